This is an optimization exercise on Yosys and OpenROAD, whose aim is small area, a short achievable clock period and few clock cycles, not a production implementation.
In this exercise RTL edits were held to simulation tests only and were not proved equivalent to the original.
The runs stand in the order in which they began. Some may have run side by side, so a run need not build on the results above it, and the first need not be the original design.
The series may have gaps, and a smaller design here may also do less where the tests do not look.
Power is estimated from default activity; no workload was simulated.

==> design/flow/design.v <==
module our_multicycle_cpu #(
  parameter int              XLEN     = 32,
  parameter int              NREGS    = 32,
  parameter logic [XLEN-1:0] RESET_PC = '0
) (
  input  logic            clk,
  input  logic            reset,
  output logic            imem_req,
  output logic [XLEN-1:0] imem_addr,
  input  logic            imem_ready,
  input  logic [31:0]     imem_rdata,
  output logic            dmem_req,
  output logic            dmem_we,
  output logic [XLEN-1:0] dmem_addr,
  output logic [XLEN-1:0] dmem_wdata,
  input  logic            dmem_ready,
  input  logic [XLEN-1:0] dmem_rdata,
  output logic            halt
);
  localparam int RW = $clog2(NREGS);
  typedef enum logic [2:0] {S_FETCH, S_DECODE, S_EXEC, S_MEM, S_WB, S_HALT} state_t;
  typedef enum logic [3:0] {OP_ADD, OP_SUB, OP_AND, OP_OR, OP_SLT, OP_ADDI, OP_LW, OP_SW, OP_BEQ} op_t;
  state_t          state;
  op_t             op;
  op_t             dec_op;
  logic            dec_ok;
  logic [31:0]     ir;
  logic [4:0]      rd;
  logic [XLEN-1:0] pc, opa, opb, imm, result;
  logic [XLEN-1:0] dec_imm, alu, alu_b;
  logic [XLEN-1:0] rf [NREGS];
  logic [6:0] opcode, funct7;
  logic [2:0] funct3;
  logic [4:0] rs1_i, rs2_i, rd_i;
  logic [XLEN-1:0] imm_i, imm_s, imm_b;
  assign opcode = ir[6:0];
  assign rd_i   = ir[11:7];
  assign funct3 = ir[14:12];
  assign rs1_i  = ir[19:15];
  assign rs2_i  = ir[24:20];
  assign funct7 = ir[31:25];
  assign imm_i  = {{(XLEN-12){ir[31]}}, ir[31:20]};
  assign imm_s  = {{(XLEN-12){ir[31]}}, ir[31:25], ir[11:7]};
  assign imm_b  = {{(XLEN-13){ir[31]}}, ir[31], ir[7], ir[30:25], ir[11:8], 1'b0};
  assign imem_addr = pc;
  function automatic logic reg_ok(input logic [4:0] idx);
    reg_ok = {27'd0, idx} < NREGS;
  endfunction
  function automatic logic [XLEN-1:0] rf_read(input logic [4:0] idx);
    if (idx == 5'd0 || !reg_ok(idx)) rf_read = '0;
    else rf_read = rf[idx[RW-1:0]];
  endfunction
  always_comb begin
    dec_op  = OP_ADD;
    dec_ok  = 1'b0;
    dec_imm = '0;
    case (opcode)
      7'b0110011: begin
        dec_ok = 1'b1;
        case ({funct7, funct3})
          {7'h00, 3'b000}: dec_op = OP_ADD;
          {7'h20, 3'b000}: dec_op = OP_SUB;
          {7'h00, 3'b111}: dec_op = OP_AND;
          {7'h00, 3'b110}: dec_op = OP_OR;
          {7'h00, 3'b010}: dec_op = OP_SLT;
          default:         dec_ok = 1'b0;
        endcase
        dec_ok = dec_ok && reg_ok(rd_i) && reg_ok(rs1_i) && reg_ok(rs2_i);
      end
      7'b0010011: begin
        dec_op  = OP_ADDI;
        dec_imm = imm_i;
        dec_ok  = (funct3 == 3'b000) && reg_ok(rd_i) && reg_ok(rs1_i);
      end
      7'b0000011: begin
        dec_op  = OP_LW;
        dec_imm = imm_i;
        dec_ok  = (funct3 == 3'b010) && reg_ok(rd_i) && reg_ok(rs1_i);
      end
      7'b0100011: begin
        dec_op  = OP_SW;
        dec_imm = imm_s;
        dec_ok  = (funct3 == 3'b010) && reg_ok(rs1_i) && reg_ok(rs2_i);
      end
      7'b1100011: begin
        dec_op  = OP_BEQ;
        dec_imm = imm_b;
        dec_ok  = (funct3 == 3'b000) && reg_ok(rs1_i) && reg_ok(rs2_i);
      end
      default: dec_ok = 1'b0;
    endcase
  end
  assign alu_b = (op == OP_ADDI) ? imm : opb;
  always_comb begin
    alu = opa + alu_b;
    case (op)
      OP_SUB:  alu = opa - alu_b;
      OP_AND:  alu = opa & alu_b;
      OP_OR:   alu = opa | alu_b;
      OP_SLT:  alu = {{(XLEN-1){1'b0}}, ($signed(opa) < $signed(alu_b))};
      default: alu = opa + alu_b;
    endcase
  end
  always_ff @(posedge clk) begin
    if (reset) begin
      state      <= S_FETCH;
      pc         <= RESET_PC;
      ir         <= '0;
      halt       <= 1'b0;
      imem_req   <= 1'b1;
      dmem_req   <= 1'b0;
      dmem_we    <= 1'b0;
      dmem_addr  <= '0;
      dmem_wdata <= '0;
      op         <= OP_ADD;
      opa        <= '0;
      opb        <= '0;
      imm        <= '0;
      result     <= '0;
      rd         <= '0;
      for (int i = 0; i < NREGS; i++) rf[i] <= '0;
    end else begin
      case (state)
        S_FETCH: begin
          if (imem_ready) begin
            ir       <= imem_rdata;
            imem_req <= 1'b0;
            state    <= S_DECODE;
          end
        end
        S_DECODE: begin
          if (!dec_ok) begin
            halt  <= 1'b1;
            state <= S_HALT;
          end else begin
            op    <= dec_op;
            opa   <= rf_read(rs1_i);
            opb   <= rf_read(rs2_i);
            imm   <= dec_imm;
            rd    <= rd_i;
            state <= S_EXEC;
          end
        end
        S_EXEC: begin
          case (op)
            OP_BEQ: begin
              pc       <= (opa == opb) ? pc + imm : pc + XLEN'(4);
              imem_req <= 1'b1;
              state    <= S_FETCH;
            end
            OP_LW, OP_SW: begin
              dmem_req   <= 1'b1;
              dmem_we    <= (op == OP_SW);
              dmem_addr  <= opa + imm;
              dmem_wdata <= opb;
              state      <= S_MEM;
            end
            default: begin
              result <= alu;
              state  <= S_WB;
            end
          endcase
        end
        S_MEM: begin
          if (dmem_ready) begin
            dmem_req <= 1'b0;
            dmem_we  <= 1'b0;
            if (dmem_we) begin
              pc       <= pc + XLEN'(4);
              imem_req <= 1'b1;
              state    <= S_FETCH;
            end else begin
              result <= dmem_rdata;
              state  <= S_WB;
            end
          end
        end
        S_WB: begin
          if (rd != 5'd0) rf[rd[RW-1:0]] <= result;
          pc       <= pc + XLEN'(4);
          imem_req <= 1'b1;
          state    <= S_FETCH;
        end
        default: begin
          halt     <= 1'b1;
          imem_req <= 1'b0;
          dmem_req <= 1'b0;
        end
      endcase
    end
  end
endmodule
==> design/flow/run.sh <==
#!/bin/bash
# synth_recipe.tcl (not shown) runs the flow's synth.tcl, then flattens the netlist and writes it again
# the make line also repeats each setting of config.mk as NAME=value (left out here)
make -C /OpenROAD-flow-scripts/flow DESIGN_CONFIG=/design/flow/config.mk WORK_HOME=/design/flow/orfs CLKGATE_MAP_FILE= SYNTH_SCRIPT=/design/flow/synth_recipe.tcl finish
==> design/flow/config.mk <==
export PLATFORM = sky130hd
export DESIGN_NAME = our_multicycle_cpu
export DESIGN_NICKNAME = our_multicycle_cpu
export VERILOG_FILES = /design/flow/design.v
export SDC_FILE = /design/flow/constraint.sdc
export NUM_CORES = 4
export LEC_CHECK = 0
export CAP_MARGIN = 20
export CORE_MARGIN = 2
export CORE_UTILIZATION = 45
export SLEW_MARGIN = 20
==> design/flow/constraint.sdc <==
create_clock -name core_clock -period 6.5 [get_ports {clk}]
set_input_delay 1.3000 -clock core_clock [delete_from_list [all_inputs] [get_ports {clk}]]
set_output_delay 1.3000 -clock core_clock [all_outputs]
set_load 0.01 [all_outputs]
==> qor.log, run 1 <==
INFO  run            drv.max_cap_violation_count=0
INFO  clock_tree     cts.htree.levels=4
INFO  yosys          yosys_warnings=1
INFO  clock_tree     cts_sinks=1287
INFO  setup_path     start_kind=flop
INFO  hold_path      worst_hold_path_type=reg -> reg
INFO  clock_tree     clkTransAtPathRegs=0.06ns
INFO  timing         max_slew.worst_pin.slew=1.16ns
INFO  yosys          yosys_register_bits=1287
INFO  yosys          synthSimpleGateAreaFrac=14.6%
INFO  final_layout   register_area=0.0361sqmm
INFO  yosys          synthAdderAreaFrac=2.89%
INFO  final_layout   final-instance-count-excl-fill=7804
INFO  timing         hold_viol_final=0
INFO  timing         min_period=5.07ns
INFO  floorplanning  core-area=0.159sqmm
INFO  run_status     result_of_the_run=no timing/DRC/antenna violations
INFO  grt            grt_first_pass_wirelength=349000microns
INFO  route          postRouteAntennaNets=0
INFO  timing         rsz0062_at_grt=false
INFO  route          detail_route.wirelength=244000microns
INFO  final_layout   fraction_of_final_layout_cells_with_drive_strength_greater_than_1=20.1%
INFO  timing         hold_slack=0.448ns
INFO  floorplanning  full_die_area=0.164sqmm
INFO  route          detailed_route_vias_per_instance=6.35
INFO  clock_tree     cts_tree=done
INFO  grt            via_count_of_the_first_global_routing_pass=48700
INFO  timing         finalMaxSlewViolations=0
INFO  clock_tree     ctsRootBufferMaster=clkbuf_16
INFO  yosys          count_of_cell_types_in_the_netlist=85
INFO  place          post-place-cells=7534
INFO  pwr            vdd_ir_drop_max=0.271mV
INFO  final_layout   final_design_area_no_fill=0.0807sqmm
INFO  yosys          synth_area_leader_cell=edfxtp_1
INFO  timing         max_freq=197MHz
INFO  yosys          yosys.area.top_type_share=42.6%
INFO  yosys          synth.area.mux_share=21.2%
INFO  setup_path     critical_path_peak_fanout=33
INFO  setup_path     max_stage_delay=0.54ns
INFO  yosys          synth-main-ff-cell=edfxtp_1
INFO  floorplanning  dieWidth=404microns
INFO  clock_tree     cts-buffers-inserted=147
INFO  route          wire_per_inst=31.2microns
INFO  yosys          compound_gate_fraction_of_synth_area=6.94%
INFO  grt            grt-ovfl-total=0
INFO  final_layout   flip_flop_count_of_the_largest_register_after_layout=1024
INFO  yosys          synth_async_sr_flop_share=0%
INFO  yosys          netlist_top_cells_area=edfxtp_1 43%, mux4_2 20%, and2_1 8.7%
INFO  final_layout   finish.net_count=5843
INFO  yosys          post_synthesis_average_cell_area=12.8squm
INFO  clock_tree     post_cts_hold_buffer_count=0
INFO  yosys          portion_of_the_post_synthesis_area_used_by_sequential_elements=49.9%
INFO  final_layout   synthToLayoutAreaGrowth=11.9%
INFO  route          post-route-drc-count=0
INFO  final_layout   final_core_util=50.9%
INFO  setup_path     critical_path.slowest_cell=a21oi_1
INFO  clock_tree     clock_latency=0.80ns
INFO  clock_tree     cts_resized=0
INFO  timing         final.setup.tns=0ns
INFO  timing         finalCritPeriodShare=77.9%
INFO  place          detailedPlace.worstSlack=1.62ns
INFO  setup_path     critical_path_buffers_and_inverters=2
INFO  setup_path     cp.required=7.12ns
INFO  yosys          synth_comb_area_leader=multiplexers
INFO  clock_tree     cts_max_path_buffers=3
INFO  setup_path     critical-path-top-cell-by-count=a21oi_1
INFO  yosys          synth_enable_flop_cells=1024
INFO  route          drt_first_pass_iters=8
INFO  pwr            cellPowerDensity=240mW/mm^2
INFO  timing         postLayoutSetupSlackWorst=1.43ns
INFO  place          post_dp_cell_area=0.0760sqmm
INFO  setup_path     worstSetupEndpointType=flop
INFO  floorplanning  start_util=45.4%
INFO  yosys          synth.cell_area=0.0721sqmm
INFO  timing         slew_headroom=22.4%
INFO  place          detailedPlacementHpwl=151000microns
INFO  grt            grt_util_all_layers=29.8%
INFO  grt            grt_antenna_before_repair=29
INFO  setup_path     worstPathCellList=nand2b_1, nor2_1, nand2_1, buf_4, mux2_2, inv_1, ha_1, nor3b_1, nor3_1, a21oi_1, o31ai_2, o221ai_1, a21oi_1, o21ai_1, a211oi_1, mux2_1, a31oi_1, o41ai_1
INFO  route          routed-via-count=49600
INFO  clock_tree     cts_setup_buffers=0
INFO  floorplanning  floorplan.io_pins=168
INFO  route          iteration_0_drc_count_of_the_detailed_router=6385
INFO  final_layout   n_fill_cell=13500
INFO  setup_path     worst_path_dominant_cell_family=compound AO/OA/AOI/OAI gates
INFO  floorplanning  die_height=404microns
INFO  pwr            cellLeakagePower=28.3nW
INFO  yosys          synthCells=5629
INFO  grt            pin_count_of_the_biggest_net_entering_global_routing=132
INFO  yosys          synth_xor_xnor_area_share=1.36%
INFO  setup_path     crit_arrival=5.69ns
INFO  timing         setup_viol_count_final=0
INFO  final_layout   multiInputGateArea=0.0343sqmm
INFO  setup_path     path_class=reg -> reg
INFO  final_layout   top_register=rf
INFO  timing         fin_worst_skew=0.0410ns
INFO  pwr            totalPowerFinal=19.4mW
INFO  floorplanning  placementRows=146
INFO  place          io_buffers=167
INFO  place          gp_congestion=0.926
==> synth_stat cells, drive strengths merged, types with 16 or more instances <==
master	n
a211oi	23
nand3b	16
nor2	283
a21oi	310
a21o	48
xnor2	66
buf	61
nand2	387
mux4	640
or2	40
ha	160
o21ai	139
a221oi	20
o211ai	23
nand3	49
edfxtp	1024
and3	21
mux2	70
a31oi	27
a22oi	68
nand4	25
dfxtp	263
inv	109
nor3	52
clkbuf	423
and2	1001
nand2b	18
o21bai	26
xor2	46
==> metal layers <==
| metal | vias to the layer above | GRT usage, % | part of all wire, % |
|---|---|---|---|
| met3 | 436 | 7.87 | 11 |
| met1 | 25400 | 40.1 | 39 |
| li1 | 21100 | - | - |
| met4 | 0 | 9.60 | 3.3 |
| met5 | - | 0 | 0 |
| met2 | 2647 | 47.1 | 47 |
==> power breakdown <==
group	total [mW]	internal (mW)	switching [mW]	leakage, nW
clock	8.18	4.61	3.57	2.26
sequential	9.33	9.12	0.210	12.7
combinational	1.87	0.858	1.01	13.3
==> cells by family after synthesis <==
group           count (synthesis)
simple gates                 1956
flops                        1287
compound gates                797
mux                           719
buf+inv                       593
fa+ha+maj                     164
xor+xnor                      112
other cells                     1
==> layout by cell type, fill, tap and decap left out, types with 15 or more instances in the layout <==
cell / instances
buf_4: 108
edfxtp_1: 1024
o21ai_0: 101
dfxtp_2: 15
inv_1: 105
clkinv_1: 28
o21bai_1: 26
nand2b_1: 17
clkbuf_1: 39
clkbuf_16: 151
nor2_1: 250
a22oi_1: 67
and3_1: 20
dfxtp_1: 240
xor2_1: 46
mux2_2: 69
and2_1: 1001
a21oi_1: 308
nor3_1: 50
conb_1: 32
nand4_1: 25
nor2_4: 19
a221oi_1: 18
a211oi_1: 21
ha_1: 160
nand2_1: 387
nand3_1: 47
a31oi_1: 27
clkinv_2: 19
mux4_2: 640
o211ai_1: 23
a21o_1: 48
clkdlybuf4s50_1: 166
xnor2_1: 66
or2_2: 26
o21a_1: 15
nor2b_1: 15
nand3b_1: 16
o21ai_1: 37
==> path summary, 6_finish.rpt <==
check / from / to / slack, ns / depth (start not counted)
min: dmem_addr[17] / dmem_addr[17] / 0.45 / 2
max: op[3] / result[31] / 1.43 / 18
min reg2reg: dmem_addr[17] / dmem_addr[17] / 0.45 / 2
max reg2reg: op[3] / result[31] / 1.43 / 18
==> worst register-to-register path: cells and delay by family (launching register included) <==
family	cells	cell delay [ns]
AOI/OAI and AO/OA	8	2.26
adders and majority gates	1	0.20
buffers and inverters	2	0.51
DFF	1	0.50
muxes	2	0.77
and+or+nand+nor	5	0.67
==> final cells by class <==
cell class	count	area share [%]
Inverter	109	0.507
Sequential cell	1287	44.7
Tap cell	2072	3.21
Clock buffer	198	4.98
Multi-Input combinational cell	3780	42.5
Timing Repair Buffer	286	3.35
Clock inverter	69	0.789
Antenna cell	3	0.00930
Testbench counts, summed over its fixed seeds: cycles 62,362.
==> run 2: changes to the inputs <==
==> design/flow/design.v (replaced) <==
module our_multicycle_cpu #(
  parameter int              XLEN     = 32,
  parameter int              NREGS    = 32,
  parameter logic [XLEN-1:0] RESET_PC = '0
) (
  input  logic            clk,
  input  logic            reset,
  output logic            imem_req,
  output logic [XLEN-1:0] imem_addr,
  input  logic            imem_ready,
  input  logic [31:0]     imem_rdata,
  output logic            dmem_req,
  output logic            dmem_we,
  output logic [XLEN-1:0] dmem_addr,
  output logic [XLEN-1:0] dmem_wdata,
  input  logic            dmem_ready,
  input  logic [XLEN-1:0] dmem_rdata,
  output logic            halt
);
  logic [31:0] pc_f;
  logic        redir_pend;
  logic        valid_d, pred_d;
  logic [31:0] ir_d, alt_d;
  logic        valid_e, pred_e;
  logic        e_alu, e_sub, e_and, e_or, e_slt, e_imm, e_lw, e_sw, e_beq, e_ill;
  logic [4:0]  rd_e;
  logic        fa_e, fb_e;
  logic [31:0] opa_e, opb_e, imm_e, alt_e;
  logic        wb_valid;
  logic [4:0]  wb_rd;
  logic [31:0] wb_val;
  logic [4:0]  ld_rd;
  logic [31:0] rf [1:31];
  logic [31:1] rf_ok;
  assign imem_addr = pc_f;
  logic [31:0] immb_f, tgt_f, seq_f, next_f, alt_f;
  logic        pred_f;
  assign immb_f = {{20{imem_rdata[31]}}, imem_rdata[7], imem_rdata[30:25], imem_rdata[11:8], 1'b0};
  assign tgt_f  = pc_f + immb_f;
  assign seq_f  = pc_f + 32'd4;
  assign pred_f = (imem_rdata[6:0] == 7'b1100011) &&
                  (imem_rdata[31] || (imem_rdata[19:15] == imem_rdata[24:20]));
  assign next_f = pred_f ? tgt_f : seq_f;
  assign alt_f  = pred_f ? seq_f : tgt_f;
  logic [6:0] d_opc, d_f7;
  logic [2:0] d_f3;
  logic [4:0] d_rs1, d_rs2, d_rd;
  assign d_opc = ir_d[6:0];
  assign d_f3  = ir_d[14:12];
  assign d_f7  = ir_d[31:25];
  assign d_rs1 = ir_d[19:15];
  assign d_rs2 = ir_d[24:20];
  assign d_rd  = ir_d[11:7];
  logic d_rtype, d_alu, d_sub, d_and, d_or, d_slt, d_addi, d_lw, d_sw, d_beq, d_ill;
  logic d_use1, d_use2, d_wr;
  logic [31:0] d_imm;
  assign d_rtype = (d_opc == 7'b0110011);
  assign d_sub   = d_rtype && d_f3 == 3'b000 && d_f7 == 7'h20;
  assign d_and   = d_rtype && d_f3 == 3'b111 && d_f7 == 7'h00;
  assign d_or    = d_rtype && d_f3 == 3'b110 && d_f7 == 7'h00;
  assign d_slt   = d_rtype && d_f3 == 3'b010 && d_f7 == 7'h00;
  assign d_alu   = d_rtype && d_f3 == 3'b000 && d_f7 == 7'h00;    
  assign d_addi  = (d_opc == 7'b0010011) && d_f3 == 3'b000;
  assign d_lw    = (d_opc == 7'b0000011) && d_f3 == 3'b010;
  assign d_sw    = (d_opc == 7'b0100011) && d_f3 == 3'b010;
  assign d_beq   = (d_opc == 7'b1100011) && d_f3 == 3'b000;
  assign d_ill   = !(d_alu || d_sub || d_and || d_or || d_slt || d_addi || d_lw || d_sw || d_beq);
  assign d_use1  = !d_ill;
  assign d_use2  = d_rtype || d_sw || d_beq;
  assign d_wr    = (d_alu || d_sub || d_and || d_or || d_slt || d_addi) && d_rd != 5'd0;
  assign d_imm   = d_sw ? {{20{ir_d[31]}}, ir_d[31:25], ir_d[11:7]} : {{20{ir_d[31]}}, ir_d[31:20]};
  logic gstall, ld_done, mis_e, redirect, lu_stall, halt_now, take_f, adv_e, free_d;
  logic taken_e;
  logic [31:0] a_e, b_e;
  assign gstall   = dmem_req && !dmem_ready;
  assign ld_done  = dmem_req && dmem_ready && !dmem_we;
  assign a_e      = fa_e ? wb_val : opa_e;
  assign b_e      = fb_e ? wb_val : opb_e;
  assign taken_e  = (a_e == b_e);
  assign mis_e    = valid_e && e_beq && (taken_e != pred_e) && !gstall;
  assign redirect = mis_e || redir_pend;
  assign halt_now = valid_e && e_ill && !gstall && imem_ready;    
  assign lu_stall = valid_d && valid_e && e_lw && rd_e != 5'd0 &&
                    ((d_use1 && d_rs1 == rd_e) || (d_use2 && d_rs2 == rd_e));
  assign adv_e    = valid_d && !gstall && !redirect && !lu_stall && !(valid_e && e_ill);
  assign free_d   = !valid_d || adv_e;
  assign take_f   = imem_req && imem_ready && free_d && !gstall && !redirect && !(valid_e && e_ill);
  function automatic logic [31:0] rd_port(input logic [4:0] idx);
    if (idx == 5'd0) rd_port = '0;
    else if (wb_valid && wb_rd == idx) rd_port = wb_val;
    else if (ld_done && ld_rd == idx) rd_port = dmem_rdata;
    else rd_port = rf_ok[idx] ? rf[idx] : '0;
  endfunction
  logic [31:0] d_a, d_b;
  logic        d_fa, d_fb;
  assign d_a  = rd_port(d_rs1);
  assign d_b  = rd_port(d_rs2);
  assign d_fa = valid_e && !e_lw && !e_sw && !e_beq && !e_ill && rd_e != 5'd0 && rd_e == d_rs1;
  assign d_fb = valid_e && !e_lw && !e_sw && !e_beq && !e_ill && rd_e != 5'd0 && rd_e == d_rs2;
  logic [31:0] bsel, addend, sum, alu;
  logic        subtract;
  assign subtract = e_sub || e_slt;
  assign bsel   = e_imm ? imm_e : b_e;
  assign addend = subtract ? ~bsel : bsel;
  assign sum    = a_e + addend + {31'd0, subtract};
  always_comb begin
    if (e_and)      alu = a_e & b_e;
    else if (e_or)  alu = a_e | b_e;
    else if (e_slt) alu = {31'd0, (a_e[31] != b_e[31]) ? a_e[31] : sum[31]};
    else            alu = sum;
  end
  always_ff @(posedge clk) begin
    if (reset) begin
      pc_f       <= RESET_PC;
      imem_req   <= 1'b1;
      redir_pend <= 1'b0;
      valid_d    <= 1'b0;
      valid_e    <= 1'b0;
      wb_valid   <= 1'b0;
      dmem_req   <= 1'b0;
      halt       <= 1'b0;
    end else begin
      if (take_f) begin
        pc_f    <= next_f;
        ir_d    <= imem_rdata;
        alt_d   <= alt_f;
        pred_d  <= pred_f;
        valid_d <= 1'b1;
      end else begin
        if (redirect && imem_ready) pc_f <= alt_e;
        if (redirect || halt_now || free_d) valid_d <= 1'b0;
      end
      redir_pend <= redirect && !imem_ready;
      if (!gstall) begin
        if (!(valid_e && e_ill)) valid_e <= adv_e;
        wb_valid <= valid_e && (e_alu || e_sub || e_and || e_or || e_slt || e_imm && !e_lw && !e_sw) &&
                    rd_e != 5'd0 && !halt_now;
        wb_rd   <= rd_e;
        wb_val  <= alu;
        dmem_req <= valid_e && (e_lw || e_sw);
        if (valid_e && (e_lw || e_sw)) begin
          dmem_we    <= e_sw;
          dmem_addr  <= sum;
          dmem_wdata <= b_e;
          ld_rd      <= rd_e;
        end
      end
      if (adv_e) begin
        pred_e <= pred_d;
        alt_e  <= alt_d;
        e_alu  <= d_alu;
        e_sub  <= d_sub;
        e_and  <= d_and;
        e_or   <= d_or;
        e_slt  <= d_slt;
        e_imm  <= d_addi || d_lw || d_sw;
        e_lw   <= d_lw;
        e_sw   <= d_sw;
        e_beq  <= d_beq;
        e_ill  <= d_ill;
        rd_e   <= d_wr ? d_rd : (d_lw ? d_rd : 5'd0);
        fa_e   <= d_fa;
        fb_e   <= d_fb;
        opa_e  <= d_a;
        opb_e  <= d_b;
        imm_e  <= d_imm;
      end
      if (halt_now) begin
        halt     <= 1'b1;
        imem_req <= 1'b0;
        dmem_req <= 1'b0;
        valid_e  <= 1'b0;
      end
    end
  end
  always_ff @(posedge clk) begin
    if (ld_done && ld_rd != 5'd0) rf[ld_rd] <= dmem_rdata;
    else if (wb_valid) rf[wb_rd] <= wb_val;
  end
  always_ff @(posedge clk) begin
    if (reset) rf_ok <= '0;
    else if (ld_done && ld_rd != 5'd0) rf_ok[ld_rd] <= 1'b1;
    else if (wb_valid) rf_ok[wb_rd] <= 1'b1;
  end
endmodule
==> qor.log, run 2 <==
INFO  setup_path     cp.required=6.97ns
INFO  final_layout   flip_flop_count_of_the_largest_register_after_layout=992
INFO  clock_tree     clkTransAtPathRegs=0.06ns
INFO  route          post-route-drc-count=0
INFO  timing         finalMaxSlewViolations=0
INFO  setup_path     path_class=reg -> reg
INFO  timing         rsz0062_at_grt=false
INFO  setup_path     start_kind=flop
INFO  timing         slew_headroom=19.6%
INFO  yosys          synth_async_sr_flop_share=0%
INFO  yosys          synth_enable_flop_cells=1290
INFO  setup_path     crit_arrival=5.60ns
INFO  timing         fin_worst_skew=0.0229ns
INFO  clock_tree     cts_max_path_buffers=3
INFO  place          io_buffers=167
INFO  timing         hold_viol_final=0
INFO  pwr            cellPowerDensity=276mW/mm^2
INFO  yosys          portion_of_the_post_synthesis_area_used_by_sequential_elements=58.0%
INFO  grt            grt-ovfl-total=0
INFO  route          detail_route.wirelength=199000microns
INFO  timing         max_freq=195MHz
INFO  run            drv.max_cap_violation_count=0
INFO  timing         setup_viol_count_final=0
INFO  yosys          yosys_register_bits=1370
INFO  clock_tree     ctsRootBufferMaster=clkbuf_16
INFO  route          iteration_0_drc_count_of_the_detailed_router=4226
INFO  route          drt_first_pass_iters=7
INFO  final_layout   fraction_of_final_layout_cells_with_drive_strength_greater_than_1=22.9%
INFO  setup_path     critical_path.slowest_cell=edfxtp_1
INFO  grt            grt_util_all_layers=25.3%
INFO  run_status     result_of_the_run=no timing/DRC/antenna violations
INFO  route          detailed_route_vias_per_instance=6.24
INFO  floorplanning  full_die_area=0.158sqmm
INFO  floorplanning  floorplan.io_pins=168
INFO  timing         max_slew.worst_pin.slew=1.19ns
INFO  clock_tree     cts.htree.levels=4
INFO  yosys          synth-main-ff-cell=edfxtp_1
INFO  final_layout   most_common_cell_after_layout_fill_and_taps_aside=edfxtp_1
INFO  setup_path     worstPathCellList=buf_4, mux2_2, inv_1, ha_1, nor4_1, nand4_1, nor2_1, xor2_1, a41o_1, a2111oi_4, and2_4, buf_12
INFO  place          gp_congestion=0.893
INFO  route          wire_per_inst=29.4microns
INFO  floorplanning  die_height=397microns
INFO  yosys          yosys.area.top_type_share=55.7%
INFO  final_layout   top_register=rf
INFO  clock_tree     cts_setup_buffers=0
INFO  timing         hold_slack=0.415ns
INFO  final_layout   layout_common_cells=1290 x edfxtp_1, 590 x mux4_2, 287 x nor2_1
INFO  place          detailedPlacementHpwl=132000microns
INFO  yosys          synth_area_leader_cell=edfxtp_1
INFO  grt            grt_first_pass_wirelength=294000microns
INFO  floorplanning  dieWidth=397microns
INFO  clock_tree     post_cts_hold_buffer_count=0
INFO  floorplanning  start_util=45.2%
INFO  final_layout   synthToLayoutAreaGrowth=13.5%
INFO  floorplanning  core-area=0.154sqmm
INFO  grt            via_count_of_the_first_global_routing_pass=42500
INFO  setup_path     rrSetupSlack=1.38ns
INFO  clock_tree     cts-buffers-inserted=150
INFO  timing         min_period=5.13ns
INFO  setup_path     critical_path_peak_fanout=47
INFO  route          routed-via-count=42200
INFO  grt            pin_count_of_the_biggest_net_entering_global_routing=108
INFO  clock_tree     cts_tree=done
INFO  pwr            cellLeakagePower=26.2nW
INFO  pwr            vdd_ir_drop_max=0.241mV
INFO  yosys          yosys_warnings=1
INFO  yosys          synthCells=4461
INFO  setup_path     worstSetupEndpointType=flop
INFO  grt            grt_antenna_before_repair=1
INFO  final_layout   finish.net_count=4817
INFO  timing         finalCritPeriodShare=78.8%
INFO  yosys          yosys.cell_count.top_type=edfxtp_1
INFO  setup_path     worst_path_dominant_cell_family=simple AND/OR/NAND/NOR gates
INFO  yosys          post_synth_most_frequent_cells=1290 x edfxtp_1, 590 x mux4_2, 322 x nor2_1, 251 x a21oi_1, 204 x clkbuf_1
INFO  clock_tree     cts_resized=0
INFO  timing         final.setup.tns=0ns
INFO  yosys          count_of_cell_types_in_the_netlist=78
INFO  floorplanning  placementRows=144
INFO  clock_tree     cts_sinks=1370
INFO  timing         postLayoutSetupSlackWorst=1.38ns
INFO  route          postRouteAntennaNets=0
INFO  setup_path     cp_num_cells=12
INFO  place          detailedPlace.worstSlack=1.11ns
INFO  clock_tree     clock_latency=0.81ns
INFO  yosys          synth.cell_area=0.0696sqmm
INFO  yosys          netlist_top_cells_area=edfxtp_1 56%, mux4_2 19%, mux2i_1 2.7%
INFO  hold_path      holdPathStages=0
INFO  hold_path      worst_hold_path_type=reg -> reg
INFO  setup_path     critical_path_buffers_and_inverters=3
INFO  setup_path     reg2regPathDepth=12
INFO  yosys          post_synthesis_average_cell_area=15.6squm
INFO  setup_path     max_stage_delay=0.78ns
[run 2: cell count changes after synthesis, moves of 52 or more]
cell,delta
mux2i_1,+182
clkbuf_1,-219
dfxtp_1,-183
o21a_1,+61
edfxtp_1,+266
a22oi_1,-67
xor2_1,+52
a21oi_1,-59
and2_1,-992
nand2_1,-207
[run 2: kinds of logic (layout without fill, tap and decap cells)]
family / Yosys count / count (layout) / share of synthesized area [%]
buffers and inverters: 406 / 664 / 2.26
other: 0 / 2 / 0
DFF: 1370 / 1370 / 58.0
xor gates and xnor gates: 169 / 169 / 2.13
AOI/OAI and AO/OA: 658 / 658 / 6.00
muxes: 863 / 863 / 23.2
adders and majority gates: 151 / 151 / 2.74
and+or+nand+nor: 844 / 844 / 5.69
[run 2: worst paths after layout]
check                 start        end
hold / removal    alt_d[27]  alt_e[27]
setup / recovery       fb_e    ir_d[0]
setup reg to reg       fb_e    ir_d[0]
hold reg to reg   alt_d[27]  alt_e[27]
[run 2: area by class of cell]
class	count	area, sq um
repair buffers	286	2850
flip-flops and latches	1370	40400
fillers	12600	74900
inverters	105	394
well taps	2044	2560
clock inverters	83	758
multi-input cells	2685	28000
diodes	2	5.00
clock buffers	190	4010
[run 2: worst reg2reg max path: cells and delay by family (launching register included)]
| kind | cells | cell delay, ns |
|---|---|---|
| AND/OR/NAND/NOR | 4 | 1.84 |
| flip-flops | 1 | 0.78 |
| buffers and inverters | 3 | 0.71 |
| AO/OA/AOI/OAI | 2 | 0.68 |
| multiplexers | 1 | 0.39 |
| adder cells (fa/ha/maj) | 1 | 0.22 |
| XOR/XNOR | 1 | 0.15 |
[run 2: metal layers]
metal / vias to the layer above / part of all wire [%] / GRT usage (%)
li1: 18200 / - / -
met1: 22200 / 41 / 34.5
met2: 1548 / 49 / 41.5
met3: 274 / 6.1 / 3.83
met4: 0 / 3.5 / 9.11
met5: - / 0 / 0
[run 2: metrics by stage]
| step | utilization (%) | instance area (sq um) | instances | power [mW] |
|---|---|---|---|---|
| finish | 51.3 | 78900 | 6765 | 21.8 |
| CTS | 51.3 | 78900 | 6763 | 21.9 |
| global route | 51.3 | 78900 | 6764 | 22.5 |
| global placement | 48.2 | 74100 | 6487 | 13.6 |
| detailed placement | 48.2 | 74200 | 6490 | 13.6 |
| floorplan | - | 69600 | 4461 | 12.4 |
[run 2: power by group]
part / internal (mW) / switching (mW)
logic: 1.42 / 1.88
clock network: 4.75 / 3.59
registers: 9.89 / 0.236
Testbench counts for the RTL of run 2, summed over its fixed seeds: cycles 16,654.
==> run 3: changes to the inputs <==
==> design/flow/design.v (replaced) <==
module our_multicycle_cpu #(
  parameter int              XLEN     = 32,
  parameter int              NREGS    = 32,
  parameter logic [XLEN-1:0] RESET_PC = '0
) (
  input  logic            clk,
  input  logic            reset,
  output logic            imem_req,
  output logic [XLEN-1:0] imem_addr,
  input  logic            imem_ready,
  input  logic [31:0]     imem_rdata,
  output logic            dmem_req,
  output logic            dmem_we,
  output logic [XLEN-1:0] dmem_addr,
  output logic [XLEN-1:0] dmem_wdata,
  input  logic            dmem_ready,
  input  logic [XLEN-1:0] dmem_rdata,
  output logic            halt
);
  logic [31:0] pc_f;
  logic        redir_pend;
  logic        valid_d, pred_d;
  logic [31:0] ir_d, alt_d;
  logic        valid_e, pred_e;
  logic        e_sub, e_and, e_or, e_slt, e_lw, e_sw, e_beq, e_ill, e_wr;
  logic [4:0]  rd_e;
  logic        fa_e, fb_e, inv_e, sel_imm, sel_fwd, sel_reg;
  logic [31:0] opa_e, opb_e, alt_e;    
  logic [11:0] imm_e;
  logic        wb_valid;
  logic [4:0]  wb_rd;
  logic [31:0] wb_val;
  logic [4:0]  ld_rd;
  logic [31:0] rf [1:31];
  logic [31:1] rf_ok;
  assign imem_addr = pc_f;
  function automatic logic [31:0] ks_add(input logic [31:0] x, input logic [31:0] y, input logic ci);
    logic [31:0] g, p, gg, pp, gn, pn;
    g = x & y;
    p = x ^ y;
    gg = g;
    gg[0] = g[0] | (p[0] & ci);
    pp = p;
    for (int d = 1; d < 32; d = d * 2) begin
      gn = gg;
      pn = pp;
      for (int i = d; i < 32; i++) begin
        gn[i] = gg[i] | (pp[i] & gg[i-d]);
        pn[i] = pp[i] & pp[i-d];
      end
      gg = gn;
      pp = pn;
    end
    ks_add = p ^ {gg[30:0], ci};
  endfunction
  logic [31:0] immb_f, tgt_f, seq_f, next_f, alt_f;
  logic        pred_f;
  assign immb_f = {{20{imem_rdata[31]}}, imem_rdata[7], imem_rdata[30:25], imem_rdata[11:8], 1'b0};
  logic [13:0] tlo_f;
  logic [18:0] hi_inc, hi_dec;
  logic [31:0] lo_sum, inc_sum, dec_sum;
  assign lo_sum = ks_add({19'd0, pc_f[12:0]}, {19'd0, immb_f[12:0]}, 1'b0);
  assign inc_sum = ks_add({13'd0, pc_f[31:13]}, 32'd0, 1'b1);
  assign dec_sum = ks_add({13'd0, pc_f[31:13]}, 32'hFFFFFFFF, 1'b0);
  assign tlo_f  = lo_sum[13:0];
  assign hi_inc = inc_sum[18:0];
  assign hi_dec = dec_sum[18:0];
  assign tgt_f[12:0]  = tlo_f[12:0];
  assign tgt_f[31:13] = (tlo_f[13] == immb_f[12]) ? pc_f[31:13] : (tlo_f[13] ? hi_inc : hi_dec);
  logic [31:0] seq_sum;
  assign seq_sum = ks_add({2'd0, pc_f[31:2]}, 32'd0, 1'b1);
  assign seq_f  = {seq_sum[29:0], pc_f[1:0]};
  assign pred_f = (imem_rdata[6:0] == 7'b1100011) &&
                  (imem_rdata[31] || (imem_rdata[19:15] == imem_rdata[24:20]));
  assign next_f = pred_f ? tgt_f : seq_f;
  assign alt_f  = pred_f ? seq_f : tgt_f;
  logic [6:0] d_opc, d_f7;
  logic [2:0] d_f3;
  logic [4:0] d_rs1, d_rs2, d_rd;
  assign d_opc = ir_d[6:0];
  assign d_f3  = ir_d[14:12];
  assign d_f7  = ir_d[31:25];
  assign d_rs1 = ir_d[19:15];
  assign d_rs2 = ir_d[24:20];
  assign d_rd  = ir_d[11:7];
  logic d_rtype, d_add, d_sub, d_and, d_or, d_slt, d_addi, d_lw, d_sw, d_beq, d_ill;
  logic d_use2, d_wr;
  assign d_rtype = (d_opc == 7'b0110011);
  assign d_add   = d_rtype && d_f3 == 3'b000 && d_f7 == 7'h00;
  assign d_sub   = d_rtype && d_f3 == 3'b000 && d_f7 == 7'h20;
  assign d_and   = d_rtype && d_f3 == 3'b111 && d_f7 == 7'h00;
  assign d_or    = d_rtype && d_f3 == 3'b110 && d_f7 == 7'h00;
  assign d_slt   = d_rtype && d_f3 == 3'b010 && d_f7 == 7'h00;
  assign d_addi  = (d_opc == 7'b0010011) && d_f3 == 3'b000;
  assign d_lw    = (d_opc == 7'b0000011) && d_f3 == 3'b010;
  assign d_sw    = (d_opc == 7'b0100011) && d_f3 == 3'b010;
  assign d_beq   = (d_opc == 7'b1100011) && d_f3 == 3'b000;
  assign d_ill   = !(d_add || d_sub || d_and || d_or || d_slt || d_addi || d_lw || d_sw || d_beq);
  assign d_use2  = d_rtype || d_sw || d_beq;
  assign d_wr    = (d_add || d_sub || d_and || d_or || d_slt || d_addi) && d_rd != 5'd0;
  logic gstall, ld_done, mis_e, redirect, lu_stall, ex_ill, halt_now, en_d, en_e;
  logic [31:0] a_e, b_e, b_add, redir_tgt;
  logic ldp;
  assign gstall   = dmem_req && !dmem_ready;
  assign ldp      = dmem_req && !dmem_we;            
  assign ld_done  = ldp && dmem_ready;
  assign ex_ill   = valid_e && e_ill;
  assign a_e      = fa_e ? wb_val : opa_e;
  assign b_e      = fb_e ? wb_val : opb_e;      
  assign mis_e    = valid_e && e_beq && ((a_e == b_add) != pred_e) && !gstall;
  assign redirect = mis_e || redir_pend;
  assign redir_tgt = redir_pend ? alt_d : alt_e;
  assign halt_now = ex_ill && !gstall && imem_ready;    
  assign lu_stall = valid_d && valid_e && e_lw && rd_e != 5'd0 &&
                    ((!d_ill && d_rs1 == rd_e) || (d_use2 && d_rs2 == rd_e));
  assign en_e     = valid_d && !gstall && !lu_stall && !ex_ill;
  assign en_d     = imem_req && imem_ready && !gstall && !lu_stall && !ex_ill;
  logic [31:0] d_a, d_b;
  logic        d_fa, d_fb;
  function automatic logic [31:0] rd_port(input logic [4:0] idx);
    logic [31:0] v;
    v = '0;
    for (int i = 1; i < 32; i++)
      v = v | (rf[i] & {32{idx == 5'(i) && rf_ok[i]}});
    if (wb_valid && wb_rd == idx) v = wb_val;
    else if (ld_done && ld_rd == idx && idx != 5'd0) v = dmem_rdata;
    rd_port = v;
  endfunction
  assign d_a  = rd_port(d_rs1);
  assign d_b  = rd_port(d_rs2);
  assign d_fa = valid_e && e_wr && rd_e == d_rs1;
  assign d_fb = valid_e && e_wr && rd_e == d_rs2;
  logic [31:0] sum, alu;
  assign b_add = ({32{sel_imm}} & {{20{imm_e[11]}}, imm_e}) |
                 ({32{sel_fwd}} & (wb_val ^ {32{inv_e}})) |
                 ({32{sel_reg}} & opb_e);
  assign sum   = ks_add(a_e, b_add, inv_e);
  always_comb begin
    if (e_and)      alu = a_e & b_add;
    else if (e_or)  alu = a_e | b_add;
    else if (e_slt) alu = {31'd0, (a_e[31] == b_add[31]) ? a_e[31] : sum[31]};
    else            alu = sum;
  end
  always_ff @(posedge clk) begin
    if (reset) begin
      pc_f       <= RESET_PC;
      imem_req   <= 1'b1;
      redir_pend <= 1'b0;
      valid_d    <= 1'b0;
      valid_e    <= 1'b0;
      wb_valid   <= 1'b0;
      dmem_req   <= 1'b0;
      halt       <= 1'b0;
    end else begin
      if (mis_e && imem_ready) pc_f <= alt_e;
      else if (redir_pend && imem_ready) pc_f <= alt_d;
      else if (en_d && !redir_pend) pc_f <= next_f;
      redir_pend <= redirect && !imem_ready;
      if (en_d) begin
        ir_d   <= imem_rdata;
        pred_d <= pred_f;
      end
      if (en_d) alt_d <= alt_f;
      else if (mis_e) alt_d <= alt_e;    
      if (redirect || halt_now) valid_d <= 1'b0;
      else if (en_d) valid_d <= 1'b1;
      else if (en_e) valid_d <= 1'b0;
      if (en_e) begin
        pred_e <= pred_d;
        alt_e  <= alt_d;
        e_sub  <= d_sub;
        e_and  <= d_and;
        e_or   <= d_or;
        e_slt  <= d_slt;
        e_lw   <= d_lw;
        e_sw   <= d_sw;
        e_beq  <= d_beq;
        e_ill  <= d_ill;
        e_wr   <= d_wr;
        rd_e   <= d_rd;
        fa_e   <= d_fa;
        fb_e   <= d_fb;
        opa_e  <= d_a;
        opb_e  <= (d_sub || d_slt) ? ~d_b : d_b;
        inv_e  <= d_sub || d_slt;
        sel_imm <= d_addi || d_lw || d_sw;
        sel_fwd <= !(d_addi || d_lw || d_sw) && d_fb;
        sel_reg <= !(d_addi || d_lw || d_sw) && !d_fb;
        imm_e  <= d_sw ? {ir_d[31:25], ir_d[11:7]} : ir_d[31:20];
      end
      if (!gstall && !ex_ill) valid_e <= en_e && !redirect;
      if (halt_now) valid_e <= 1'b0;
      if (!gstall) begin
        wb_valid <= valid_e && e_wr;
        wb_rd    <= rd_e;
        wb_val   <= alu;
        dmem_req <= valid_e && (e_lw || e_sw);
      end
      if (!gstall && valid_e && (e_lw || e_sw)) begin
        dmem_we    <= e_sw;
        dmem_addr  <= sum;
        dmem_wdata <= b_e;
        ld_rd      <= rd_e;
      end
      if (halt_now) begin
        halt     <= 1'b1;
        imem_req <= 1'b0;
      end
    end
  end
  logic [31:0] rf_wdata;
  logic [31:1] rf_we;
  assign rf_wdata = ldp ? dmem_rdata : wb_val;
  always_comb
    for (int i = 1; i < 32; i++)
      rf_we[i] = ldp ? (dmem_ready && ld_rd == 5'(i)) : (wb_valid && wb_rd == 5'(i));
  always_ff @(posedge clk)
    for (int i = 1; i < 32; i++)
      if (rf_we[i]) rf[i] <= rf_wdata;
  always_ff @(posedge clk) begin
    if (reset) rf_ok <= '0;
    else rf_ok <= rf_ok | rf_we;
  end
endmodule
--- a/design/flow/config.mk
+++ b/design/flow/config.mk
@@ -8,4 +8,5 @@
 export CAP_MARGIN = 20
 export CORE_MARGIN = 2
 export CORE_UTILIZATION = 45
+export SETUP_SLACK_MARGIN = 3
 export SLEW_MARGIN = 20
==> qor.log, run 3 <==
INFO  run_status     result_of_the_run=no timing/DRC/antenna violations
INFO  grt            grt_first_pass_wirelength=382000microns
INFO  yosys          portion_of_the_post_synthesis_area_used_by_sequential_elements=63.9%
INFO  setup_path     crit_arrival=4.72ns
INFO  timing         setup_viol_count_final=0
INFO  route          post-route-drc-count=0
INFO  pwr            power.switching=4.94mW
INFO  yosys          synth_async_sr_flop_share=0%
INFO  timing         min_period=4.19ns
INFO  yosys          yosys.area.top_type_share=61.7%
INFO  timing         slew_headroom=18.7%
INFO  grt            grt-ovfl-total=0
INFO  hold_path      holdCritStartpoint=pred_d
INFO  timing         max_slew.worst_pin.slew=1.22ns
INFO  pwr            power.share.switching=24.3%
INFO  route          routed-via-count=53200
INFO  yosys          synth.cell_area=0.0629sqmm
INFO  run            drv.max_cap_violation_count=0
INFO  clock_tree     cts_tree=done
INFO  clock_tree     cts_max_path_buffers=3
INFO  grt            pin_count_of_the_biggest_net_entering_global_routing=109
INFO  yosys          yosys_warnings=2
INFO  pwr            totalPowerFinal=20.3mW
INFO  timing         postLayoutSetupSlackWorst=2.31ns
INFO  route          drt_first_pass_iters=10
INFO  hold_path      holdPathStages=0
INFO  timing         fin_worst_skew=0.0400ns
INFO  route          detail_route.wirelength=285000microns
INFO  floorplanning  placementRows=137
INFO  pwr            cellPowerDensity=266mW/mm^2
INFO  setup_path     cp.required=7.03ns
INFO  clock_tree     cts.htree.levels=4
INFO  hold_path      min_delay_endpoint=pred_e
INFO  clock_tree     clock_latency=0.82ns
INFO  timing         hold_viol_final=0
INFO  clock_tree     clkTransAtPathRegs=0.06ns
INFO  timing         rsz0062_at_grt=true
INFO  yosys          netlist_top_cells_area=edfxtp_1 62%, a221oi_1 4.3%, a22o_1 4.1%
INFO  route          postRouteAntennaNets=0
INFO  yosys          yosys.cell_count.top_type=edfxtp_1
INFO  final_layout   fraction_of_final_layout_cells_with_drive_strength_greater_than_1=19.3%
INFO  yosys          count_of_cell_types_in_the_netlist=82
INFO  grt            via_count_of_the_first_global_routing_pass=49300
INFO  final_layout   synthToLayoutAreaGrowth=21.5%
INFO  route          detailed_route_vias_per_instance=7.44
INFO  setup_path     critical_path_peak_fanout=8
INFO  route          iteration_0_drc_count_of_the_detailed_router=11900
INFO  final_layout   finish.net_count=5304
INFO  floorplanning  floorplan.io_pins=168
INFO  yosys          synth_enable_flop_cells=1292
INFO  place          io_buffers=167
INFO  yosys          synth-main-ff-cell=edfxtp_1
INFO  clock_tree     ctsRootBufferMaster=clkbuf_16
INFO  grt            grt_util_all_layers=38.3%
INFO  pwr            vdd_ir_drop_max=0.235mV
INFO  grt            grt_antenna_before_repair=17
INFO  setup_path     reg2regPathDepth=19
INFO  clock_tree     cts_sinks=1362
INFO  setup_path     rrSetupSlack=2.31ns
INFO  pwr            cellLeakagePower=26.2nW
INFO  pwr            power_frac_seq=49.6%
INFO  place          gp_congestion=0.967
INFO  pwr            power_frac_clock=41.0%
INFO  clock_tree     cts-buffers-inserted=144
INFO  setup_path     worst_r2r_end=wb_val[22]
INFO  timing         finalMaxSlewViolations=0
INFO  yosys          synth_area_leader_cell=edfxtp_1
INFO  floorplanning  full_die_area=0.143sqmm
INFO  pwr            gate_power_share=9.4%
INFO  place          detailedPlacementHpwl=161000microns
INFO  floorplanning  start_util=45.2%
INFO  floorplanning  core-area=0.139sqmm
INFO  setup_path     start_kind=flop
INFO  final_layout   flip_flop_count_of_the_largest_register_after_layout=992
INFO  yosys          yosys_register_bits=1362
INFO  place          detailedPlace.worstSlack=1.53ns
INFO  floorplanning  dieWidth=378microns
INFO  floorplanning  die_height=378microns
INFO  timing         finalCritPeriodShare=64.5%
INFO  yosys          synthCells=4840
INFO  final_layout   top_register=rf
INFO  pwr            internal_power=15.4mW
INFO  setup_path     worstSetupEndpointType=flop
INFO  setup_path     path_class=reg -> reg
INFO  yosys          post_synthesis_average_cell_area=13.0squm
INFO  final_layout   layout_common_cells=1292 x edfxtp_1, 312 x a22oi_1, 308 x buf_4
INFO  yosys          post_synth_most_frequent_cells=1292 x edfxtp_1, 314 x a22oi_1, 306 x a221oi_1, 292 x a22o_1, 286 x nand2_1
INFO  route          wire_per_inst=39.8microns
INFO  timing         final.setup.tns=0ns
INFO  final_layout   most_common_cell_after_layout_fill_and_taps_aside=edfxtp_1
INFO  hold_path      worst_hold_path_type=reg -> reg
INFO  setup_path     worst_r2r_startpoint=inv_e
INFO  timing         max_freq=238MHz
-- run 3: changes by cell type in the layout (fill, tap and decap cells not counted), moves of 99 or more --
cell,change
a21oi_1,-148
nor2_1,-129
a22o_1,+291
a22oi_1,+311
mux2i_1,-145
buf_4,+211
ha_1,-99
mux4_2,-590
a221oi_1,+280
-- run 3: worst max path at each step --
stage / startpoint / endpoint / slack (ns) / depth (start not counted)
2_1_floorplan: dmem_ready / alt_e[0] / 1.18 / 4
3_3_place_gp: sel_imm / alt_d[1] / 1.55 / 10
3_5_place_dp: sel_imm / alt_d[1] / 1.53 / 10
4_1_cts: inv_e / wb_val[26] / 2.35 / 16
5_1_grt: inv_e / pc_f[19] / 2.18 / 17
6_report: inv_e / wb_val[22] / 2.31 / 19
-- run 3: cell type report --
cell class              instances  area, sq um
clock inverters                83          818
repair buffers                561         5450
clock buffers                 175         3840
inverters                     136          515
multi-input cells            2949        23200
diodes                         11         27.5
flip-flops and latches       1362        40200
well taps                    1876         2350
fillers                     11300        62700
-- run 3: power groups by stage --
stage          combinational [mW]  clock (mW)  sequential (mW)
5_1_grt                      2.03        8.66             10.1
2_1_floorplan               0.971           0             10.2
3_5_place_dp                 1.50           0             10.3
3_3_place_gp                 1.48           0             10.3
4_1_cts                      1.70        8.32             10.1
6_report                     1.91        8.33             10.1
-- run 3: metal layers --
layer | vias up | global-route usage, % | routed length, microns
met5 | - | 0 | 111
met4 | 14 | 25.8 | 24800
met3 | 1495 | 15.7 | 47300
met2 | 5436 | 53.7 | 116000
met1 | 26000 | 48.3 | 96900
li1 | 20300 | - | -
-- run 3: per-stage QoR --
stage	cell area, sq um	util (%)	cells	hold slack, ns
final	76400	54.9	7153	0.421
after global routing	76300	54.9	7146	0.437
after CTS	74500	53.6	7044	0.422
after detailed placement	67900	48.8	6673	0.408
after global placement	67800	48.8	6673	0.406
after floorplan	63300	-	4840	0.400
-- run 3: worst max-delay path, cell delays in order (launching register included) --
cell and delay [ns]:
edfxtp_1 0.45, buf_6 0.18, buf_16 0.16, xor2_1 0.16
a222oi_1 0.45, inv_1 0.16, ha_4 0.31, buf_12 0.13
a211oi_4 0.26, o21ai_2 0.12, a2111oi_4 0.45, o21ai_4 0.15
buf_6 0.16, buf_4 0.14, nand2_4 0.05, nand2_4 0.08
a31oi_4 0.21, xnor2_2 0.10, a21oi_1 0.13, o21ai_0 0.07
-- run 3: repair_timing --
action,4_1_cts,5_1_grt
setup buffers,106,89
pin swaps,55,112
resized for setup,196,185
setup endpoints to repair,251,367
gates cloned,7,9
hold buffers,0,0
-- run 3: cell families after synthesis --
family / synth area share (%)
flip-flops: 63.9
XOR/XNOR: 2.45
AND/OR/NAND/NOR: 8.23
adder cells (fa/ha/maj): 1.67
buffers and inverters: 3.38
AO/OA/AOI/OAI: 18.8
multiplexers: 1.47
Testbench counts for the RTL of run 3, summed over its fixed seeds: cycles 16,654.
==> run 4: changes to the inputs <==
--- a/design/flow/design.v
+++ b/design/flow/design.v
@@ -24,7 +24,7 @@
   logic        valid_e, pred_e;
   logic        e_sub, e_and, e_or, e_slt, e_lw, e_sw, e_beq, e_ill, e_wr;
   logic [4:0]  rd_e;
-  logic        fa_e, fb_e, inv_e, sel_imm, sel_fwd, sel_reg;
+  logic        inv_e, sel_imm, sel_pos, sel_neg;
   logic [31:0] opa_e, opb_e, alt_e;    
   logic [11:0] imm_e;
   logic        wb_valid;
@@ -99,15 +99,13 @@
   assign d_use2  = d_rtype || d_sw || d_beq;
   assign d_wr    = (d_add || d_sub || d_and || d_or || d_slt || d_addi) && d_rd != 5'd0;
   logic gstall, ld_done, mis_e, redirect, lu_stall, ex_ill, halt_now, en_d, en_e;
-  logic [31:0] a_e, b_e, b_add, redir_tgt;
+  logic [31:0] b_add, redir_tgt, sum, alu;
   logic ldp;
   assign gstall   = dmem_req && !dmem_ready;
   assign ldp      = dmem_req && !dmem_we;            
   assign ld_done  = ldp && dmem_ready;
   assign ex_ill   = valid_e && e_ill;
-  assign a_e      = fa_e ? wb_val : opa_e;
-  assign b_e      = fb_e ? wb_val : opb_e;      
-  assign mis_e    = valid_e && e_beq && ((a_e == b_add) != pred_e) && !gstall;
+  assign mis_e    = valid_e && e_beq && ((opa_e == opb_e) != pred_e) && !gstall;
   assign redirect = mis_e || redir_pend;
   assign redir_tgt = redir_pend ? alt_d : alt_e;
   assign halt_now = ex_ill && !gstall && imem_ready;    
@@ -126,19 +124,18 @@
     else if (ld_done && ld_rd == idx && idx != 5'd0) v = dmem_rdata;
     rd_port = v;
   endfunction
-  assign d_a  = rd_port(d_rs1);
-  assign d_b  = rd_port(d_rs2);
+  assign d_a  = d_fa ? alu : rd_port(d_rs1);
+  assign d_b  = d_fb ? alu : rd_port(d_rs2);
   assign d_fa = valid_e && e_wr && rd_e == d_rs1;
   assign d_fb = valid_e && e_wr && rd_e == d_rs2;
-  logic [31:0] sum, alu;
   assign b_add = ({32{sel_imm}} & {{20{imm_e[11]}}, imm_e}) |
-                 ({32{sel_fwd}} & (wb_val ^ {32{inv_e}})) |
-                 ({32{sel_reg}} & opb_e);
-  assign sum   = ks_add(a_e, b_add, inv_e);
+                 ({32{sel_pos}} & opb_e) |
+                 ({32{sel_neg}} & ~opb_e);
+  assign sum   = ks_add(opa_e, b_add, inv_e);
   always_comb begin
-    if (e_and)      alu = a_e & b_add;
-    else if (e_or)  alu = a_e | b_add;
-    else if (e_slt) alu = {31'd0, (a_e[31] == b_add[31]) ? a_e[31] : sum[31]};
+    if (e_and)      alu = opa_e & opb_e;
+    else if (e_or)  alu = opa_e | opb_e;
+    else if (e_slt) alu = {31'd0, (opa_e[31] != opb_e[31]) ? opa_e[31] : sum[31]};
     else            alu = sum;
   end
   always_ff @(posedge clk) begin
@@ -178,28 +175,22 @@
         e_ill  <= d_ill;
         e_wr   <= d_wr;
         rd_e   <= d_rd;
-        fa_e   <= d_fa;
-        fb_e   <= d_fb;
         opa_e  <= d_a;
-        opb_e  <= (d_sub || d_slt) ? ~d_b : d_b;
+        opb_e  <= d_b;
         inv_e  <= d_sub || d_slt;
         sel_imm <= d_addi || d_lw || d_sw;
-        sel_fwd <= !(d_addi || d_lw || d_sw) && d_fb;
-        sel_reg <= !(d_addi || d_lw || d_sw) && !d_fb;
+        sel_pos <= !(d_addi || d_lw || d_sw) && !(d_sub || d_slt);
+        sel_neg <= d_sub || d_slt;
         imm_e  <= d_sw ? {ir_d[31:25], ir_d[11:7]} : ir_d[31:20];
       end
       if (!gstall && !ex_ill) valid_e <= en_e && !redirect;
       if (halt_now) valid_e <= 1'b0;
-      if (!gstall) begin
-        wb_valid <= valid_e && e_wr;
-        wb_rd    <= rd_e;
-        wb_val   <= alu;
-        dmem_req <= valid_e && (e_lw || e_sw);
-      end
+      wb_valid <= valid_e && e_wr;
+      if (!gstall) dmem_req <= valid_e && (e_lw || e_sw);
       if (!gstall && valid_e && (e_lw || e_sw)) begin
         dmem_we    <= e_sw;
         dmem_addr  <= sum;
-        dmem_wdata <= b_e;
+        dmem_wdata <= opb_e;
         ld_rd      <= rd_e;
       end
       if (halt_now) begin
@@ -207,6 +198,10 @@
         imem_req <= 1'b0;
       end
     end
+  end
+  always_ff @(posedge clk) begin
+    wb_rd  <= rd_e;
+    wb_val <= alu;
   end
   logic [31:0] rf_wdata;
   logic [31:1] rf_we;
--- a/design/flow/config.mk
+++ b/design/flow/config.mk
@@ -5,6 +5,7 @@
 export SDC_FILE = /design/flow/constraint.sdc
 export NUM_CORES = 4
 export LEC_CHECK = 0
+export ABC_AREA = 1
 export CAP_MARGIN = 20
 export CORE_MARGIN = 2
 export CORE_UTILIZATION = 45
==> qor.log, run 4 <==
INFO  timing         hold_viol_final=0
INFO  run_status     result_of_the_run=no timing/DRC/antenna violations
INFO  yosys          count_of_cell_types_in_the_netlist=56
INFO  final_layout   finish.net_count=8004
INFO  place          post-place-cells=9610
INFO  floorplanning  die_height=394microns
INFO  floorplanning  core-area=0.152sqmm
INFO  clock_tree     ctsRootBufferMaster=clkbuf_16
INFO  setup_path     path_class=reg -> reg
INFO  timing         max_slew.worst_pin.slew=1.35ns
INFO  timing         finalMaxSlewViolations=0
INFO  setup_path     critical_path_peak_fanout=8
INFO  floorplanning  placementRows=143
INFO  final_layout   top_register=rf
INFO  final_layout   final_design_area_no_fill=0.0805sqmm
INFO  place          post_dp_cell_area=0.0738sqmm
INFO  floorplanning  full_die_area=0.155sqmm
INFO  setup_path     crit_arrival=4.19ns
INFO  route          detail_route.wirelength=358000microns
INFO  grt            pin_count_of_the_biggest_net_entering_global_routing=69
INFO  timing         slew_headroom=10.0%
INFO  yosys          synth_async_sr_flop_share=0%
INFO  setup_path     cp.required=7.05ns
INFO  timing         final.setup.tns=0ns
INFO  pwr            totalPowerFinal=20.6mW
INFO  route          routed-via-count=64900
INFO  clock_tree     clock_latency=0.82ns
INFO  clock_tree     cts_max_path_buffers=3
INFO  timing         min_period=3.64ns
INFO  final_layout   multiInputGateArea=0.0240sqmm
INFO  yosys          yosys.area.top_type_share=54.9%
INFO  pwr            power.share.switching=25.1%
INFO  place          detailedPlacementHpwl=225000microns
INFO  timing         max_freq=275MHz
INFO  yosys          synth_area_leader_cell=edfxtp_1
INFO  grt            grt_antenna_before_repair=33
INFO  yosys          post_synth_most_frequent_cells=1828 x nand2_1, 1252 x edfxtp_1, 1156 x inv_1, 809 x nor2_1, 500 x o22ai_1
INFO  run            drv.max_cap_violation_count=0
INFO  grt            via_count_of_the_first_global_routing_pass=59300
INFO  pwr            vdd_ir_drop_max=0.275mV
INFO  clock_tree     cts.htree.levels=4
INFO  route          wire_per_inst=35.7microns
INFO  final_layout   fraction_of_final_layout_cells_with_drive_strength_greater_than_1=9.61%
INFO  route          post-route-drc-count=0
INFO  setup_path     worstSetupEndpointType=flop
INFO  floorplanning  dieWidth=394microns
INFO  final_layout   most_common_cell_after_layout_fill_and_taps_aside=nand2_1
INFO  grt            grt-ovfl-total=0
INFO  yosys          synth.cell_area=0.0684sqmm
INFO  yosys          post_synthesis_average_cell_area=9.12squm
INFO  final_layout   layout_common_cells=1813 x nand2_1, 1252 x edfxtp_1, 1121 x inv_1
INFO  timing         rsz0062_at_grt=true
INFO  timing         setup_viol_count_final=0
INFO  final_layout   final-instance-count-excl-fill=10000
INFO  final_layout   n_fill_cell=13900
INFO  clock_tree     clkTransAtPathRegs=0.06ns
INFO  floorplanning  floorplan.io_pins=168
INFO  grt            grt_first_pass_wirelength=479000microns
INFO  yosys          netlist_top_cells_area=edfxtp_1 55%, nand2_1 10%, inv_1 6.3%
INFO  pwr            cellLeakagePower=32.7nW
INFO  place          io_buffers=167
INFO  clock_tree     post_cts_hold_buffer_count=0
INFO  place          gp_congestion=1.01
INFO  hold_path      worst_hold_path_type=reg -> reg
INFO  route          drt_first_pass_iters=14
INFO  yosys          portion_of_the_post_synthesis_area_used_by_sequential_elements=58.1%
INFO  route          postRouteAntennaNets=0
INFO  clock_tree     cts-buffers-inserted=152
INFO  yosys          yosys_warnings=2
INFO  yosys          synthCells=7501
INFO  floorplanning  start_util=45.2%
INFO  yosys          yosys_register_bits=1359
INFO  timing         fin_worst_skew=0.0336ns
INFO  route          iteration_0_drc_count_of_the_detailed_router=13100
INFO  final_layout   flip_flop_count_of_the_largest_register_after_layout=992
INFO  timing         finalCritPeriodShare=55.9%
INFO  pwr            power_frac_seq=48.4%
INFO  yosys          yosys.cell_count.top_type=nand2_1
INFO  route          detailed_route_vias_per_instance=6.47
INFO  pwr            power.switching=5.18mW
INFO  pwr            gate_power_share=8.1%
INFO  pwr            power_frac_clock=43.5%
INFO  final_layout   synthToLayoutAreaGrowth=17.7%
INFO  timing         hold_slack=0.412ns
INFO  yosys          synth_enable_flop_cells=1252
INFO  yosys          synth-main-ff-cell=edfxtp_1
INFO  grt            grt_util_all_layers=44.7%
INFO  clock_tree     cts_tree=done
INFO  pwr            cellPowerDensity=256mW/mm^2
INFO  final_layout   register_area=0.0397sqmm
INFO  pwr            internal_power=15.4mW
INFO  setup_path     start_kind=flop
INFO  clock_tree     cts_sinks=1359
[run 4: cell types whose count changed after synthesis, sizes merged, moves of 124 or more]
cell / previous run / this run
a221oi: 306 / 13
a22o: 292 / 3
a22oi: 314 / 16
clkbuf: 279 / 134
inv: 136 / 1167
nand2: 286 / 1838
nand3: 145 / 269
nor2: 172 / 812
o21ai: 229 / 368
o22ai: 38 / 500
[run 4: worst paths after layout]
path	cells after the start	startpoint	slack, ns	end
setup / recovery	14	ir_d[18]	2.86	opa_e[27]
hold / removal	0	pred_d	0.41	pred_e
setup reg to reg	14	ir_d[18]	2.86	opa_e[27]
hold reg to reg	0	pred_d	0.41	pred_e
[run 4: per-layer routing]
metal / part of all wire (%) / global-route usage, % / vias up / routed length [microns]
li1: - / - / 26100 / -
met1: 36 / 58.0 / 31000 / 128000
met2: 40 / 61.6 / 6203 / 143000
met3: 16 / 17.9 / 1614 / 56500
met4: 8.3 / 29.2 / 22 / 29700
met5: 0.15 / 0.277 / - / 521
[run 4: power by group through the flow]
stage	clock [mW]	combinational (mW)	sequential, mW
2_1_floorplan	0	0.939	10.1
3_3_place_gp	0	1.56	10.2
3_5_place_dp	0	1.56	10.2
4_1_cts	8.96	1.60	9.99
5_1_grt	9.28	1.81	10.0
6_report	8.96	1.68	9.99
[run 4: cell type report]
class,instances,share of cell area (%)
clock buffer,196,5.07
antenna,43,0.134
sequential,1359,49.4
clock inverter,84,1.22
inverter,1172,5.60
tap,2030,3.15
timing repair buffer,469,5.68
multi-input combinational,4670,29.8
[run 4: through the flow]
step / utilization (%) / worst slack, ns
global route: 53.1 / 2.93
global placement: 48.7 / 1.74
finish: 53.1 / 2.86
floorplan: - / 2.12
detailed placement: 48.7 / 1.61
CTS: 52.5 / 2.92
[run 4: logic make-up after synthesis]
group / after synthesis / share of synthesized area (%)
xor gates and xnor gates: 91 / 1.16
adders and majority gates: 112 / 2.08
buffers and inverters: 1475 / 8.43
DFF: 1359 / 58.1
and+or+nand+nor: 3183 / 19.0
AOI/OAI and AO/OA: 1281 / 11.3
[run 4: critical path: stages, from the launching register on]
cell and delay, ns:
edfxtp_1 0.46, buf_4 0.20, nand2_1 0.15, nor2_1 0.10, nand2_1 0.09, inv_1 0.45
buf_4 0.42, nand2_1 0.08, nand4_1 0.11, nor3_1 0.39, nand3b_1 0.55, nand2_1 0.19
nand2_1 0.06, nand2_1 0.05, nand2_1 0.04
[run 4: repair_timing]
action / 4_1_cts / 5_1_grt
gates cloned: 1 / 4
pin swaps: 4 / 13
endpoints found under the setup margin: 225 / 167
setup buffers: 35 / 49
gates resized for setup: 63 / 99
Testbench counts for the RTL of run 4, summed over its fixed seeds: cycles 16,654.
==> run 5: changes to the inputs <==
--- a/design/flow/design.v
+++ b/design/flow/design.v
@@ -31,7 +31,7 @@
   logic [4:0]  wb_rd;
   logic [31:0] wb_val;
   logic [4:0]  ld_rd;
-  logic [31:0] rf [1:31];
+  logic [31:0] rf_n [1:31];    
   logic [31:1] rf_ok;
   assign imem_addr = pc_f;
   function automatic logic [31:0] ks_add(input logic [31:0] x, input logic [31:0] y, input logic ci);
@@ -119,7 +119,7 @@
     logic [31:0] v;
     v = '0;
     for (int i = 1; i < 32; i++)
-      v = v | (rf[i] & {32{idx == 5'(i) && rf_ok[i]}});
+      v = v | (~rf_n[i] & {32{idx == 5'(i) && rf_ok[i]}});
     if (wb_valid && wb_rd == idx) v = wb_val;
     else if (ld_done && ld_rd == idx && idx != 5'd0) v = dmem_rdata;
     rd_port = v;
@@ -211,7 +211,7 @@
       rf_we[i] = ldp ? (dmem_ready && ld_rd == 5'(i)) : (wb_valid && wb_rd == 5'(i));
   always_ff @(posedge clk)
     for (int i = 1; i < 32; i++)
-      if (rf_we[i]) rf[i] <= rf_wdata;
+      if (rf_we[i]) rf_n[i] <= ~rf_wdata;
   always_ff @(posedge clk) begin
     if (reset) rf_ok <= '0;
     else rf_ok <= rf_ok | rf_we;
--- a/design/flow/config.mk
+++ b/design/flow/config.mk
@@ -9,5 +9,7 @@
 export CAP_MARGIN = 20
 export CORE_MARGIN = 2
 export CORE_UTILIZATION = 45
-export SETUP_SLACK_MARGIN = 3
+export CTS_CLUSTER_DIAMETER = 80
+export CTS_CLUSTER_SIZE = 24
+export SETUP_SLACK_MARGIN = 3.5
 export SLEW_MARGIN = 20
==> qor.log, run 5 <==
INFO  setup_path     critical_path.slowest_cell=nor2_2
INFO  floorplanning  full_die_area=0.150sqmm
INFO  setup_path     crit_arrival=3.87ns
INFO  final_layout   top_register=rf_n
INFO  setup_path     start_kind=flop
INFO  final_layout   finish.net_count=7281
INFO  yosys          post_synth_most_frequent_cells=1252 x edfxtp_1, 1239 x nand2_1, 885 x nor2_1, 783 x o22ai_1, 520 x inv_1
INFO  setup_path     worstSetupEndpointType=flop
INFO  yosys          synthCells=6632
INFO  clock_tree     post_cts_hold_buffer_count=0
INFO  clock_tree     cts.htree.levels=3
INFO  route          drt_first_pass_iters=14
INFO  pwr            internal_power=13.2mW
INFO  floorplanning  die_height=387microns
INFO  clock_tree     cts_sinks=1359
INFO  pwr            power_frac_seq=55.6%
INFO  final_layout   synthToLayoutAreaGrowth=22.6%
INFO  pwr            power.share.switching=26.6%
INFO  grt            grt_first_pass_wirelength=442000microns
INFO  setup_path     critical_path_peak_fanout=12
INFO  place          detailedPlacementHpwl=185000microns
INFO  route          routed_metal_1_wirelength=116000microns
INFO  yosys          portion_of_the_post_synthesis_area_used_by_sequential_elements=60.2%
INFO  final_layout   flip_flop_count_of_the_largest_register_after_layout=992
INFO  place          gp_congestion=0.994
INFO  timing         hold_slack=0.429ns
INFO  grt            via_count_of_the_first_global_routing_pass=56400
INFO  setup_path     worst_r2r_startpoint=ir_d[24]
INFO  final_layout   layout_common_cells=1252 x edfxtp_1, 1098 x nand2_1, 796 x nor2_1
INFO  yosys          synth_area_leader_cell=edfxtp_1
INFO  pwr            power_frac_clock=33.2%
INFO  floorplanning  start_util=45.3%
INFO  timing         final.setup.tns=0ns
INFO  timing         setup_viol_count_final=0
INFO  grt            grt-ovfl-total=0
INFO  route          detailed_route_vias_per_instance=6.95
INFO  final_layout   most_common_cell_after_layout_fill_and_taps_aside=edfxtp_1
INFO  grt            grt_util_all_layers=42.0%
INFO  pwr            gate_power_share=11.2%
INFO  timing         rsz0062_at_grt=true
INFO  setup_path     critical-path-top-cell-by-count=nand2_1
INFO  run            drv.max_cap_violation_count=0
INFO  setup_path     worstSetupStartpoint=ir_d[24]
INFO  clock_tree     cts-buffers-inserted=81
INFO  route          iteration_0_drc_count_of_the_detailed_router=13900
INFO  run_status     result_of_the_run=no timing/DRC/antenna violations
INFO  route          detail_route.wirelength=336000microns
INFO  final_layout   fraction_of_final_layout_cells_with_drive_strength_greater_than_1=20.2%
INFO  route          postRouteAntennaNets=0
INFO  yosys          yosys_register_bits=1359
INFO  pwr            cellPowerDensity=222mW/mm^2
INFO  yosys          yosys.area.top_type_share=56.9%
INFO  setup_path     path_class=reg -> reg
INFO  hold_path      holdCritStartpoint=pred_d
INFO  yosys          synth_async_sr_flop_share=0%
INFO  route          detailroute.wirelength.met3=58000microns
INFO  yosys          netlist_top_cells_area=edfxtp_1 57%, o22ai_1 7.4%, nand2_1 7.0%
INFO  floorplanning  placementRows=140
INFO  timing         min_period=3.27ns
INFO  timing         hold_viol_final=0
INFO  place          io_buffers=167
INFO  clock_tree     clock_latency=0.75ns
INFO  floorplanning  dieWidth=387microns
INFO  clock_tree     cts_max_path_buffers=3
INFO  route          post-route-drc-count=0
INFO  clock_tree     cts_tree=done
INFO  route          top_layer_used=met5
INFO  yosys          post_synthesis_average_cell_area=9.96squm
INFO  pwr            power.switching=4.78mW
INFO  pwr            cellLeakagePower=30.2nW
INFO  clock_tree     ctsRootBufferMaster=clkbuf_16
INFO  yosys          synth-main-ff-cell=edfxtp_1
INFO  timing         slew_headroom=19.1%
INFO  yosys          yosys_warnings=2
INFO  setup_path     cp.required=7.10ns
INFO  timing         finalCritPeriodShare=50.4%
INFO  yosys          synth.cell_area=0.0660sqmm
INFO  timing         fin_worst_skew=0.0381ns
INFO  route          routed-wl-met2=130000microns
INFO  setup_path     worstPathCellList=buf_4, buf_12, nor2_2, nand2_8, buf_12, buf_6, o22ai_1, inv_1, o221ai_1, nor2_1, nand3b_1, nand2_1, nand2_1, nand2_1, nand2_1
INFO  timing         max_freq=305MHz
INFO  floorplanning  floorplan.io_pins=168
INFO  route          wire_per_inst=36.9microns
INFO  route          routed-via-count=63200
INFO  setup_path     reg2regPathDepth=15
INFO  yosys          synth_enable_flop_cells=1252
INFO  timing         max_slew.worst_pin.slew=1.21ns
INFO  setup_path     max_stage_delay=0.58ns
INFO  clock_tree     clkTransAtPathRegs=0.10ns
INFO  timing         finalMaxSlewViolations=0
INFO  grt            pin_count_of_the_biggest_net_entering_global_routing=100
INFO  hold_path      worst_hold_path_type=reg -> reg
INFO  hold_path      holdPathStages=0
INFO  yosys          yosys.cell_count.top_type=edfxtp_1
INFO  yosys          count_of_cell_types_in_the_netlist=56
INFO  pwr            vdd_ir_drop_max=0.242mV
INFO  grt            grt_antenna_before_repair=20
INFO  floorplanning  core-area=0.146sqmm
-- run 5: changes by cell type in the layout (fill, tap and decap cells not counted), sizes merged, moves of 32 or more --
cell,before,now
clkbuf,199,112
dlygate4sd2,0,32
or2,32,230
nor2,813,889
a211oi,54,0
clkinv,59,22
o22ai,500,783
o21ai,368,236
inv,1151,539
nand3,270,227
buf,299,508
nand2,1839,1275
clkdlybuf4s50,167,117
-- run 5: worst max-delay path, delay by kind of cell, from the launching register on --
kind                   cells  cell delay (ns)
and+or+nand+nor            8             1.70
AOI/OAI and AO/OA          2             0.22
DFF                        1             0.37
buffers and inverters      5             0.83
-- run 5: per-layer routing --
metal | GRT usage [%] | up-vias
li1 | - | 24500
met1 | 54.5 | 30100
met2 | 57.9 | 6606
met3 | 16.9 | 1892
met4 | 26.8 | 40
met5 | 1.91 | -
-- run 5: timing repair --
item,4_1_cts,5_1_grt
setup buffers,160,194
pin swaps,89,167
setup endpoints to repair,1098,487
gates cloned,30,18
gates resized for setup,495,409
-- run 5: power groups by stage --
stage	Sequential (mW)	Combinational (mW)	Clock [mW]
finish	9.98	2.02	5.96
global route	10.0	2.15	6.18
CTS	9.98	1.78	5.91
detailed placement	10.2	1.53	0
global placement	10.2	1.52	0
floorplan	10.1	0.955	0
-- run 5: stage by stage --
step                      cells  power (mW)  area [sq um]  setup WS (ns)  util [%]
after floorplan            6632        11.1         66100           2.63         -
after global placement     8527        11.7         70600           1.60      48.4
after detailed placement   8533        11.7         70700           1.53      48.5
after CTS                  8866        17.7         77200           3.30      53.0
after global routing       9082        18.3         80900           3.18      55.5
final                      9096        18.0         80900           3.23      55.5
-- run 5: cell families (layout without fill, tap and decap cells) --
group,count (synthesis),count (layout),synth area share [%]
AO/OA/AOI/OAI,1342,1342,12.3
flip-flops,1359,1359,60.2
adder cells (fa/ha/maj),112,112,2.16
other,0,18,0
buffers and inverters,873,1369,5.47
AND/OR/NAND/NOR,2853,2886,18.7
XOR/XNOR,93,93,1.23
-- run 5: path summary, 6_finish.rpt --
check / end / slack [ns]
max reg2reg: opb_e[25] / 3.23
min reg2reg: pred_e / 0.43
min: pred_e / 0.43
max: opb_e[25] / 3.23
-- run 5: final cells by class --
class	instances	area (sq um)
Fill cell	12500	64800
Timing Repair Buffer	687	7050
Clock inverter	43	531
Multi-Input combinational cell	4433	26700
Antenna cell	18	45.0
Sequential cell	1359	39900
Inverter	538	2170
Tap cell	1917	2400
Clock buffer	100	2170
Timing Repair inverter	1	8.76
Testbench counts for the RTL of run 5, summed over its fixed seeds: cycles 16,654.

afterwards: timing with drivers on the ports:
The results above use ideal ports. As a check the final layouts listed here were re-extracted and re-timed, cells and wires unchanged.
Step 1 (the two cells are an assumption about what drives the block):
set clk [get_ports {clk}]
set_driving_cell -lib_cell sky130_fd_sc_hd__clkbuf_16 $clk
set_driving_cell -lib_cell sky130_fd_sc_hd__buf_2 [delete_from_list [all_inputs] $clk]
Step 2, shift: input delay + t, output delay - t, t = (earliest + latest rising clock arrival at the registers) / 2. This alone moves slack from input paths to output paths.
Slacks: ideal ports / drivers / drivers and shift; pairs: ideal ports / drivers.
run	t (ns)	setup slack, ns	worst setup path after step 2
run 1	0.881	1.434 / 1.434 / 1.434	register to register
run 2	0.869	1.375 / 1.375 / 1.106	input to register
run 3	0.881	2.306 / 2.306 / 1.986	input to register
run 4	0.893	2.864 / 2.864 / 2.060	input to register
run 5	0.810	3.227 / 3.227 / 2.749	input to register
After both steps every run listed still meets setup and hold. The setup slack of run 4, which loses most, moves by 0.000 ns with the drivers and by -0.804 ns with both steps.
